This is an optimization exercise on Yosys and OpenROAD, whose aim is small area, not a production implementation.
The RTL was checked by simulation tests, not by an equivalence proof against the original design.
Runs are listed by start time; runs that overlapped did not see each other's results, and the first one shown may already differ from the original design.
Some runs may be left out. An edit can pass the tests and still lose a function that they never use.
Power and IR drop assume default switching activity.

==> design/flow/design.v <==
package branch_predictor_pkg;
    typedef enum logic [1:0] {
        BR_NONE = 2'd0,
        BR_EQ   = 2'd1,
        BR_NE   = 2'd2,
        BR_JUMP = 2'd3
    } branch_op_e;
    typedef enum logic [1:0] {
        CNT_SNT = 2'd0,
        CNT_WNT = 2'd1,
        CNT_WT  = 2'd2,
        CNT_ST  = 2'd3
    } cnt_state_e;
endpackage
module sat_counter2
(
    input  logic [1:0] cnt,
    input  logic       up,
    output logic [1:0] next_cnt
);
    always_comb begin
        next_cnt = cnt;
        if (up) begin
            if (cnt != branch_predictor_pkg::CNT_ST) begin
                next_cnt = cnt + 2'd1;
            end
        end else begin
            if (cnt != branch_predictor_pkg::CNT_SNT) begin
                next_cnt = cnt - 2'd1;
            end
        end
    end
endmodule
module branch_predictor
#(
    parameter int IDX_BITS = 4,
    parameter int ADDR_W   = 32,
    parameter int CNT_W    = 16
) (
    input  logic              clk,
    input  logic              rst,
    input  logic [ADDR_W-1:0] f_pc,
    output logic              pred_taken,
    output logic [ADDR_W-1:0] pred_target,
    input  logic              r_valid,
    input  logic [ADDR_W-1:0] r_pc,
    input  logic [1:0]        r_branchop,
    input  logic              r_taken,
    input  logic [ADDR_W-1:0] r_target,
    input  logic              r_pred_taken,
    input  logic [ADDR_W-1:0] r_pred_target,
    output logic              mispredict,
    output logic [ADDR_W-1:0] redirect_pc,
    output logic [CNT_W-1:0]  branch_cnt,
    output logic [CNT_W-1:0]  miss_cnt
);
    localparam int ENTRIES = 1 << IDX_BITS;
    localparam int TAG_W   = ADDR_W - IDX_BITS - 2;
    logic              valid_q  [ENTRIES];
    logic [TAG_W-1:0]  tag_q    [ENTRIES];
    logic [1:0]        cnt_q    [ENTRIES];
    logic [ADDR_W-1:0] target_q [ENTRIES];
    logic [IDX_BITS-1:0] f_idx;
    logic [TAG_W-1:0]    f_tag;
    logic                f_hit;
    logic [IDX_BITS-1:0] r_idx;
    logic [TAG_W-1:0]    r_tag;
    logic                r_hit;
    logic                is_branch;
    logic                resolve_ev;
    logic                miss_cond;
    logic [1:0]          cnt_next;
    always_comb begin
        f_idx       = f_pc[IDX_BITS+1:2];
        f_tag       = f_pc[ADDR_W-1:IDX_BITS+2];
        f_hit       = valid_q[f_idx] && (tag_q[f_idx] == f_tag);
        pred_taken  = f_hit && cnt_q[f_idx][1];
        pred_target = f_hit ? target_q[f_idx] : f_pc + ADDR_W'(4);
    end
    always_comb begin
        r_idx      = r_pc[IDX_BITS+1:2];
        r_tag      = r_pc[ADDR_W-1:IDX_BITS+2];
        r_hit      = valid_q[r_idx] && (tag_q[r_idx] == r_tag);
        is_branch  = (r_branchop != branch_predictor_pkg::BR_NONE);
        resolve_ev = r_valid && !mispredict;
        if (is_branch) begin
            miss_cond = (r_taken != r_pred_taken) ||
                        (r_taken && (r_target != r_pred_target));
        end else begin
            miss_cond = r_pred_taken;
        end
    end
    sat_counter2 u_sat_counter2 (
        .cnt      (cnt_q[r_idx]),
        .up       (r_taken),
        .next_cnt (cnt_next)
    );
    always_ff @(posedge clk or posedge rst) begin
        if (rst) begin
            mispredict  <= 1'b0;
            redirect_pc <= '0;
            branch_cnt  <= '0;
            miss_cnt    <= '0;
        end else begin
            mispredict <= resolve_ev && miss_cond;
            if (resolve_ev && miss_cond) begin
                redirect_pc <= r_taken ? r_target : r_pc + ADDR_W'(4);
                miss_cnt    <= miss_cnt + CNT_W'(1);
            end
            if (resolve_ev && is_branch) begin
                branch_cnt <= branch_cnt + CNT_W'(1);
            end
        end
    end
    always_ff @(posedge clk or posedge rst) begin
        if (rst) begin
            for (int i = 0; i < ENTRIES; i++) begin
                valid_q[i]  <= 1'b0;
                tag_q[i]    <= '0;
                cnt_q[i]    <= branch_predictor_pkg::CNT_WNT;
                target_q[i] <= '0;
            end
        end else if (resolve_ev) begin
            if (is_branch) begin
                if (r_hit) begin
                    cnt_q[r_idx] <= cnt_next;
                    if (r_taken) begin
                        target_q[r_idx] <= r_target;
                    end
                end else if (r_taken) begin
                    valid_q[r_idx]  <= 1'b1;
                    tag_q[r_idx]    <= r_tag;
                    target_q[r_idx] <= r_target;
                    cnt_q[r_idx]    <= (r_branchop == branch_predictor_pkg::BR_JUMP) ? branch_predictor_pkg::CNT_ST : branch_predictor_pkg::CNT_WT;
                end
            end else if (r_hit) begin
                valid_q[r_idx] <= 1'b0;
            end
        end
    end
endmodule
==> design/flow/run.sh <==
#!/bin/bash
# synth_recipe.tcl (not shown) runs the flow's synth.tcl, then flattens the netlist and writes it again
# the make line also repeats each setting of config.mk as NAME=value (left out here)
make -C /OpenROAD-flow-scripts/flow DESIGN_CONFIG=/design/flow/config.mk WORK_HOME=/design/flow/orfs CLKGATE_MAP_FILE= SYNTH_SCRIPT=/design/flow/synth_recipe.tcl finish
==> design/flow/config.mk <==
export PLATFORM = sky130hd
export DESIGN_NAME = branch_predictor
export DESIGN_NICKNAME = branch_predictor
export VERILOG_FILES = /design/flow/design.v
export SDC_FILE = /design/flow/constraint.sdc
export NUM_CORES = 4
export LEC_CHECK = 0
export CAP_MARGIN = 20
export CORE_MARGIN = 2
export CORE_UTILIZATION = 35
export SLEW_MARGIN = 20
==> design/flow/constraint.sdc <==
create_clock -name core_clock -period 7.5 [get_ports {clk}]
set_input_delay 1.5000 -clock core_clock [delete_from_list [all_inputs] [get_ports {clk}]]
set_output_delay 1.5000 -clock core_clock [all_outputs]
set_load 0.01 [all_outputs]
==> results of run 1 <==
[how the worst min path moves through the flow]
stage | cells past startpoint | end | slack, ns
after floorplan | 1 | tag_q[1][6] | 0.47
after global placement | 1 | miss_cnt[15] | 0.46
after detailed placement | 1 | miss_cnt[15] | 0.47
after CTS | 1 | miss_cnt[15] | 0.48
after global routing | 1 | branch_cnt[15] | 0.51
final | 1 | miss_cnt[15] | 0.48
[cell families (layout without fill, tap and decap cells)]
family	after synthesis	in the layout	synth area share, %
flops	1041	1041	49.5
fa+ha+maj	13	13	0.299
simple gates	746	746	7.26
mux	1060	1060	22.8
compound gates	957	957	13.5
other cells	0	5	0
buf+inv	470	762	4.14
xor+xnor	151	151	2.51
[registers in the layout, indices dropped and copies added, names as in the netlist]
register / flops
tag_q: 416
target_q: 512
miss_cnt: 16
mispredict: 1
branch_cnt: 16
redirect_pc: 32
valid_q: 16
cnt_q: 32
[power breakdown]
part	internal, mW	switching [mW]	leakage, nW	total [mW]
Combinational	1.27	1.33	11.9	2.60
Sequential	6.54	0.846	13.7	7.39
Clock	3.66	2.57	2.04	6.23
Total	11.5	4.75	27.6	16.2
[per-stage QoR]
step / total power, mW / hold slack, ns
final: 16.2 / 0.481
after detailed placement: 9.97 / 0.474
after global placement: 9.92 / 0.461
after floorplan: 8.72 / 0.472
after CTS: 16.2 / 0.481
after global routing: 16.7 / 0.509
[area by class of cell]
| cell class | count | area share (%) |
|---|---|---|
| Multi-Input combinational cell | 2927 | 39.5 |
| Antenna cell | 5 | 0.0200 |
| Timing Repair Buffer | 515 | 7.98 |
| Clock buffer | 153 | 5.14 |
| Sequential cell | 1041 | 41.6 |
| Clock inverter | 63 | 1.54 |
| Tap cell | 2016 | 4.03 |
| Inverter | 31 | 0.192 |
[metal layers]
layer  vias up  GRT usage (%)
li1      17000              -
met1     21900           38.2
met2      2671           42.7
met3       701           9.52
met4        28           13.0
met5         -              0
[worst max-delay path: cells and delay by family]
kind                     cells  cell delay (ns)
multiplexers                 1             0.18
AO/OA/AOI/OAI                3             0.55
buffers and inverters        7             1.91
adder cells (fa/ha/maj)      1             0.32
AND/OR/NAND/NOR              5             1.25
XOR/XNOR                     1             0.17
[cell usage after synthesis (all sizes together) (13+ instances only)]
| cell | count |
|---|---|
| a211oi | 17 |
| a21oi | 80 |
| a221oi | 86 |
| a222oi | 40 |
| a22o | 93 |
| a22oi | 298 |
| a2bb2oi | 17 |
| a31oi | 21 |
| a32oi | 14 |
| and3 | 28 |
| and3b | 13 |
| buf | 185 |
| clkbuf | 254 |
| dfrtp | 1025 |
| dfstp | 16 |
| inv | 30 |
| mux2 | 986 |
| mux2i | 72 |
| nand2 | 215 |
| nand2b | 17 |
| nand3 | 150 |
| nand4 | 75 |
| nor2 | 137 |
| nor2b | 15 |
| nor3 | 20 |
| nor4 | 14 |
| o21ai | 125 |
| o22a | 16 |
| o22ai | 45 |
| or3 | 18 |
| xnor2 | 102 |
| xor2 | 49 |
==> impl.org, run 1 <==
** Status
- Outcome :: timing/DRC/antenna clean

** STA
- Post-route clock period utilization :: 98.8%
- Final Max Tran Viols :: 0
- Based on the critical path, the design can be clocked at up to 135 MHz.
- Final setup violating endpoints :: 0
- Clock skew after layout :: 0.0879 ns
- Setup repair after global routing left no endpoint under its margin.
- Final min period :: 7.41 ns
- Count of final hold-check violations :: 0
- Setup TNS Final :: 0 ns
- In this run the tightest slew margin relative to its limit is 22.7%.
- Setup slack on the critical path of the routed design comes to 0.0910 ns.
- For the pin with the worst max-slew slack, the measured transition is 1.16 ns.

** Floorplanning
- Height of the die :: 392 um
- Once the floorplan was initialized, standard cells occupied 35.2% of the core.
- FP Rows :: 142
- Floorplan Core Area :: 0.150 mm2
- Measured along the x axis, the die boundary spans 392 um.
- Total I/O pin count :: 233
- The die covers 0.154 mm2.

** Drt
- The final route contains 42300 vias.
- After detailed routing, the number of remaining DRC violations is 0.
- After detailed routing, the average wire length per cell comes to 33.3 um.
- Sum of met2 wire segment lengths after detailed routing :: 96500 um
- Signal routing reaches up to met5.
- Wires add up to 225000 um.
- Detailed Route Iter0 Violations :: 5577
- Detailed-routing wirelength on met1 :: 90800 um
- Wire segments on met3 add up to 25700 um in the final route.
- Dividing the detail-routed via count by the number of cells gives 6.27.
- Before antenna repair, the detailed router went through 9 iterations.
- Antenna violation net count after detailed routing :: 0

** Critical path
- Counting stages on the worst path, the most repeated cell is sky130_fd_sc_hd__buf_4.
- For flop-to-flop paths, the worst setup slack is 3.24 ns.
- At the worst endpoint, the required time is 6.00 ns.
- The endpoint identified for the worst register-to-register timing path is tag_q[12][10].
- Cell chain of the critical path :: clkdlybuf4s15_2 > buf_4 > ha_2 > and3b_2 > buf_4 > a22o_1 > a221oi_1 > and3_1 > a31oi_1 > xnor2_1 > nand4_1 > nor3_1 > buf_4 > nand3_2 > buf_12 > buf_12 > mux2i_1 > clkdlybuf4s50_1
- The worst setup path is launched from a primary input.
- Critical Path Fanout Max :: 14
- The worst setup path is captured at a primary output.
- The worst register-to-register path begins at tag_q[15][13].
- Class of the most critical setup path :: primary input to primary output
- Tracing the worst setup path back leads to its startpoint at f_pc[2].
- The slowest stage of the critical path belongs to the cell sky130_fd_sc_hd__clkdlybuf4s50_1.
- The most critical setup path has its endpoint at pred_target[5].
- STA puts the critical path data arrival time at 5.91 ns.
- For this run, the slowest stage of the critical path takes 0.56 ns.
- The worst register-to-register path has a depth of 12.

** Synthesis
- Counting every instance in the synthesized netlist gives 4438.
- Post-synth EDFFs :: 0
- Post-synthesis cell type with the largest combined area :: sky130_fd_sc_hd__dfrtp_1
- Yosys printed 10 warnings.
- Share of synthesized area occupied by flip-flops and latches :: 49.5%
- Most used flip-flop cell after synthesis :: sky130_fd_sc_hd__dfrtp_1
- Each instance of the synthesized netlist takes up on average 11.9 um2.
- Number of distinct library cells after synthesis :: 91
- Counting every net in the synthesized netlist gives 4584.
- In this run the cell area of the synthesized design comes to 0.0527 mm2.
- Asr flop ratio synth :: 100%
- Counting flops and latches in the post-synthesis netlist gives 1041.
- The synthesized design devotes to its leading area cell type 48.7% of total area.
- In the post-synthesis netlist, the biggest area contributors are sky130_fd_sc_hd__dfrtp_1, sky130_fd_sc_hd__mux2_2, sky130_fd_sc_hd__a22oi_1, sky130_fd_sc_hd__clkbuf_1, sky130_fd_sc_hd__xnor2_1.

** Flow run
- The tool flagged a number of max-cap violations equal to 0.

** Finish
- Non-filler instance count after layout :: 6751
- Final std cell area, no fill :: 0.0626 mm2
- Compared with the post-synthesis result, the final layout area differs by 18.8%.
- Count of nets after finishing :: 4776
- Most frequent cells in the layout :: sky130_fd_sc_hd__dfrtp_1, sky130_fd_sc_hd__mux2_2, sky130_fd_sc_hd__a22oi_1
- Fill cell instance count of the final layout :: 14100
- Summing all flip-flop and latch instances after layout gives 0.0261 mm2.
- Final Core Density :: 41.9%
- Of the cells placed in the final design, the portion with a size suffix greater than 1 is 31.7%.
- Leading cell type in the layout, fill and taps excluded :: sky130_fd_sc_hd__dfrtp_1
- In the final layout, the multi-input gates occupy 0.0247 mm2.

** GRT
- Sum of overflow across all layers after global routing :: 0
- Global routing consumed, over all layers together, 28.8% of the routing resources.
- Number of global-route vias before repair :: 41500
- Number of antenna violations at the first check in global routing :: 20
- Wire length of the first global-routing pass :: 318000 um
- Pin count of the biggest net entering global routing :: 165

** CTS
- Root Buffer Master :: sky130_fd_sc_hd__clkbuf_16
- H-tree depth :: 3
- The clock passes through at most 3 buffers.
- The later pin in the worst-skew pair is clocked with a latency of 0.82 ns.
- Clock-pin transition on the worst setup and hold timing paths :: 0.06 ns
- Once the clock tree was built, the setup fixing pass inserted 0 buffers.
- Number of buffers added by the clock tree synthesis step :: 114
- Number of hold buffers added after CTS :: 0
- Resized cells post-CTS :: 8
- TritonCTS built the clock tree.
- Sinks on the clock net :: 1041

** Placement
- Timing analysis after detailed placement gives a worst setup slack of -0.651 ns.
- Placed wire-length estimate :: 155000 um
- Placed cell area :: 0.0584 mm2
- Number of cells after detailed placement :: 6530
- Routability cong. :: 1.05
- Total of buffers placed on input and output ports :: 232

** Power
- IR drop worst, VDD :: 247 uV
- The analysis attributes to cell leakage a power of 27.6 nW.
- In this run the power density over the cells is 259 mW/mm2.

** Worst hold path
- The worst hold path begins at miss_cnt[15].
- The path class of the tightest hold or removal check is flip-flop to flip-flop.
==> run 2, diff against run 1 <==
==> design/flow/design.v (replaced) <==
package branch_predictor_pkg;
    typedef enum logic [1:0] {
        BR_NONE = 2'd0,
        BR_EQ   = 2'd1,
        BR_NE   = 2'd2,
        BR_JUMP = 2'd3
    } branch_op_e;
    typedef enum logic [1:0] {
        CNT_SNT = 2'd0,
        CNT_WNT = 2'd1,
        CNT_WT  = 2'd2,
        CNT_ST  = 2'd3
    } cnt_state_e;
endpackage
module sat_counter2
(
    input  logic [1:0] cnt,
    input  logic       up,
    output logic [1:0] next_cnt
);
    always_comb begin
        next_cnt = cnt;
        if (up) begin
            if (cnt != branch_predictor_pkg::CNT_ST) begin
                next_cnt = cnt + 2'd1;
            end
        end else begin
            if (cnt != branch_predictor_pkg::CNT_SNT) begin
                next_cnt = cnt - 2'd1;
            end
        end
    end
endmodule
module bp_hold
#(
    parameter int W = 1
) (
    input  logic         we,
    input  logic         wn,
    input  logic [W-1:0] d,
    input  logic [W-1:0] q,
    output logic [W-1:0] y
);
    assign y = ({W{we}} & d) | ({W{wn}} & q);
endmodule
module bp_aoi222
(
    input  logic [2:0] s,
    input  logic [2:0] d,
    output logic       y_n
);
    assign y_n = ~|(s & d);
endmodule
module bp_rd16
(
    input  logic [15:0] sel,
    input  logic [15:0] d,
    output logic        y
);
    logic [5:0] g_n;
    for (genvar k = 0; k < 5; k++) begin : g_grp
        bp_aoi222 u_grp (.s(sel[3*k+2:3*k]), .d(d[3*k+2:3*k]), .y_n(g_n[k]));
    end
    assign g_n[5] = ~(sel[15] & d[15]);
    assign y = ~&g_n;
endmodule
module branch_predictor
#(
    parameter int IDX_BITS = 4,
    parameter int ADDR_W   = 32,
    parameter int CNT_W    = 16
) (
    input  logic              clk,
    input  logic              rst,
    input  logic [ADDR_W-1:0] f_pc,
    output logic              pred_taken,
    output logic [ADDR_W-1:0] pred_target,
    input  logic              r_valid,
    input  logic [ADDR_W-1:0] r_pc,
    input  logic [1:0]        r_branchop,
    input  logic              r_taken,
    input  logic [ADDR_W-1:0] r_target,
    input  logic              r_pred_taken,
    input  logic [ADDR_W-1:0] r_pred_target,
    output logic              mispredict,
    output logic [ADDR_W-1:0] redirect_pc,
    output logic [CNT_W-1:0]  branch_cnt,
    output logic [CNT_W-1:0]  miss_cnt
);
    localparam int ENTRIES = 1 << IDX_BITS;
    localparam int TAG_W   = ADDR_W - IDX_BITS - 2;
    localparam int ROW_W   = TAG_W + ADDR_W;    
    logic [ENTRIES-1:0] valid_q;
    logic [ROW_W-1:0]   row_q    [ENTRIES];     
    logic [1:0]         cnt_q    [ENTRIES];
    logic [ROW_W-1:0]   row_d    [ENTRIES];
    logic [1:0]         cnt_d    [ENTRIES];
    logic [ENTRIES-1:0] f_sel, r_sel;
    logic [TAG_W-1:0]   f_tag, r_tag;
    logic [ROW_W-1:0]   f_row_rd;
    logic [TAG_W-1:0]   r_tag_rd;
    logic [1:0]         r_cnt_rd;
    logic               f_vld_rd, f_cnt1_rd, r_vld_rd;
    logic               f_hit, r_hit;
    logic               is_branch;
    logic               resolve_ev;
    logic               miss_cond;
    logic [1:0]         cnt_next;
    logic [1:0]         cnt_wdata;
    logic               wr_tt, wr_cnt, wr_clr;
    logic [ENTRIES-1:0] we_tt, we_cnt;
    always_comb begin
        for (int i = 0; i < ENTRIES; i++) begin
            f_sel[i] = (f_pc[IDX_BITS+1:2] == IDX_BITS'(i));
            r_sel[i] = (r_pc[IDX_BITS+1:2] == IDX_BITS'(i));
        end
        f_tag = f_pc[ADDR_W-1:IDX_BITS+2];
        r_tag = r_pc[ADDR_W-1:IDX_BITS+2];
    end
    logic [ENTRIES-1:0] f_col_row [ROW_W];
    logic [ENTRIES-1:0] r_col_tag [TAG_W];
    logic [ENTRIES-1:0] col_cnt0, col_cnt1;
    always_comb begin
        for (int b = 0; b < ROW_W; b++) begin
            for (int i = 0; i < ENTRIES; i++) f_col_row[b][i] = row_q[i][b];
        end
        for (int b = 0; b < TAG_W; b++) begin
            for (int i = 0; i < ENTRIES; i++) r_col_tag[b][i] = row_q[i][ADDR_W+b];
        end
        for (int i = 0; i < ENTRIES; i++) begin
            col_cnt0[i] = cnt_q[i][0];
            col_cnt1[i] = cnt_q[i][1];
        end
    end
    for (genvar b = 0; b < ROW_W; b++) begin : g_frd
        bp_rd16 u_rd (.sel(f_sel), .d(f_col_row[b]), .y(f_row_rd[b]));
    end
    for (genvar b = 0; b < TAG_W; b++) begin : g_rrd
        bp_rd16 u_rd (.sel(r_sel), .d(r_col_tag[b]), .y(r_tag_rd[b]));
    end
    bp_rd16 u_f_vld  (.sel(f_sel), .d(valid_q),  .y(f_vld_rd));
    bp_rd16 u_f_cnt1 (.sel(f_sel), .d(col_cnt1), .y(f_cnt1_rd));
    bp_rd16 u_r_vld  (.sel(r_sel), .d(valid_q),  .y(r_vld_rd));
    bp_rd16 u_r_cnt0 (.sel(r_sel), .d(col_cnt0), .y(r_cnt_rd[0]));
    bp_rd16 u_r_cnt1 (.sel(r_sel), .d(col_cnt1), .y(r_cnt_rd[1]));
    always_comb begin
        f_hit       = f_vld_rd && (f_row_rd[ROW_W-1:ADDR_W] == f_tag);
        pred_taken  = f_hit && f_cnt1_rd;
        pred_target = f_hit ? f_row_rd[ADDR_W-1:0] : f_pc + ADDR_W'(4);
    end
    always_comb begin
        r_hit      = r_vld_rd && (r_tag_rd == r_tag);
        is_branch  = (r_branchop != branch_predictor_pkg::BR_NONE);
        resolve_ev = r_valid && !mispredict;
        if (is_branch) begin
            miss_cond = (r_taken != r_pred_taken) ||
                        (r_taken && (r_target != r_pred_target));
        end else begin
            miss_cond = r_pred_taken;
        end
        wr_tt     = resolve_ev && is_branch && r_taken;
        wr_cnt    = resolve_ev && is_branch && (r_taken || r_hit);
        wr_clr    = resolve_ev && !is_branch && r_hit;
        cnt_wdata = r_hit ? cnt_next :
                    ((r_branchop == branch_predictor_pkg::BR_JUMP) ? branch_predictor_pkg::CNT_ST : branch_predictor_pkg::CNT_WT);
        we_tt     = r_sel & {ENTRIES{wr_tt}};
        we_cnt    = r_sel & {ENTRIES{wr_cnt}};
    end
    sat_counter2 u_sat_counter2 (
        .cnt      (r_cnt_rd),
        .up       (r_taken),
        .next_cnt (cnt_next)
    );
    always_ff @(posedge clk or posedge rst) begin
        if (rst) begin
            mispredict  <= 1'b0;
            redirect_pc <= '0;
            branch_cnt  <= '0;
            miss_cnt    <= '0;
        end else begin
            mispredict <= resolve_ev && miss_cond;
            if (resolve_ev && miss_cond) begin
                redirect_pc <= r_taken ? r_target : r_pc + ADDR_W'(4);
                miss_cnt    <= miss_cnt + CNT_W'(1);
            end
            if (resolve_ev && is_branch) begin
                branch_cnt <= branch_cnt + CNT_W'(1);
            end
        end
    end
    always_ff @(posedge clk or posedge rst) begin
        if (rst) begin
            valid_q <= '0;
        end else begin
            for (int i = 0; i < ENTRIES; i++) begin
                if (r_sel[i] && wr_tt)  valid_q[i] <= 1'b1;
                if (r_sel[i] && wr_clr) valid_q[i] <= 1'b0;
            end
        end
    end
    for (genvar i = 0; i < ENTRIES; i++) begin : g_row
        bp_hold #(.W(ROW_W)) u_row (.we(we_tt[i]), .wn(!we_tt[i]), .d({r_tag, r_target}), .q(row_q[i]), .y(row_d[i]));
        bp_hold #(.W(2))     u_cnt (.we(we_cnt[i]), .wn(!we_cnt[i]), .d(cnt_wdata), .q(cnt_q[i]), .y(cnt_d[i]));
    end
    always_ff @(posedge clk) begin
        for (int i = 0; i < ENTRIES; i++) begin
            row_q[i] <= row_d[i];
            cnt_q[i] <= cnt_d[i];
        end
    end
endmodule
==> design/flow/flow/run.sh (new file) <==
#!/bin/bash
set -euo pipefail
export BUFFER_PORTS_ARGS="-buffer_cell sky130_fd_sc_hd__buf_2"
bash standard.sh > standard.log 2>&1
==> design/flow/standard.sh (new file) <==
#!/bin/bash
# synth_recipe.tcl (not shown) runs the flow's synth.tcl, then flattens the netlist and writes it again
# the make line also repeats each setting of config.mk as NAME=value (left out here)
make -C /OpenROAD-flow-scripts/flow DESIGN_CONFIG=/design/flow/config.mk WORK_HOME=/design/flow/orfs CLKGATE_MAP_FILE= SYNTH_SCRIPT=/design/flow/synth_recipe.tcl "${@:-finish}"
--- a/design/flow/config.mk
+++ b/design/flow/config.mk
@@ -7,5 +7,9 @@
 export LEC_CHECK = 0
 export CAP_MARGIN = 20
 export CORE_MARGIN = 2
-export CORE_UTILIZATION = 35
+export CORE_UTILIZATION = 40
+export CTS_BUF_LIST = sky130_fd_sc_hd__clkbuf_8
+export CTS_CLUSTER_DIAMETER = 50
+export CTS_CLUSTER_SIZE = 15
 export SLEW_MARGIN = 20
+export SYNTH_HIERARCHICAL = 1
removed: design/flow/run.sh
==> impl.org, run 2 <==
** Status
- Outcome :: timing/DRC/antenna clean (unchanged)

** GRT
- Number of global-route vias before repair :: 35600 (was 41500)
- The initial antenna violation count came to 16 (was 20).
- Overall fraction of global-route tracks in use :: 32.1% (was 28.8%)
- The wire length of the first global-routing pass is 256000 um (was 318000 um).
- Sum of overflow across all layers after global routing :: 0 (unchanged)
- The maximum number of pins on one net before global-route repair was 70 (was 165).

** Worst hold path
- Hold Path Depth :: 1 (unchanged)
- The worst hold path class is flip-flop to flip-flop (unchanged).

** Finish
- Most frequent cells in the layout: sky130_fd_sc_hd__a22o_1, sky130_fd_sc_hd__dfxtp_1, sky130_fd_sc_hd__a222oi_1 (was sky130_fd_sc_hd__dfrtp_1, sky130_fd_sc_hd__mux2_2, sky130_fd_sc_hd__a22oi_1).
- Fraction of layout instances using a drive strength above 1 :: 16.1% (was 31.7%)
- Fill cell instance count of the final layout :: 9617 (was 14100)
- The flip-flop count of the largest register, all copies and words added is 928 (was 512).
- Largest registers :: row_q: 928 flops, cnt_q: 32 flops, redirect_pc: 32 flops (was target_q: 512 flops, tag_q: 416 flops)
- Count of nets after finishing :: 4015 (was 4776)
- The final non-filler cell area was 0.0468 mm2 (was 0.0626 mm2).
- The final cell count without fillers came to 5347 (was 6751).
- The register with the most flip-flops was row_q (was target_q).
- Area growth from synthesis to layout :: 12.1% (was 18.8%)

** Synthesis
- The post-synth net total is 3780 (was 4584).
- The gate count after technology mapping was 3635 (was 4438).
- The most used flip-flop cell after synthesis is sky130_fd_sc_hd__dfxtp_1 (was sky130_fd_sc_hd__dfrtp_1).
- Number of synthesized register bits :: 1041 (unchanged)
- Asr flop ratio synth :: 7.78% (was 100%)
- Total standard cell area after synthesis :: 0.0417 mm2 (was 0.0527 mm2)
- Share of synthesized area occupied by flip-flops and latches :: 50.9% (was 49.5%)
- The top-area cell type share of the netlist area was 46.1% (was 48.7%).
- Top post-synthesis cells by area :: sky130_fd_sc_hd__dfxtp_1, sky130_fd_sc_hd__a22o_1, sky130_fd_sc_hd__a222oi_1, sky130_fd_sc_hd__dfrtp_1, sky130_fd_sc_hd__nand4_1 (was sky130_fd_sc_hd__dfrtp_1, sky130_fd_sc_hd__mux2_2, sky130_fd_sc_hd__a22oi_1, sky130_fd_sc_hd__clkbuf_1, sky130_fd_sc_hd__xnor2_1)
- The count of cell types in the netlist was 48 (was 91).
- The cell accounting for the most synthesized area is sky130_fd_sc_hd__dfxtp_1 (was sky130_fd_sc_hd__dfrtp_1).
- The number of flops mapped to enable cells by yosys was 0 (unchanged).
- The count of warnings emitted by yosys is 18 (was 10).
- Post-synthesis area per instance :: 11.5 um2 (was 11.9 um2)
- Top cell types by occurrence after synthesis :: sky130_fd_sc_hd__a22o_1, sky130_fd_sc_hd__dfxtp_1, sky130_fd_sc_hd__a222oi_1, sky130_fd_sc_hd__nand2_1, sky130_fd_sc_hd__nand4_1 (was sky130_fd_sc_hd__dfrtp_1, sky130_fd_sc_hd__mux2_2, sky130_fd_sc_hd__a22oi_1, sky130_fd_sc_hd__clkbuf_1, sky130_fd_sc_hd__nand2_1)

** Placement
- Total of buffers placed on input and output ports :: 232 (unchanged)
- Placed wire-length estimate :: 109000 um (was 155000 um)
- Placed cell area :: 0.0441 mm2 (was 0.0584 mm2)
- Routability cong. :: 0.900 (was 1.05)
- Number of cells after detailed placement :: 5138 (was 6530)

** STA
- The clock skew was 0.0641 ns (was 0.0879 ns).
- The final count of negative-setup-slack endpoints came to 0 (unchanged).
- The worst max-slew margin expressed relative to the limit came to 18.9% (was 22.7%).
- Post-route clock period utilization :: 88.8% (was 98.8%)
- The time the worst path needs with I/O delays and setup came to 6.66 ns (was 7.41 ns).
- Pin slew with the least headroom to its limit :: 1.21 ns (was 1.16 ns)
- The final hold violation count is 0 (unchanged).
- The post-route setup TNS was 0 ns (unchanged).
- Final Max Tran Viols :: 0 (unchanged)
- RSZ-0062 raised after global routing: false (unchanged).
- Fmax :: 150 MHz (was 135 MHz)
- Worst hold slack across all endpoints :: 0.470 ns (was 0.481 ns)

** CTS
- The number of CTS-inserted buffers was 110 (was 114).
- The total number of clock tree sinks came to 1041 (unchanged).
- Number of hold buffers added after CTS :: 0 (unchanged)
- Root Buffer Master :: sky130_fd_sc_hd__clkbuf_8 (was sky130_fd_sc_hd__clkbuf_16)
- The post-cts gate resize count was 0 (was 8).
- H-tree depth :: 3 (unchanged)
- # Post-CTS Setup Buffers :: 0 (unchanged)
- The clock tree from TritonCTS is done (unchanged).
- The clock-pin slew on the worst setup and hold paths came to 0.08 ns (was 0.06 ns).
- The maximum clock path buffer count is 3 (unchanged).
- The insertion delay to the later sink of the worst-skew pair is 0.82 ns (about the same).

** Critical path
- The library cell appearing most often on the critical path was sky130_fd_sc_hd__nand4_1 (was sky130_fd_sc_hd__buf_4).
- Number of buffer and inverter instances along the worst setup path :: 4 (was 7)
- The cell depth of the worst flop-to-flop path was 6 (was 12).
- The endpoint type of the worst setup path is a primary output (unchanged).
- The kind of start point of the critical path is a primary input (unchanged).
- Cell chain of the critical path :: buf_2 > inv_1 > ha_1 > and3_4 > a222oi_1 > and3_1 > nand4_1 > xnor2_1 > nand4_1 > nor4_1 > nand4_1 > buf_4 > mux2_2 > buf_2 (was clkdlybuf4s15_2 > buf_4 > ha_2 > and3b_2 > buf_4 > a22o_1 > a221oi_1 > and3_1 > a31oi_1 > xnor2_1 > nand4_1 > nor3_1 > buf_4 > nand3_2 > buf_12 > buf_12 > mux2i_1 > clkdlybuf4s50_1)
- CP top delay family :: simple AND/OR/NAND/NOR gates (was buffers and inverters)
- The data required time at the worst endpoint is 6.00 ns (about the same).
- The highest-delay cell along the critical path is sky130_fd_sc_hd__and3_4 (was sky130_fd_sc_hd__clkdlybuf4s50_1).
- WP data arrival :: 5.16 ns (was 5.91 ns)
- Class of the most critical setup path :: primary input to primary output (unchanged)
- Delay of the slowest critical-path stage :: 0.44 ns (was 0.56 ns)
- The number of logic stages on the critical path including buffering was 14 (was 18).
- The maximum fanout along the worst path was 56 (was 14).

** Floorplanning
- Die outline area :: 0.107 mm2 (was 0.154 mm2)
- Floorplan Core Area :: 0.103 mm2 (was 0.150 mm2)
- The overall die height came to 327 um (was 392 um).
- The horizontal die dimension came to 327 um (was 392 um).
- Total I/O pin count :: 233 (unchanged)
- Initial Utilization :: 40.3% (was 35.2%)
- FP Rows :: 118 (was 142)

** Drt
- Routed wirelength normalized by instance count :: 33.7 um (was 33.3 um)
- 1st-pass router iterations :: 14 (was 9)
- The detailed-route vias per instance is 7.16 (was 6.27).
- The post-detailed-route count of antenna-violating nets is 0 (unchanged).
- The number of DRC violations after detailed-routing iteration 0 came to 8249 (was 5577).
- The final routed DRC violation total came to 0 (unchanged).
- The total number of vias is 38300 (was 42300).
- The aggregate routed wire length is 180000 um (was 225000 um).

** Power
- The sequential power share was 53.1% (was 45.6%).
- The largest vdd supply drop is 147 uV (was 247 uV).
- The total power per unit cell area came to 286 mW/mm2 (was 259 mW/mm2).
- Power spent charging and discharging nets :: 3.91 mW (was 4.75 mW)
- The part of the total power dissipated in combinational logic is 14.1% (was 16.0%).
- The reported leakage power came to 19.0 nW (was 27.6 nW).
- Internal Pwr Total :: 9.48 mW (was 11.5 mW)
- Switching share of total power :: 29.2% (was 29.3%)
- Clock share of power :: 32.8% (was 38.4%)

** Flow run
- The total of max-cap violations is 0 (unchanged).
## run 2: cell count changes after synthesis, moves of 84 or more
cell	delta
sky130_fd_sc_hd__a221oi_1	-84
sky130_fd_sc_hd__a22o_1	+867
sky130_fd_sc_hd__dfrtp_1	-944
sky130_fd_sc_hd__nand3_1	-108
sky130_fd_sc_hd__and3_1	+84
sky130_fd_sc_hd__clkbuf_1	-233
sky130_fd_sc_hd__buf_1	-85
sky130_fd_sc_hd__dfxtp_1	+960
sky130_fd_sc_hd__a222oi_1	+405
sky130_fd_sc_hd__o21ai_0	-93
sky130_fd_sc_hd__mux2_2	-859
sky130_fd_sc_hd__a22oi_1	-298
## run 2: layout make-up
cell class	instances	area, um2	share of cell area [%]
antenna	6	15.0	0.0321
clock buffer	123	1690	3.62
clock inverter	80	943	2.02
inverter	45	170	0.364
multi-input combinational	2328	18900	40.4
sequential	1041	21200	45.4
tap	1380	1730	3.69
timing repair buffer	344	2060	4.42
## run 2: through the flow
stage | util (%) | worst slack [ns] | total power [mW]
4_1_cts | 45.2 | 1.01 | 13.3
2_1_floorplan | - | 0.731 | 8.19
3_5_place_dp | 42.6 | 1.02 | 9.01
3_3_place_gp | 42.6 | 1.07 | 8.98
6_report | 45.2 | 0.839 | 13.4
5_1_grt | 45.2 | 0.711 | 13.8
## run 2: power by group through the flow
stage / clock, mW / combinational, mW / sequential [mW]
after floorplan: 0 / 1.14 / 7.05
after global placement: 0 / 1.78 / 7.20
after detailed placement: 0 / 1.82 / 7.19
after CTS: 4.41 / 1.82 / 7.08
after global routing: 4.62 / 1.99 / 7.21
final: 4.39 / 1.89 / 7.12
## run 2: path summary, 6_finish.rpt
kind	startpoint	to	slack (ns)
max	f_pc[2]	pred_target[31]	0.84
min	miss_cnt[15]	miss_cnt[15]	0.47
max reg2reg	mispredict	row_q[13][8]	3.18
min reg2reg	miss_cnt[15]	miss_cnt[15]	0.47
max in group asynchronous	rst	valid_q[3]	5.69
min in group asynchronous	rst	miss_cnt[7]	0.60
## run 2: cells by family after synthesis
group                    synth area share, %
AO/OA/AOI/OAI                           31.9
buffers and inverters                   4.19
XOR/XNOR                                3.57
AND/OR/NAND/NOR                         7.67
flip-flops                              50.9
multiplexers                            1.43
adder cells (fa/ha/maj)                0.354
## run 2: layer usage
layer | track usage [%] | part of all wire [%] | routed length [um] | up-vias
li1 | - | - | - | 15600
met1 | 46.4 | 41 | 73200 | 18800
met2 | 45.0 | 40 | 72900 | 3340
met3 | 9.59 | 15 | 27200 | 495
met4 | 11.5 | 3.9 | 7020 | 6
met5 | 0 | 0.021 | 38 | -
## run 2: modules after synthesis, one instance, submodules excluded, a selection
module,cells,times used
bp_rd16,3,89
bp_aoi222,1,445
sat_counter2,3,1
branch_predictor,1768,1
==> run 3, diff against run 2 <==
==> design/flow/flow/run.sh (replaced) <==
#!/bin/bash
set -euo pipefail
export BUFFER_PORTS_ARGS="-buffer_cell sky130_fd_sc_hd__buf_1"
bash standard.sh > standard.log 2>&1
==> impl.org, run 3 <==
** Critical path
- Cell with the largest stage delay on the worst path :: sky130_fd_sc_hd__buf_1 (was sky130_fd_sc_hd__and3_4)
- The kind of start point of the critical path was a primary input (unchanged).
- Register-to-Register Path Depth :: 8 (was 6)
- The highest cell delay on the worst timing path is 0.48 ns (was 0.44 ns).
- Most common cell on crit path :: sky130_fd_sc_hd__nand4_1 (unchanged)
- Cell chain of the critical path :: buf_1 > nor2_1 > and2_4 > a222oi_1 > and3_1 > nand4_1 > xnor2_1 > nand4_1 > nor4_1 > nand4_1 > buf_4 > mux2_2 > buf_1 (was buf_2 > inv_1 > ha_1 > and3_4 > a222oi_1 > and3_1 > nand4_1 > xnor2_1 > nand4_1 > nor4_1 > nand4_1 > buf_4 > mux2_2 > buf_2)
- The maximum fanout along the worst path is 56 (unchanged).
- The class of the most critical setup path was primary input to primary output (unchanged).
- The endpoint type of the worst setup path was a primary output (unchanged).
- The arrival time at the worst endpoint was 5.31 ns (was 5.16 ns).
- Crit path required time :: 6.00 ns (about the same)

** Synthesis
- The count of cell types in the netlist came to 48 (unchanged).
- Fraction of synthesized cell area taken by the top area cell type :: 46.1% (unchanged)
- The mean cell area of the mapped netlist came to 11.5 um2 (unchanged).
- Synthesized instance count :: 3635 (unchanged)
- The number of flops mapped to enable cells by yosys was 0 (unchanged).
- Number of synthesized register bits :: 1041 (unchanged)
- The fraction of the yosys area taken by sequential cells came to 50.9% (unchanged).
- Asr flop ratio synth :: 7.78% (unchanged)
- The cell accounting for the most synthesized area is sky130_fd_sc_hd__dfxtp_1 (unchanged).
- Total standard cell area after synthesis :: 0.0417 mm2 (unchanged)
- Top post-synthesis cells by area: sky130_fd_sc_hd__dfxtp_1, sky130_fd_sc_hd__a22o_1, sky130_fd_sc_hd__a222oi_1, sky130_fd_sc_hd__dfrtp_1, sky130_fd_sc_hd__nand4_1 (unchanged).
- The post-synth net total is 3780 (unchanged).
- Total of warnings raised by yosys :: 18 (unchanged)
- Top cell types by occurrence after synthesis :: sky130_fd_sc_hd__a22o_1, sky130_fd_sc_hd__dfxtp_1, sky130_fd_sc_hd__a222oi_1, sky130_fd_sc_hd__nand2_1, sky130_fd_sc_hd__nand4_1 (unchanged)
- The most used flip-flop cell after synthesis was sky130_fd_sc_hd__dfxtp_1 (unchanged).

** STA
- The final count of negative-setup-slack endpoints came to 0 (unchanged).
- The clock skew is 0.0720 ns (was 0.0641 ns).
- The time the worst path needs with I/O delays and setup came to 6.81 ns (was 6.66 ns).
- The period utilization came to 90.8% (was 88.8%).
- RSZ-0062 raised after global routing :: false (unchanged)
- Setup TNS Final :: 0 ns (unchanged)
- The slew at the pin closest to its max-slew limit was 1.18 ns (was 1.21 ns).
- Headroom to the max-slew limit :: 21.1% (was 18.9%)
- The peak clock frequency supported by timing came to 147 MHz (was 150 MHz).
- Final Max Tran Viols :: 0 (unchanged)
- Count of final hold-check violations :: 0 (unchanged)

** Placement
- The number of buffer cells added on primary ports came to 232 (unchanged).
- The HPWL reported at the end of detailed placement was 110000 um (was 109000 um).
- Placed cell area :: 0.0441 mm2 (about the same)
- The routability congestion estimate is 0.924 (was 0.900).

** Power
- The reported leakage power is 18.5 nW (was 19.0 nW).
- The total power per unit cell area was 283 mW/mm2 (was 286 mW/mm2).
- The total power is 13.2 mW (was 13.4 mW).
- The largest vdd supply drop came to 154 uV (was 147 uV).

** Drt
- The detailed-route vias per instance came to 7.15 (was 7.16).
- The total number of vias came to 38400 (was 38300).
- The average detailed-routed wire length per instance was 33.9 um (was 33.7 um).
- Detailed Route Iter0 Violations :: 8333 (was 8249)
- Antenna violation net count after detailed routing :: 0 (unchanged)
- WL final :: 182000 um (was 180000 um)
- 1st-pass router iterations :: 17 (was 14)
- Number of remaining DRC errors :: 0 (unchanged)

** Finish
- The register with the most flip-flops is row_q (unchanged).
- Count of nets after finishing :: 4045 (was 4015)
- Fraction of layout instances using a drive strength above 1 :: 10.9% (was 16.1%)
- The final non-filler cell area came to 0.0466 mm2 (was 0.0468 mm2).
- The total area of multi-input combinational cells was 0.0189 mm2 (unchanged).
- The combined flip-flop and latch cell area is 0.0212 mm2 (unchanged).
- The area added between synthesis and finish came to 11.7% (was 12.1%).
- Fill cell instance count of the final layout :: 9587 (was 9617)
- Most frequent cells in the layout :: sky130_fd_sc_hd__a22o_1, sky130_fd_sc_hd__dfxtp_1, sky130_fd_sc_hd__a222oi_1 (unchanged)
- The flip-flop count of the largest register, all copies and words added was 928 (unchanged).
- Largest registers :: row_q: 928 flops, cnt_q: 32 flops, redirect_pc: 32 flops (unchanged)

** Worst hold path
- Hold Path Depth :: 1 (unchanged)
- Min-Delay Path Class :: flip-flop to flip-flop (unchanged)

** GRT
- Wire length of the first global-routing pass :: 258000 um (was 256000 um)
- Number of antenna violations at the first check in global routing :: 10 (was 16)
- The leftover overflow at the end of global routing is 0 (unchanged).
- Number of global-route vias before repair :: 36000 (was 35600)
- Pin count of the biggest net entering global routing :: 63 (was 70)
- The all-layer global routing usage is 32.4% (was 32.1%).

** Floorplanning
- Overall die width :: 327 um (unchanged)
- The area inside the core boundary was 0.103 mm2 (unchanged).
- The overall die height is 327 um (unchanged).
- Total I/O pin count :: 233 (unchanged)
- The row count came to 118 (unchanged).
- The die outline area came to 0.107 mm2 (unchanged).
- Initial Utilization :: 40.3% (unchanged)

** CTS
- Root Buffer Master :: sky130_fd_sc_hd__clkbuf_8 (unchanged)
- H-tree depth :: 3 (unchanged)
- The total number of clock tree sinks is 1041 (unchanged).
- Worst skew pair latency :: 0.85 ns (was 0.82 ns)
- The number of CTS-inserted buffers is 108 (was 110).
- The maximum clock path buffer count is 3 (unchanged).
- Number of hold buffers added after CTS :: 0 (unchanged)
- The clock-pin slew on the worst setup and hold paths was 0.09 ns (was 0.08 ns).
- Resized cells post-CTS :: 0 (unchanged)
- The total setup buffers inserted after CTS is 0 (unchanged).
- The clock tree from TritonCTS is done (unchanged).

** Status
- Outcome: timing/DRC/antenna clean (unchanged).

** Flow run
- Number of max-cap violations :: 0 (unchanged)
==> run 3: cell counts after synthesis <==
Identical to the previous run, type by type.
==> run 3: kinds of logic after synthesis <==
group           count (synthesis)  share of synthesized area, %
buf+inv                       266                          4.19
simple gates                  619                          7.67
fa+ha+maj                      12                         0.354
xor+xnor                      170                          3.57
mux                            44                          1.43
flops                        1041                          50.9
compound gates               1483                          31.9
==> run 3: where the power goes <==
| part | switching, mW | internal (mW) | leakage [nW] |
|---|---|---|---|
| Combinational | 0.985 | 0.895 | 8.23 |
| Sequential | 0.670 | 6.46 | 8.95 |
| Clock | 2.31 | 1.87 | 1.30 |
| Total | 3.96 | 9.23 | 18.5 |
==> run 3: worst paths after layout <==
path | start | end | slack, ns
max | f_pc[4] | pred_target[31] | 0.69
min | branch_cnt[15] | branch_cnt[15] | 0.47
max reg2reg | mispredict | row_q[4][9] | 3.34
min reg2reg | branch_cnt[15] | branch_cnt[15] | 0.47
max in group asynchronous | rst | branch_cnt[2] | 5.70
min in group asynchronous | rst | redirect_pc[25] | 0.69
==> run 3: Yosys stat by module, one instance, submodules excluded, excerpt <==
module / copies in the design / flip-flops and latches / area [um2] / cells
bp_aoi222: 445 / 0 / 10.0 / 1
sat_counter2: 1 / 0 / 26.3 / 3
branch_predictor: 1 / 1041 / 25900 / 1768
bp_rd16: 89 / 0 / 16.3 / 3
==> run 3: routing by layer <==
layer  global-route usage [%]  vias to the layer above  routed length [um]
li1                         -                    15700                   -
met1                     44.8                    18900               72800
met2                     45.4                     3278               73200
met3                     12.1                      535               28300
met4                     12.7                       14                7670
met5                        0                        -                 323
==> run 3: critical path, delay by kind of cell <==
family | cells | cell delay [ns]
buffers and inverters | 3 | 0.93
and+or+nand+nor | 7 | 1.67
AOI/OAI and AO/OA | 1 | 0.45
muxes | 1 | 0.35
xor gates and xnor gates | 1 | 0.31
==> run 3: area by class of cell <==
class | count | area share (%)
diodes | 3 | 0.0161
clock buffers | 119 | 3.52
clock inverters | 82 | 1.79
inverters | 45 | 0.365
multi-input cells | 2328 | 40.6
flip-flops and latches | 1041 | 45.6
well taps | 1380 | 3.71
repair buffers | 376 | 4.44
==> run 3: through the flow <==
stage	hold slack [ns]	setup WS (ns)	utilization, %	cells
floorplan	0.438	0.731	-	3635
global placement	0.451	1.04	42.6	5169
detailed placement	0.452	0.878	42.6	5170
CTS	0.476	0.870	45.0	5371
global route	0.481	0.515	45.0	5372
finish	0.473	0.688	45.0	5374
==> run 4, diff against run 3 <==
--- a/design/flow/config.mk
+++ b/design/flow/config.mk
@@ -7,7 +7,7 @@
 export LEC_CHECK = 0
 export CAP_MARGIN = 20
 export CORE_MARGIN = 2
-export CORE_UTILIZATION = 40
+export CORE_UTILIZATION = 50
 export CTS_BUF_LIST = sky130_fd_sc_hd__clkbuf_8
 export CTS_CLUSTER_DIAMETER = 50
 export CTS_CLUSTER_SIZE = 15
==> impl.org, run 4 <==
** Power
- PD cells :: 287 mW/mm2 (was 283 mW/mm2)
- The reported leakage power is 18.5 nW (about the same).
- The largest vdd supply drop came to 187 uV (was 154 uV).

** Drt
- WL final :: 186000 um (was 182000 um)
- The detailed-route vias per instance is 7.71 (was 7.15).
- Antenna violation net count after detailed routing :: 0 (unchanged)
- Detailed Route Iter0 Violations :: 9167 (was 8333)
- The final routed DRC violation total is 0 (unchanged).
- The length of the first detailed-routing pass in iterations is 13 (was 17).
- The average detailed-routed wire length per instance was 36.6 um (was 33.9 um).
- Total vias in the final route :: 39200 (was 38400)

** CTS
- Clock-pin transition on the worst setup and hold timing paths :: 0.08 ns (was 0.09 ns)
- The maximum clock path buffer count was 3 (unchanged).
- Resized cells post-CTS :: 0 (unchanged)
- The total setup buffers inserted after CTS came to 0 (unchanged).
- CTS tree :: done (unchanged)
- Root Buffer Master :: sky130_fd_sc_hd__clkbuf_8 (unchanged)
- The insertion delay to the later sink of the worst-skew pair is 0.79 ns (was 0.85 ns).
- The level count of the clock H-tree was 3 (unchanged).
- Number of buffers added by the clock tree synthesis step :: 110 (was 108)
- Number of hold buffers added after CTS :: 0 (unchanged)
- The total number of clock tree sinks was 1041 (unchanged).

** Synthesis
- Asr flop ratio synth :: 7.78% (unchanged)
- The gate count after technology mapping was 3635 (unchanged).
- The number of flops mapped to enable cells by yosys came to 0 (unchanged).
- The most used flip-flop cell after synthesis was sky130_fd_sc_hd__dfxtp_1 (unchanged).
- The cell accounting for the most synthesized area is sky130_fd_sc_hd__dfxtp_1 (unchanged).
- The synthesized area came to 0.0417 mm2 (unchanged).
- Top cell types by occurrence after synthesis: sky130_fd_sc_hd__a22o_1, sky130_fd_sc_hd__dfxtp_1, sky130_fd_sc_hd__a222oi_1, sky130_fd_sc_hd__nand2_1, sky130_fd_sc_hd__nand4_1 (unchanged).
- Share of synthesized area occupied by flip-flops and latches :: 50.9% (unchanged)
- Fraction of synthesized cell area taken by the top area cell type :: 46.1% (unchanged)
- The mean cell area of the mapped netlist was 11.5 um2 (unchanged).
- The post-synth net total came to 3780 (unchanged).
- The number of synthesized register bits was 1041 (unchanged).
- Top post-synthesis cells by area :: sky130_fd_sc_hd__dfxtp_1, sky130_fd_sc_hd__a22o_1, sky130_fd_sc_hd__a222oi_1, sky130_fd_sc_hd__dfrtp_1, sky130_fd_sc_hd__nand4_1 (unchanged)
- The count of cell types in the netlist is 48 (unchanged).
- Total of warnings raised by yosys :: 18 (unchanged)

** STA
- The final count of negative-setup-slack endpoints came to 0 (unchanged).
- The slew at the pin closest to its max-slew limit is 1.32 ns (was 1.18 ns).
- RSZ-0062 raised after global routing :: false (unchanged)
- Clock skew after layout :: 0.0440 ns (was 0.0720 ns)
- The worst max-slew margin expressed relative to the limit came to 12.2% (was 21.1%).
- Final Max Tran Viols :: 0 (unchanged)
- The period utilization was 93.1% (was 90.8%).
- The final hold slack was 0.477 ns (was 0.473 ns).
- Setup TNS Final :: 0 ns (unchanged)
- The final hold violation count came to 0 (unchanged).
- Final min period :: 6.98 ns (was 6.81 ns)
- The peak clock frequency supported by timing came to 143 MHz (was 147 MHz).

** Critical path
- Critical Path Fanout Max :: 60 (was 56)
- Most common cell on crit path :: sky130_fd_sc_hd__nand4_1 (unchanged)
- Cell chain of the critical path: buf_1 > inv_1 > ha_1 > and3_4 > a222oi_1 > and3_1 > nand4_1 > xnor2_1 > nand4_1 > nor4_1 > nand4_1 > buf_4 > mux2_2 > buf_1 (was buf_1 > nor2_1 > and2_4 > a222oi_1 > and3_1 > nand4_1 > xnor2_1 > nand4_1 > nor4_1 > nand4_1 > buf_4 > mux2_2 > buf_1).
- Delay of the slowest critical-path stage :: 0.53 ns (was 0.48 ns)
- WP data arrival :: 5.48 ns (was 5.31 ns)
- Sort of element at the end of the critical path :: primary output (unchanged)
- The number of logic stages on the critical path including buffering was 14 (was 13).
- The class of the most critical setup path was primary input to primary output (unchanged).
- The data required time at the worst endpoint is 6.00 ns (about the same).
- The highest-delay cell along the critical path was sky130_fd_sc_hd__and3_4 (was sky130_fd_sc_hd__buf_1).
- The kind of start point of the critical path is a primary input (unchanged).
- The cell depth of the worst flop-to-flop path was 9 (was 8).
- Number of buffer and inverter instances along the worst setup path :: 4 (was 3)
- CP top delay family :: simple AND/OR/NAND/NOR gates (unchanged)

** Worst hold path
- The worst hold path class was flip-flop to flip-flop (unchanged).
- Hold Path Depth :: 1 (unchanged)

** Finish
- The fraction of layout cells with a size suffix above 1 was 11.4% (was 10.9%).
- The final cell utilization of the core came to 56.2% (was 45.0%).
- Count of nets after finishing :: 4060 (was 4045)
- Most frequent cells in the layout: sky130_fd_sc_hd__a22o_1, sky130_fd_sc_hd__dfxtp_1, sky130_fd_sc_hd__a222oi_1 (unchanged).
- Area growth from synthesis to layout :: 11.1% (was 11.7%)
- Register name with the most flops :: row_q (unchanged)
- Largest registers: row_q: 928 flops, cnt_q: 32 flops, redirect_pc: 32 flops (unchanged).
- Max FFs per register :: 928 (unchanged)

** Floorplanning
- FP Rows :: 105 (was 118)
- The horizontal die dimension was 293 um (was 327 um).
- Die outline area :: 0.0857 mm2 (was 0.107 mm2)
- Total I/O pin count :: 233 (unchanged)
- The overall die height is 293 um (was 327 um).
- The initial cell density of the core came to 50.6% (was 40.3%).
- Floorplan Core Area :: 0.0824 mm2 (was 0.103 mm2)

** GRT
- The all-layer global routing usage came to 41.4% (was 32.4%).
- The initial antenna violation count is 9 (was 10).
- Sum of overflow across all layers after global routing :: 0 (unchanged)
- The wire length of the first global-routing pass is 263000 um (was 258000 um).
- The maximum number of pins on one net before global-route repair came to 63 (unchanged).
- The number of global-route vias before repair is 37800 (was 36000).

** Placement
- The routability congestion estimate is 0.959 (was 0.924).
- The HPWL reported at the end of detailed placement is 111000 um (was 110000 um).
- Total of buffers placed on input and output ports :: 232 (unchanged)

** Status
- Outcome :: timing/DRC/antenna clean (unchanged)

** Flow run
- The total of max-cap violations is 0 (unchanged).
[run 4: final timing paths]
path                                start               to  slack, ns
min                        branch_cnt[15]   branch_cnt[15]       0.48
min reg2reg                branch_cnt[15]   branch_cnt[15]       0.48
min in group asynchronous             rst      miss_cnt[4]       0.71
max                               f_pc[2]  pred_target[22]       0.52
max reg2reg                    mispredict     row_q[8][56]       3.20
max in group asynchronous             rst       valid_q[1]       5.66
[run 4: per-stage QoR]
| step | std cells | total power [mW] | setup WS, ns | cell area, um2 |
|---|---|---|---|---|
| after global placement | 4872 | 8.94 | 0.846 | 43800 |
| final | 5083 | 13.3 | 0.519 | 46300 |
| after floorplan | 3635 | 8.19 | 0.731 | 41700 |
| after detailed placement | 4873 | 9.03 | 0.749 | 43800 |
| after global routing | 5080 | 13.7 | 0.375 | 46300 |
| after CTS | 5078 | 13.2 | 0.715 | 46300 |
[run 4: final cells by class]
type                       count  area [um2]
clock buffer                 118        1620
fill                        7012       36000
multi-input combinational   2328       18900
timing repair buffer         389        2130
antenna                        5        12.5
clock inverter                87         908
tap                         1070        1340
inverter                      45         174
sequential                  1041       21200
[run 4: cells by family (layout without fill, tap and decap cells)]
kind of cell,Yosys count,in the layout,synth area share (%)
AO/OA/AOI/OAI,1483,1483,31.9
flip-flops,1041,1041,50.9
AND/OR/NAND/NOR,619,619,7.67
buffers and inverters,266,639,4.19
XOR/XNOR,170,170,3.57
multiplexers,44,44,1.43
adder cells (fa/ha/maj),12,12,0.354
other,0,5,0
[run 4: worst register-to-register path, cell delays in order (launching register included)]
cell	delay, ns
sky130_fd_sc_hd__dfrtp_1	0.38
sky130_fd_sc_hd__nand2b_1	0.12
sky130_fd_sc_hd__buf_4	0.20
sky130_fd_sc_hd__nor2_4	0.04
sky130_fd_sc_hd__buf_4	0.30
sky130_fd_sc_hd__nand2_4	0.11
sky130_fd_sc_hd__buf_4	0.85
sky130_fd_sc_hd__clkinv_2	1.23
sky130_fd_sc_hd__buf_4	0.65
sky130_fd_sc_hd__a22o_1	0.31
[run 4: per-module statistics from Yosys (local to each module, per instance), excerpt]
module	cells inside	flip-flops and latches
bp_rd16	3	0
sat_counter2	3	0
branch_predictor	1768	1041
bp_aoi222	1	0
[run 4: power by group]
part	switching, mW	total, mW	internal [mW]
logic	0.999	1.90	0.904
registers	0.670	7.13	6.46
clock network	2.33	4.27	1.94
[run 4: per-layer routing]
| layer | global-route usage (%) | up-vias | share of wire (%) |
|---|---|---|---|
| met5 | 0 | - | 0.018 |
| met4 | 18.9 | 6 | 5.1 |
| met3 | 15.3 | 660 | 16 |
| met2 | 58.1 | 3607 | 40 |
| met1 | 56.5 | 19200 | 38 |
| li1 | - | 15700 | - |
==> run 5, diff against run 4 <==
--- a/design/flow/design.v
+++ b/design/flow/design.v
@@ -64,6 +64,31 @@
     assign g_n[5] = ~(sel[15] & d[15]);
     assign y = ~&g_n;
 endmodule
+module bp_mux2
+#(
+    parameter int W = 1
+) (
+    input  logic         s,
+    input  logic [W-1:0] a,
+    input  logic [W-1:0] b,
+    output logic [W-1:0] y
+);
+    assign y = s ? a : b;
+endmodule
+module bp_sel3
+#(
+    parameter int W = 1
+) (
+    input  logic         sa,
+    input  logic         sb,
+    input  logic         sc,
+    input  logic [W-1:0] a,
+    input  logic [W-1:0] b,
+    input  logic [W-1:0] c,
+    output logic [W-1:0] y
+);
+    assign y = ({W{sa}} & a) | ({W{sb}} & b) | ({W{sc}} & c);
+endmodule
 module branch_predictor
 #(
     parameter int IDX_BITS = 4,
@@ -102,6 +127,8 @@
     logic [1:0]         r_cnt_rd;
     logic               f_vld_rd, f_cnt1_rd, r_vld_rd;
     logic               f_hit, r_hit;
+    logic [ADDR_W-1:0]  f_pc_inc, r_pc_inc, redirect_d;
+    logic               rd_tgt, rd_inc, rd_hold;
     logic               is_branch;
     logic               resolve_ev;
     logic               miss_cond;
@@ -146,8 +173,9 @@
     always_comb begin
         f_hit       = f_vld_rd && (f_row_rd[ROW_W-1:ADDR_W] == f_tag);
         pred_taken  = f_hit && f_cnt1_rd;
-        pred_target = f_hit ? f_row_rd[ADDR_W-1:0] : f_pc + ADDR_W'(4);
-    end
+        f_pc_inc    = f_pc + ADDR_W'(4);
+    end
+    bp_mux2 #(.W(ADDR_W)) u_pred_target (.s(f_hit), .a(f_row_rd[ADDR_W-1:0]), .b(f_pc_inc), .y(pred_target));
     always_comb begin
         r_hit      = r_vld_rd && (r_tag_rd == r_tag);
         is_branch  = (r_branchop != branch_predictor_pkg::BR_NONE);
@@ -166,6 +194,17 @@
         we_tt     = r_sel & {ENTRIES{wr_tt}};
         we_cnt    = r_sel & {ENTRIES{wr_cnt}};
     end
+    always_comb begin
+        r_pc_inc = r_pc + ADDR_W'(4);
+        rd_tgt   = resolve_ev && miss_cond && r_taken;
+        rd_inc   = resolve_ev && miss_cond && !r_taken;
+        rd_hold  = !(resolve_ev && miss_cond);
+    end
+    bp_sel3 #(.W(ADDR_W)) u_redirect (
+        .sa (rd_tgt), .sb (rd_inc), .sc (rd_hold),
+        .a  (r_target), .b (r_pc_inc), .c (redirect_pc),
+        .y  (redirect_d)
+    );
     sat_counter2 u_sat_counter2 (
         .cnt      (r_cnt_rd),
         .up       (r_taken),
@@ -179,8 +218,8 @@
             miss_cnt    <= '0;
         end else begin
             mispredict <= resolve_ev && miss_cond;
+            redirect_pc <= redirect_d;
             if (resolve_ev && miss_cond) begin
-                redirect_pc <= r_taken ? r_target : r_pc + ADDR_W'(4);
                 miss_cnt    <= miss_cnt + CNT_W'(1);
             end
             if (resolve_ev && is_branch) begin
--- a/design/flow/config.mk
+++ b/design/flow/config.mk
@@ -7,7 +7,7 @@
 export LEC_CHECK = 0
 export CAP_MARGIN = 20
 export CORE_MARGIN = 2
-export CORE_UTILIZATION = 50
+export CORE_UTILIZATION = 45
 export CTS_BUF_LIST = sky130_fd_sc_hd__clkbuf_8
 export CTS_CLUSTER_DIAMETER = 50
 export CTS_CLUSTER_SIZE = 15
==> impl.org, run 5 <==
** Synthesis
- The number of synthesized register bits is 1041 (unchanged).
- Share of synthesized area occupied by flip-flops and latches :: 51.1% (was 50.9%)
- The gate count after technology mapping was 3558 (was 3635).
- The synthesized area is 0.0415 mm2 (was 0.0417 mm2).
- The count of warnings emitted by yosys came to 18 (unchanged).
- Asr flop ratio synth :: 7.78% (unchanged)
- The mean cell area of the mapped netlist came to 11.7 um2 (was 11.5 um2).
- Fraction of synthesized cell area taken by the top area cell type :: 46.3% (was 46.1%)
- The post-synth net total was 3703 (was 3780).
- Top cell types by occurrence after synthesis: sky130_fd_sc_hd__a22o_1, sky130_fd_sc_hd__dfxtp_1, sky130_fd_sc_hd__a222oi_1, sky130_fd_sc_hd__nand2_1, sky130_fd_sc_hd__nand4_1 (unchanged).
- The number of flops mapped to enable cells by yosys was 0 (unchanged).
- Top post-synthesis cells by area :: sky130_fd_sc_hd__dfxtp_1, sky130_fd_sc_hd__a22o_1, sky130_fd_sc_hd__a222oi_1, sky130_fd_sc_hd__dfrtp_1, sky130_fd_sc_hd__xnor2_1 (was sky130_fd_sc_hd__dfxtp_1, sky130_fd_sc_hd__a22o_1, sky130_fd_sc_hd__a222oi_1, sky130_fd_sc_hd__dfrtp_1, sky130_fd_sc_hd__nand4_1)
- Number of distinct library cells after synthesis :: 49 (was 48)
- Post-synthesis cell type with the largest combined area :: sky130_fd_sc_hd__dfxtp_1 (unchanged)
- Most used flip-flop cell after synthesis :: sky130_fd_sc_hd__dfxtp_1 (unchanged)

** Floorplanning
- Total I/O pin count :: 233 (unchanged)
- The row count was 111 (was 105).
- The initial cell density of the core was 45.4% (was 50.6%).
- The overall die height was 308 um (was 293 um).
- Overall die width :: 308 um (was 293 um)
- The area inside the core boundary was 0.0915 mm2 (was 0.0824 mm2).
- Die outline area :: 0.0948 mm2 (was 0.0857 mm2)

** STA
- Count of final hold-check violations :: 0 (unchanged)
- RSZ-0062 raised after global routing: false (unchanged).
- Pin slew with the least headroom to its limit :: 1.24 ns (was 1.32 ns)
- The period utilization is 96.4% (was 93.1%).
- The worst max-slew margin expressed relative to the limit came to 17.2% (was 12.2%).
- Final Max Tran Viols :: 0 (unchanged)
- Setup TNS Final :: 0 ns (unchanged)
- The final count of negative-setup-slack endpoints was 0 (unchanged).
- Worst setup slack after layout :: 0.268 ns (was 0.519 ns)
- Final min period :: 7.23 ns (was 6.98 ns)
- Fmax :: 138 MHz (was 143 MHz)
- Clock skew after layout :: 0.0408 ns (was 0.0440 ns)

** Status
- Outcome :: timing/DRC/antenna clean (unchanged)

** Critical path
- Class of the most critical setup path :: primary input to primary output (unchanged)
- Cell with the largest stage delay on the worst path :: sky130_fd_sc_hd__or4_1 (was sky130_fd_sc_hd__and3_4)
- R2R Path Start :: mispredict (unchanged)
- The end of the worst register-to-register path is row_q[15][3] (was row_q[8][56]).
- Cell chain of the critical path: buf_1 > inv_1 > ha_1 > and2_2 > buf_4 > a222oi_1 > nand4_1 > xnor2_1 > nand4_1 > or4_1 > nor4_2 > buf_12 > mux2_2 > buf_1 (was buf_1 > inv_1 > ha_1 > and3_4 > a222oi_1 > and3_1 > nand4_1 > xnor2_1 > nand4_1 > nor4_1 > nand4_1 > buf_4 > mux2_2 > buf_1).
- The maximum fanout along the worst path was 32 (was 60).
- Register-to-Register Setup Slack :: 3.18 ns (was 3.20 ns)
- The arrival time at the worst endpoint is 5.73 ns (was 5.48 ns).
- Register-to-Register Path Depth :: 7 (was 9)
- The endpoint type of the worst setup path was a primary output (unchanged).
- Kind of launch point of the worst setup path :: primary input (unchanged)
- Number of buffer and inverter instances along the worst setup path :: 5 (was 4)
- Crit path required time :: 6.00 ns (about the same)
- The highest cell delay on the worst timing path came to 0.49 ns (was 0.53 ns).
- Launch point of the worst path :: f_pc[3] (was f_pc[2])
- The top cell family by delay on the critical path was simple AND/OR/NAND/NOR gates (unchanged).
- The number of logic stages on the critical path including buffering came to 14 (unchanged).

** CTS
- The insertion delay to the later sink of the worst-skew pair was 0.83 ns (was 0.79 ns).
- The maximum clock path buffer count is 3 (unchanged).
- Resized cells post-CTS :: 0 (unchanged)
- The total number of clock tree sinks came to 1041 (unchanged).
- The level count of the clock H-tree was 3 (unchanged).
- CTS tree :: done (unchanged)
- The number of CTS-inserted buffers came to 112 (was 110).
- Number of hold buffers added after CTS :: 0 (unchanged)
- Clock-pin transition on the worst setup and hold timing paths :: 0.09 ns (was 0.08 ns)
- The cell at the root of the clock tree is sky130_fd_sc_hd__clkbuf_8 (unchanged).
- # Post-CTS Setup Buffers :: 0 (unchanged)

** Power
- PD cells :: 288 mW/mm2 (was 287 mW/mm2)
- The largest vdd supply drop came to 168 uV (was 187 uV).
- Combinational share of power :: 13.5% (was 14.3%)
- The sequential power share is 53.4% (was 53.6%).
- Switching share of total power :: 29.8% (was 30.0%)
- Clock share of power :: 33.1% (was 32.1%)
- Internal Pwr Total :: 9.43 mW (was 9.31 mW)
- The reported leakage power is 18.8 nW (was 18.5 nW).
- Power spent charging and discharging nets :: 4.01 mW (was 4.00 mW)

** GRT
- Overall fraction of global-route tracks in use :: 37.2% (was 41.4%)
- The leftover overflow at the end of global routing came to 0 (unchanged).
- The maximum number of pins on one net before global-route repair is 64 (was 63).
- Number of global-route vias before repair :: 35100 (was 37800)
- The initial antenna violation count was 14 (was 9).
- Wire length of the first global-routing pass :: 260000 um (was 263000 um)

** Finish
- Fraction of layout instances using a drive strength above 1 :: 12.3% (was 11.4%)
- Largest registers :: row_q: 928 flops, cnt_q: 32 flops, redirect_pc: 32 flops (unchanged)
- The number of fill cells is 8221 (was 7012).
- Area growth from synthesis to layout :: 12.2% (was 11.1%)
- Register name with the most flops :: row_q (unchanged)
- Count of nets after finishing :: 4009 (was 4060)
- The combined flip-flop and latch cell area is 0.0212 mm2 (unchanged).
- The total area of multi-input combinational cells was 0.0186 mm2 (was 0.0189 mm2).
- Max FFs per register :: 928 (unchanged)
- Most frequent cells in the layout: sky130_fd_sc_hd__a22o_1, sky130_fd_sc_hd__dfxtp_1, sky130_fd_sc_hd__a222oi_1 (unchanged).

** Flow run
- The total of max-cap violations is 0 (unchanged).

** Drt
- The average detailed-routed wire length per instance is 35.6 um (was 36.6 um).
- The wire length the detailed router placed on met1 was 72100 um (was 70800 um).
- Antenna violation net count after detailed routing :: 0 (unchanged)
- 1st-pass router iterations :: 14 (was 13)
- The total length of routed met3 wires was 26900 um (was 30500 um).
- Number of remaining DRC errors :: 0 (unchanged)
- The amount of wire on met2 after detailed routing is 75100 um (about the same).
- Top layer reached by signal wires :: met5 (unchanged)
- Detailed Route Iter0 Violations :: 8480 (was 9167)
- The total number of vias came to 37900 (was 39200).
- Via count normalized by instance count :: 7.36 (was 7.71)
- WL final :: 184000 um (was 186000 um)

** Placement
- The pre-CTS setup slack is 0.473 ns (was 0.749 ns).
- The routability congestion estimate was 0.956 (was 0.959).
- The number of buffer cells added on primary ports is 232 (unchanged).
- The HPWL reported at the end of detailed placement was 113000 um (was 111000 um).

** Worst hold path
- The hold-critical path depth is 1 (unchanged).
- The start point of the worst min-delay path is branch_cnt[15] (unchanged).
- Sink of the worst hold path :: branch_cnt[15] (unchanged)
- Min-Delay Path Class :: flip-flop to flip-flop (unchanged)
run 5: cell types whose count changed after synthesis, sizes merged, moves of 6 or more:
| cell | delta |
|---|---|
| o21ai | -30 |
| xor2 | -6 |
| clkbuf | -15 |
| buf | +11 |
| inv | +34 |
| a21oi | -22 |
| xnor2 | +6 |
| nand4 | -17 |
| nor2 | -25 |
| a222oi | +32 |
| and3 | -11 |
| mux2 | -8 |
| nand2 | -25 |
run 5: area by class of cell:
class                      instances  share of cell area (%)
multi-input combinational       2221                    39.8
sequential                      1041                    45.6
clock inverter                    85                    2.15
clock buffer                     123                    3.63
timing repair buffer             409                    4.91
inverter                          79                   0.642
tap                             1186                    3.18
antenna                            8                  0.0430
run 5: worst max path at each step:
stage                                 end  slack (ns)
final                     pred_target[29]        0.27
after global routing      pred_target[29]        0.08
after CTS                 pred_target[29]        0.46
after detailed placement  pred_target[29]        0.47
after global placement    pred_target[31]        0.59
after floorplan            pred_target[0]        0.76
run 5: per-layer routing:
layer  vias to the layer above  track usage, %
li1                      15500               -
met1                     18500            50.5
met2                      3220            53.4
met3                       597            12.6
met4                        14            16.3
met5                         -           0.465
run 5: per-stage QoR:
stage / cells / util (%) / hold WS, ns / cell area (um2) / power, mW
after floorplan: 3558 / - / 0.438 / 41500 / 8.17
after global placement: 4936 / 47.9 / 0.450 / 43900 / 8.98
after detailed placement: 4936 / 47.9 / 0.452 / 43900 / 9.00
after CTS: 5144 / 50.9 / 0.477 / 46600 / 13.4
after global routing: 5146 / 50.9 / 0.486 / 46600 / 13.9
final: 5152 / 50.9 / 0.478 / 46600 / 13.4
run 5: logic make-up (layout without fill, tap and decap cells):
family	after synthesis	in the layout	share of synthesized area, %
compound gates	1458	1458	32.0
mux	34	34	1.20
fa+ha+maj	12	12	0.355
simple gates	547	547	7.02
other cells	0	8	0
xor+xnor	170	170	3.58
flops	1041	1041	51.1
buf+inv	296	696	4.68
run 5: power by group through the flow:
stage | Combinational (mW) | Sequential, mW | Clock (mW)
6_report | 1.82 | 7.17 | 4.45
5_1_grt | 1.93 | 7.26 | 4.69
4_1_cts | 1.77 | 7.13 | 4.46
3_5_place_dp | 1.77 | 7.23 | 0
3_3_place_gp | 1.72 | 7.25 | 0
2_1_floorplan | 1.11 | 7.06 | 0
run 5: modules after synthesis, one instance, submodules excluded, a selection:
| module | cells | flops+latches |
|---|---|---|
| bp_rd16 | 3 | 0 |
| bp_aoi222 | 1 | 0 |
| sat_counter2 | 3 | 0 |
| branch_predictor | 1582 | 1041 |
==> run 6, diff against run 5 <==
==> design/flow/design.v: back to that of run 2 <==
==> design/flow/flow/run.sh (replaced) <==
#!/bin/bash
set -euo pipefail
export BUFFER_PORTS_ARGS="-buffer_cell sky130_fd_sc_hd__buf_1"
export CTS_ARGS="-sink_clustering_enable -repair_clock_nets -sink_clustering_size 15 -sink_clustering_max_diameter 50 -buf_list sky130_fd_sc_hd__clkbuf_8 -dont_use_dummy_load"
bash standard.sh > standard.log 2>&1
--- a/design/flow/config.mk
+++ b/design/flow/config.mk
@@ -7,7 +7,7 @@
 export LEC_CHECK = 0
 export CAP_MARGIN = 20
 export CORE_MARGIN = 2
-export CORE_UTILIZATION = 45
+export CORE_UTILIZATION = 40
 export CTS_BUF_LIST = sky130_fd_sc_hd__clkbuf_8
 export CTS_CLUSTER_DIAMETER = 50
 export CTS_CLUSTER_SIZE = 15
==> impl.org, run 6 <==
** Status
- Outcome: timing/DRC/antenna clean (unchanged).

** Worst hold path
- The end point of the worst hold path was branch_cnt[15] (unchanged).
- Launch instance of the worst min-delay path :: branch_cnt[15] (unchanged)
- Hold Path Depth :: 1 (unchanged)
- The worst hold path class was flip-flop to flip-flop (unchanged).

** Finish
- Final std cell area, no fill :: 0.0456 mm2 (was 0.0466 mm2)
- Largest registers: row_q: 928 flops, cnt_q: 32 flops, redirect_pc: 32 flops (unchanged).
- Final Core Density :: 44.1% (was 50.9%)
- Count of nets after finishing :: 4045 (was 4009)
- The area added between synthesis and finish is 9.36% (was 12.2%).
- The register with the most flip-flops was row_q (unchanged).
- Fill cell instance count of the final layout :: 9636 (was 8221)
- Most frequent cells in the layout :: sky130_fd_sc_hd__a22o_1, sky130_fd_sc_hd__dfxtp_1, sky130_fd_sc_hd__a222oi_1 (unchanged)
- Fraction of layout instances using a drive strength above 1 :: 9.11% (was 12.3%)
- The flip-flop count of the largest register, all copies and words added was 928 (unchanged).
- The final cell count without fillers was 5283 (was 5152).

** CTS
- Clock-pin transition on the worst setup and hold timing paths :: 0.07 ns (was 0.09 ns)
- Root Buffer Master :: sky130_fd_sc_hd__clkbuf_8 (unchanged)
- The insertion delay to the later sink of the worst-skew pair came to 0.81 ns (was 0.83 ns).
- Number of buffers added by the clock tree synthesis step :: 108 (was 112)
- The post-cts gate resize count is 0 (unchanged).
- The level count of the clock H-tree is 3 (unchanged).
- The total number of clock tree sinks came to 1041 (unchanged).
- The maximum clock path buffer count is 3 (unchanged).
- The total setup buffers inserted after CTS is 0 (unchanged).
- Number of hold buffers added after CTS :: 0 (unchanged)
- CTS tree :: done (unchanged)

** Synthesis
- The number of flops mapped to enable cells by yosys is 0 (unchanged).
- The top-area cell type share of the netlist area was 46.1% (was 46.3%).
- The gate count after technology mapping was 3635 (was 3558).
- Share of synthesized area occupied by flip-flops and latches :: 50.9% (was 51.1%)
- Total of warnings raised by yosys :: 18 (unchanged)
- Top cell types by occurrence after synthesis: sky130_fd_sc_hd__a22o_1, sky130_fd_sc_hd__dfxtp_1, sky130_fd_sc_hd__a222oi_1, sky130_fd_sc_hd__nand2_1, sky130_fd_sc_hd__nand4_1 (unchanged).
- The fraction of registers with async set or reset after synthesis is 7.78% (unchanged).
- The synthesized area came to 0.0417 mm2 (was 0.0415 mm2).
- Top post-synthesis cells by area: sky130_fd_sc_hd__dfxtp_1, sky130_fd_sc_hd__a22o_1, sky130_fd_sc_hd__a222oi_1, sky130_fd_sc_hd__dfrtp_1, sky130_fd_sc_hd__nand4_1 (was sky130_fd_sc_hd__dfxtp_1, sky130_fd_sc_hd__a22o_1, sky130_fd_sc_hd__a222oi_1, sky130_fd_sc_hd__dfrtp_1, sky130_fd_sc_hd__xnor2_1).
- The count of cell types in the netlist is 48 (was 49).
- Post-synthesis cell type with the largest combined area :: sky130_fd_sc_hd__dfxtp_1 (unchanged)
- The most used flip-flop cell after synthesis is sky130_fd_sc_hd__dfxtp_1 (unchanged).
- Post-Syn Nets :: 3780 (was 3703)
- The number of synthesized register bits was 1041 (unchanged).
- The mean cell area of the mapped netlist was 11.5 um2 (was 11.7 um2).

** GRT
- Number of antenna violations at the first check in global routing :: 10 (was 14)
- The number of global-route vias before repair came to 35800 (was 35100).
- The all-layer global routing usage is 32.3% (was 37.2%).
- Wire length of the first global-routing pass :: 257000 um (was 260000 um)
- Sum of overflow across all layers after global routing :: 0 (unchanged)
- The maximum number of pins on one net before global-route repair was 63 (was 64).

** Drt
- WL final :: 182000 um (was 184000 um)
- The average detailed-routed wire length per instance is 34.4 um (was 35.6 um).
- Number of remaining DRC errors :: 0 (unchanged)
- Detailed Route Iter0 Violations :: 8288 (was 8480)
- The length of the first detailed-routing pass in iterations came to 13 (was 14).
- Via count normalized by instance count :: 7.22 (was 7.36)
- Antenna violation net count after detailed routing :: 0 (unchanged)
- Total vias in the final route :: 38100 (was 37900)

** Floorplanning
- Die outline area :: 0.107 mm2 (was 0.0948 mm2)
- The top-level I/O count is 233 (unchanged).
- The initial cell density of the core is 40.3% (was 45.4%).
- Floorplan Core Area :: 0.103 mm2 (was 0.0915 mm2)
- The row count was 118 (was 111).
- Height of the die :: 327 um (was 308 um)
- The horizontal die dimension came to 327 um (was 308 um).

** Placement
- The count of placed standard cells including taps is 5170 (was 4936).
- Total of buffers placed on input and output ports :: 232 (unchanged)
- Routability cong. :: 0.924 (was 0.956)
- The instance area after placement was 0.0441 mm2 (was 0.0439 mm2).
- Post-place setup slack :: 0.878 ns (was 0.473 ns)
- The HPWL reported at the end of detailed placement came to 110000 um (was 113000 um).

** Critical path
- The highest cell delay on the worst timing path was 0.49 ns (about the same).
- Cell chain of the critical path :: buf_1 > nor2b_1 > and2_4 > a222oi_1 > and3_1 > nand4_1 > xnor2_1 > nand4_1 > nor4_1 > nand4_1 > buf_4 > mux2_2 > buf_1 (was buf_1 > inv_1 > ha_1 > and2_2 > buf_4 > a222oi_1 > nand4_1 > xnor2_1 > nand4_1 > or4_1 > nor4_2 > buf_12 > mux2_2 > buf_1)
- CP top delay family :: simple AND/OR/NAND/NOR gates (unchanged)
- Class of the most critical setup path :: primary input to primary output (unchanged)
- The data required time at the worst endpoint came to 6.00 ns (about the same).
- The kind of start point of the critical path is a primary input (unchanged).
- Most common cell on crit path :: sky130_fd_sc_hd__nand4_1
- The number of buffer and inverter stages on the critical path was 3 (was 5).
- The maximum fanout along the worst path was 56 (was 32).
- Register-to-Register Setup Slack :: 3.30 ns (was 3.18 ns)
- The start of the worst register-to-register path is mispredict (unchanged).
- Register-to-Register Path Depth :: 8 (was 7)
- R2R Path End :: row_q[4][9] (was row_q[15][3])
- WP data arrival :: 5.31 ns (was 5.73 ns)
- The highest-delay cell along the critical path is sky130_fd_sc_hd__buf_1 (was sky130_fd_sc_hd__or4_1).
- Sort of element at the end of the critical path :: primary output (unchanged)

** STA
- Final setup violating endpoints :: 0 (unchanged)
- Count of final hold-check violations :: 0 (unchanged)
- The time the worst path needs with I/O delays and setup was 6.81 ns (was 7.23 ns).
- The slew at the pin closest to its max-slew limit is 1.23 ns (was 1.24 ns).
- Worst hold slack across all endpoints :: 0.470 ns (was 0.478 ns)
- The post-route setup TNS came to 0 ns (unchanged).
- Fmax :: 147 MHz (was 138 MHz)
- The period utilization was 90.7% (was 96.4%).
- Headroom to the max-slew limit :: 18.1% (was 17.2%)
- RSZ-0062 raised after global routing :: false (unchanged)
- Worst setup slack after layout :: 0.695 ns (was 0.268 ns)
- Final Max Tran Viols :: 0 (unchanged)
- Clock skew after layout :: 0.0991 ns (was 0.0408 ns)

** Power
- Post-layout total power :: 12.2 mW (was 13.4 mW)
- IR drop worst, VDD :: 143 uV (was 168 uV)
- PD cells :: 267 mW/mm2 (was 288 mW/mm2)
- Power spent charging and discharging nets :: 3.56 mW (was 4.01 mW)
- Clock share of power :: 26.1% (was 33.1%)
- The switching power share of the total was 29.2% (was 29.8%).
- Static power due to leakage :: 18.0 nW (was 18.8 nW)
- Internal Pwr Total :: 8.63 mW (was 9.43 mW)
- Combinational share of power :: 15.4% (was 13.5%)
- Share of power burned in registers :: 58.5% (was 53.4%)

** Flow run
- Number of max-cap violations :: 0 (unchanged)
[run 6: cell types whose count changed in the layout (fill, tap and decap cells not counted), sizes merged, moves of 22 or more]
cell	previous run	this run
nand2	168	193
buf	409	375
a21oi	14	36
o21ai	3	33
inv	118	44
nor2	51	76
a222oi	477	445
[run 6: worst reg2reg max path, cell delays in order, from the launching register on]
cell and delay [ns]:
sky130_fd_sc_hd__dfrtp_1 0.41, sky130_fd_sc_hd__nand2b_1 0.33, sky130_fd_sc_hd__nor2_4 0.53, sky130_fd_sc_hd__buf_4 0.46, sky130_fd_sc_hd__nand2_4 0.07, sky130_fd_sc_hd__buf_4 0.48, sky130_fd_sc_hd__inv_2 1.07, sky130_fd_sc_hd__buf_4 0.57
sky130_fd_sc_hd__a22o_1 0.23
[run 6: power groups by stage]
| stage | registers, mW | clock network [mW] | logic (mW) |
|---|---|---|---|
| floorplan | 7.05 | 0 | 1.14 |
| global placement | 7.21 | 0 | 1.77 |
| detailed placement | 7.20 | 0 | 1.81 |
| CTS | 7.10 | 3.19 | 1.82 |
| global route | 7.22 | 3.40 | 1.97 |
| finish | 7.13 | 3.18 | 1.88 |
[run 6: area by class of cell]
| class | count | area, um2 | share of cell area [%] |
|---|---|---|---|
| repair buffers | 376 | 2070 | 4.53 |
| clock buffers | 108 | 1490 | 3.26 |
| multi-input cells | 2328 | 18900 | 41.4 |
| inverters | 45 | 170 | 0.373 |
| diodes | 5 | 12.5 | 0.0274 |
| well taps | 1380 | 1730 | 3.79 |
| flip-flops and latches | 1041 | 21200 | 46.6 |
[run 6: logic make-up (layout without fill, tap and decap cells)]
group,count (synthesis),in the layout,synth area share [%]
adder cells (fa/ha/maj),12,12,0.354
AND/OR/NAND/NOR,619,619,7.67
other,0,5,0
multiplexers,44,44,1.43
AO/OA/AOI/OAI,1483,1483,31.9
flip-flops,1041,1041,50.9
buffers and inverters,266,529,4.19
XOR/XNOR,170,170,3.57
[run 6: worst max-delay path by stage]
stage | cells past startpoint | to | from | slack [ns]
finish | 13 | pred_target[31] | f_pc[4] | 0.69
global route | 13 | pred_target[15] | f_pc[4] | 0.52
CTS | 13 | pred_target[31] | f_pc[4] | 0.87
detailed placement | 13 | pred_target[31] | f_pc[4] | 0.88
global placement | 13 | pred_target[22] | f_pc[4] | 1.04
floorplan | 11 | pred_target[2] | f_pc[2] | 0.73
[run 6: per-module statistics from Yosys, one instance, submodules excluded, a selection]
module / flops+latches / cells / copies in the design / cell area (um2)
bp_aoi222: 0 / 1 / 445 / 10.0
bp_rd16: 0 / 3 / 89 / 16.3
branch_predictor: 1041 / 1768 / 1 / 25900
sat_counter2: 0 / 3 / 1 / 26.3
[run 6: routing by layer]
metal  vias up  global-route usage (%)  share of wire [%]
met1     18800                    44.8                 41
met4        12                    12.1                4.2
met5         -                       0              0.043
met2      3155                    45.4                 40
li1      15600                       -                  -
met3       539                    11.8                 15
==> run 7, diff against run 6 <==
==> design/flow/flow/run.sh (replaced) <==
#!/bin/bash
set -euo pipefail
export BUFFER_PORTS_ARGS="-buffer_cell sky130_fd_sc_hd__buf_1"
export CTS_ARGS="-sink_clustering_enable -repair_clock_nets -sink_clustering_size 16 -sink_clustering_max_diameter 55 -buf_list sky130_fd_sc_hd__clkbuf_8 -dont_use_dummy_load"
bash standard.sh > standard.log 2>&1
--- a/design/flow/config.mk
+++ b/design/flow/config.mk
@@ -9,7 +9,7 @@
 export CORE_MARGIN = 2
 export CORE_UTILIZATION = 40
 export CTS_BUF_LIST = sky130_fd_sc_hd__clkbuf_8
-export CTS_CLUSTER_DIAMETER = 50
-export CTS_CLUSTER_SIZE = 15
+export CTS_CLUSTER_DIAMETER = 55
+export CTS_CLUSTER_SIZE = 16
 export SLEW_MARGIN = 20
 export SYNTH_HIERARCHICAL = 1
==> impl.org, run 7 <==
** Status
- Outcome :: timing/DRC/antenna clean (unchanged)

** Synthesis
- The fraction of registers with async set or reset after synthesis is 7.78% (unchanged).
- Post-synth EDFFs :: 0 (unchanged)
- Fraction of synthesized cell area taken by the top area cell type :: 46.1% (unchanged)
- Number of distinct library cells after synthesis :: 48 (unchanged)
- Post-synthesis cell type with the largest combined area :: sky130_fd_sc_hd__dfxtp_1 (unchanged)
- Top post-synthesis cells by area :: sky130_fd_sc_hd__dfxtp_1, sky130_fd_sc_hd__a22o_1, sky130_fd_sc_hd__a222oi_1, sky130_fd_sc_hd__dfrtp_1, sky130_fd_sc_hd__nand4_1 (unchanged)
- The most used flip-flop cell after synthesis is sky130_fd_sc_hd__dfxtp_1 (unchanged).
- Share of synthesized area occupied by flip-flops and latches :: 50.9% (unchanged)
- The mean cell area of the mapped netlist is 11.5 um2 (unchanged).
- The count of warnings emitted by yosys came to 18 (unchanged).
- Total standard cell area after synthesis :: 0.0417 mm2 (unchanged)
- Top cell types by occurrence after synthesis: sky130_fd_sc_hd__a22o_1, sky130_fd_sc_hd__dfxtp_1, sky130_fd_sc_hd__a222oi_1, sky130_fd_sc_hd__nand2_1, sky130_fd_sc_hd__nand4_1 (unchanged).
- Number of synthesized register bits :: 1041 (unchanged)
- Synthesized instance count :: 3635 (unchanged)
- The post-synth net total came to 3780 (unchanged).

** Drt
- The detailed-route vias per instance came to 7.24 (was 7.22).
- The aggregate routed wire length was 181000 um (was 182000 um).
- Number of remaining DRC errors :: 0 (unchanged)
- The average detailed-routed wire length per instance is 34.4 um (about the same).
- Detailed Route Iter0 Violations :: 8106 (was 8288)
- 1st-pass router iterations :: 14 (was 13)
- Antenna violation net count after detailed routing :: 0 (unchanged)
- Total vias in the final route :: 38200 (was 38100)

** Finish
- Final std cell area, no fill :: 0.0455 mm2 (was 0.0456 mm2)
- The final cell count without fillers is 5271 (was 5283).
- The final cell utilization of the core is 43.9% (was 44.1%).
- Fill cell instance count of the final layout :: 9658 (was 9636)
- Largest registers: row_q: 928 flops, cnt_q: 32 flops, redirect_pc: 32 flops (unchanged).
- Max FFs per register :: 928 (unchanged)
- Area growth from synthesis to layout :: 9.04% (was 9.36%)
- The fraction of layout cells with a size suffix above 1 is 8.90% (was 9.11%).
- Area used by multi-input combinational logic :: 0.0189 mm2 (unchanged)
- The register with the most flip-flops is row_q (unchanged).
- The total number of nets in the final design was 4036 (was 4045).
- Most frequent cells in the layout: sky130_fd_sc_hd__a22o_1, sky130_fd_sc_hd__dfxtp_1, sky130_fd_sc_hd__a222oi_1 (unchanged).
- FF+latch area :: 0.0212 mm2 (unchanged)

** CTS
- Worst-case clock buffer depth :: 3 (unchanged)
- The clock tree from TritonCTS is done (unchanged).
- The clock-pin slew on the worst setup and hold paths came to 0.05 ns (was 0.07 ns).
- H-tree depth :: 3 (unchanged)
- The number of hold buffers added after cts is 0 (unchanged).
- # Post-CTS Setup Buffers :: 0 (unchanged)
- Sinks on the clock net :: 1041 (unchanged)
- Worst skew pair latency :: 0.81 ns (about the same)
- The number of CTS-inserted buffers came to 99 (was 108).
- Resized cells post-CTS :: 0 (unchanged)
- The cell at the root of the clock tree is sky130_fd_sc_hd__clkbuf_8 (unchanged).

** STA
- Fmax :: 146 MHz (was 147 MHz)
- Pin slew with the least headroom to its limit :: 1.20 ns (was 1.23 ns)
- The final hold violation count came to 0 (unchanged).
- RSZ-0062 raised after global routing: false (unchanged).
- The final count of pins violating max slew was 0 (unchanged).
- The final hold slack came to 0.470 ns (about the same).
- The time the worst path needs with I/O delays and setup is 6.84 ns (was 6.81 ns).
- The final count of negative-setup-slack endpoints was 0 (unchanged).
- Post-route clock period utilization :: 91.2% (was 90.7%)
- Clock skew after layout :: 0.128 ns (was 0.0991 ns)
- Setup TNS Final :: 0 ns (unchanged)
- Headroom to the max-slew limit :: 19.6% (was 18.1%)
- Worst setup slack after layout :: 0.663 ns (was 0.695 ns)

** GRT
- Wire length of the first global-routing pass :: 257000 um (about the same)
- The leftover overflow at the end of global routing is 0 (unchanged).
- The maximum number of pins on one net before global-route repair is 63 (unchanged).
- The all-layer global routing usage came to 32.2% (was 32.3%).
- Number of antenna violations at the first check in global routing :: 11 (was 10)
- The number of global-route vias before repair was 35700 (was 35800).

** Critical path
- The kind of start point of the critical path is a primary input (unchanged).
- Crit path required time :: 6.00 ns (about the same)
- Launch point of the worst path :: f_pc[4] (unchanged)
- The endpoint type of the worst setup path is a primary output (unchanged).
- R2R Path Start :: mispredict (unchanged)
- The arrival time at the worst endpoint came to 5.34 ns (was 5.31 ns).
- The class of the most critical setup path is primary input to primary output (unchanged).
- Critical Path Fanout Max :: 56 (unchanged)

** Placement
- The routability congestion estimate is 0.924 (unchanged).
- Post-place setup slack :: 0.878 ns (unchanged)
- The instance area after placement came to 0.0441 mm2 (unchanged).
- The number of buffer cells added on primary ports is 232 (unchanged).
- Number of cells after detailed placement :: 5170 (unchanged)
- Placed wire-length estimate :: 110000 um (unchanged)

** Floorplanning
- Height of the die :: 327 um (unchanged)
- FP Rows :: 118 (unchanged)
- The top-level I/O count was 233 (unchanged).
- The initial cell density of the core is 40.3% (unchanged).
- The area inside the core boundary came to 0.103 mm2 (unchanged).
- Die outline area :: 0.107 mm2 (unchanged)
- The horizontal die dimension was 327 um (unchanged).

** Power
- The total power was 12.1 mW (was 12.2 mW).
- The reported leakage power came to 17.9 nW (was 18.0 nW).
- The largest vdd supply drop came to 170 uV (was 143 uV).
- The total power per unit cell area is 265 mW/mm2 (was 267 mW/mm2).

** Worst hold path
- Launch instance of the worst min-delay path :: miss_cnt[15] (was branch_cnt[15])
- Min-Delay Path Class :: flip-flop to flip-flop (unchanged)

** Flow run
- Number of max-cap violations :: 0 (unchanged)
run 7: Yosys stat by module (local to each module, per instance), excerpt:
module | copies in the design | area (um2) | cells
bp_aoi222 | 445 | 10.0 | 1
bp_rd16 | 89 | 16.3 | 3
branch_predictor | 1 | 25900 | 1768
sat_counter2 | 1 | 26.3 | 3
run 7: worst paths after layout:
check / end / slack (ns) / depth (start not counted)
max in group asynchronous: branch_cnt[2] / 5.58 / 3
worst min-delay path: miss_cnt[15] / 0.47 / 1
worst min register to register: miss_cnt[15] / 0.47 / 1
worst max register to register: row_q[4][28] / 3.33 / 8
worst max-delay path: pred_target[22] / 0.66 / 13
min in group asynchronous: redirect_pc[25] / 0.76 / 2
run 7: routing by layer:
layer / global-route usage (%) / up-vias / wire length [um]
met1: 44.9 / 18800 / 72600
met2: 45.5 / 3231 / 73100
met3: 11.8 / 549 / 28200
met4: 11.4 / 10 / 7350
met5: 0 / - / 69
li1: - / 15600 / -
run 7: worst max-delay path: stages:
cell                       delay [ns]
sky130_fd_sc_hd__buf_1           0.48
sky130_fd_sc_hd__nor2b_1         0.20
sky130_fd_sc_hd__and2_4          0.42
sky130_fd_sc_hd__a222oi_1        0.43
sky130_fd_sc_hd__and3_1          0.22
sky130_fd_sc_hd__nand4_1         0.34
sky130_fd_sc_hd__xnor2_1         0.33
sky130_fd_sc_hd__nand4_1         0.12
sky130_fd_sc_hd__nor4_1          0.25
sky130_fd_sc_hd__nand4_1         0.16
sky130_fd_sc_hd__buf_4           0.32
sky130_fd_sc_hd__mux2_2          0.35
sky130_fd_sc_hd__buf_1           0.13
run 7: kinds of logic after synthesis:
| logic type | count (synthesis) | synth area share [%] |
|---|---|---|
| AOI/OAI and AO/OA | 1483 | 31.9 |
| DFF | 1041 | 50.9 |
| xor gates and xnor gates | 170 | 3.57 |
| adders and majority gates | 12 | 0.354 |
| and+or+nand+nor | 619 | 7.67 |
| muxes | 44 | 1.43 |
| buffers and inverters | 266 | 4.19 |
run 7: final cells by class:
type                            instances  share of cell area, %
Tap cell                             1380                   3.80
Antenna cell                            2                 0.0110
Timing Repair Buffer                  376                   4.55
Multi-Input combinational cell       2328                   41.6
Sequential cell                      1041                   46.7
Clock buffer                           99                   3.00
Inverter                               45                  0.374
run 7: power breakdown:
group          internal [mW]  switching [mW]  total [mW]
combinational          0.895           0.983        1.88
sequential              6.46           0.668        7.13
clock                   1.17            1.89        3.06
total                   8.53            3.54        12.1
==> run 8, diff against run 7 <==
==> design/flow/flow/run.sh (replaced) <==
#!/bin/bash
set -euo pipefail
export BUFFER_PORTS_ARGS="-buffer_cell sky130_fd_sc_hd__buf_1"
export CTS_ARGS="-sink_clustering_enable -repair_clock_nets -sink_clustering_size 18 -sink_clustering_max_diameter 60 -buf_list sky130_fd_sc_hd__clkbuf_8 -dont_use_dummy_load"
bash standard.sh > standard.log 2>&1
--- a/design/flow/config.mk
+++ b/design/flow/config.mk
@@ -9,7 +9,7 @@
 export CORE_MARGIN = 2
 export CORE_UTILIZATION = 40
 export CTS_BUF_LIST = sky130_fd_sc_hd__clkbuf_8
-export CTS_CLUSTER_DIAMETER = 55
-export CTS_CLUSTER_SIZE = 16
+export CTS_CLUSTER_DIAMETER = 60
+export CTS_CLUSTER_SIZE = 18
 export SLEW_MARGIN = 20
 export SYNTH_HIERARCHICAL = 1
==> impl.org, run 8 <==
** Finish
- Max FFs per register :: 928 (unchanged)
- The final non-filler cell area is 0.0453 mm2 (was 0.0455 mm2).
- The total number of nets in the final design is 4024 (was 4036).
- The final cell utilization of the core came to 43.8% (was 43.9%).
- Area growth from synthesis to layout :: 8.65% (was 9.04%)
- The register with the most flip-flops is row_q (unchanged).
- Fill cell instance count of the final layout :: 9674 (was 9658)
- Non-filler instance count after layout :: 5259 (was 5271)
- Largest registers: row_q: 928 flops, cnt_q: 32 flops, redirect_pc: 32 flops (unchanged).
- Most frequent cells in the layout :: sky130_fd_sc_hd__a22o_1, sky130_fd_sc_hd__dfxtp_1, sky130_fd_sc_hd__a222oi_1 (unchanged)
- Fraction of layout instances using a drive strength above 1 :: 8.61% (was 8.90%)

** Synthesis
- Share of the synthesized netlist area taken by xor and xnor gates :: 3.57% (unchanged)
- The number of flops mapped to enable cells by yosys came to 0 (unchanged).
- The multiplexer fraction of the synthesized cell area was 1.43% (unchanged).
- The post-synth net total came to 3780 (unchanged).
- Main combinational cell family by area after synthesis :: compound AO/OA/AOI/OAI gates (unchanged)
- Adder-Cell Fraction of Synth Area :: 0.354% (unchanged)
- The gate count after technology mapping is 3635 (unchanged).
- Fraction of synthesized cell area taken by the top area cell type :: 46.1% (unchanged)
- Top post-synthesis cells by area: sky130_fd_sc_hd__dfxtp_1, sky130_fd_sc_hd__a22o_1, sky130_fd_sc_hd__a222oi_1, sky130_fd_sc_hd__dfrtp_1, sky130_fd_sc_hd__nand4_1 (unchanged).
- The area share of and/or/nand/nor cells after synthesis is 7.67% (unchanged).
- Synthesized-area fraction occupied by ao, oa, aoi and oai cells :: 31.9% (unchanged)
- The mean cell area of the mapped netlist is 11.5 um2 (unchanged).
- Top cell types by occurrence after synthesis :: sky130_fd_sc_hd__a22o_1, sky130_fd_sc_hd__dfxtp_1, sky130_fd_sc_hd__a222oi_1, sky130_fd_sc_hd__nand2_1, sky130_fd_sc_hd__nand4_1 (unchanged)
- Most used flip-flop cell after synthesis :: sky130_fd_sc_hd__dfxtp_1 (unchanged)
- The count of warnings emitted by yosys is 18 (unchanged).
- Number of synthesized register bits :: 1041 (unchanged)
- The fraction of registers with async set or reset after synthesis was 7.78% (unchanged).
- Total standard cell area after synthesis :: 0.0417 mm2 (unchanged)
- The fraction of the yosys area taken by sequential cells is 50.9% (unchanged).
- The count of cell types in the netlist is 48 (unchanged).
- The cell accounting for the most synthesized area is sky130_fd_sc_hd__dfxtp_1 (unchanged).

** Power
- Post-layout total power :: 11.9 mW (was 12.1 mW)
- The largest vdd supply drop is 116 uV (was 170 uV).
- The switching power summed over all nets is 3.49 mW (was 3.54 mW).
- PD cells :: 262 mW/mm2 (was 265 mW/mm2)
- Internal Pwr Total :: 8.39 mW (was 8.53 mW)
- Clock share of power :: 24.2% (was 25.3%)
- Switching share of total power :: 29.4% (was 29.3%)
- Combinational share of power :: 15.8% (was 15.6%)
- The sequential power share was 60.0% (was 59.1%).
- The reported leakage power was 17.8 nW (was 17.9 nW).

** Drt
- Total vias in the final route :: 37900 (was 38200)
- The final routed DRC violation total was 0 (unchanged).
- The post-detailed-route count of antenna-violating nets is 0 (unchanged).
- WL final :: 181000 um (about the same)
- The length of the first detailed-routing pass in iterations was 15 (was 14).
- Routed wirelength normalized by instance count :: 34.3 um (was 34.4 um)
- The detailed-route vias per instance came to 7.21 (was 7.24).
- Detailed Route Iter0 Violations :: 8510 (was 8106)

** STA
- The post-route setup TNS was 0 ns (unchanged).
- Final setup violating endpoints :: 0 (unchanged)
- Pin slew with the least headroom to its limit :: 1.17 ns (was 1.20 ns)
- Post-route clock period utilization :: 91.7% (was 91.2%)
- Fmax :: 145 MHz (was 146 MHz)
- The final hold slack came to 0.471 ns (was 0.470 ns).
- Headroom to the max-slew limit :: 21.9% (was 19.6%)
- The final hold violation count came to 0 (unchanged).
- The final critical-path setup slack was 0.623 ns (was 0.663 ns).
- RSZ-0062 raised after global routing: false (unchanged).
- The clock skew is 0.110 ns (was 0.128 ns).
- Final min period :: 6.88 ns (was 6.84 ns)
- The final count of pins violating max slew came to 0 (unchanged).

** Placement
- Number of cells after detailed placement :: 5170 (unchanged)
- Placed cell area :: 0.0441 mm2 (unchanged)
- Routability cong. :: 0.924 (unchanged)
- Placed wire-length estimate :: 110000 um (unchanged)
- Total of buffers placed on input and output ports :: 232 (unchanged)
- Post-place setup slack :: 0.878 ns (unchanged)

** CTS
- Resized cells post-CTS :: 0 (unchanged)
- The clock tree from TritonCTS was done (unchanged).
- Number of hold buffers added after CTS :: 0 (unchanged)
- The level count of the clock H-tree is 3 (unchanged).
- Clock-pin transition on the worst setup and hold timing paths :: 0.07 ns (was 0.05 ns)
- Root Buffer Master :: sky130_fd_sc_hd__clkbuf_8 (unchanged)
- Sinks on the clock net :: 1041 (unchanged)
- The maximum clock path buffer count is 3 (unchanged).
- The number of CTS-inserted buffers came to 87 (was 99).
- # Post-CTS Setup Buffers :: 0 (unchanged)
- Worst skew pair latency :: 0.78 ns (was 0.81 ns)

** GRT
- The initial antenna violation count is 4 (was 11).
- Sum of overflow across all layers after global routing :: 0 (unchanged)
- Number of global-route vias before repair :: 35600 (was 35700)
- Wire length of the first global-routing pass :: 256000 um (was 257000 um)
- The all-layer global routing usage is 32.2% (about the same).
- Pin count of the biggest net entering global routing :: 63 (unchanged)

** Critical path
- The highest-delay cell along the critical path is sky130_fd_sc_hd__buf_1 (unchanged).
- The launching instance or port of the critical path is f_pc[4] (unchanged).
- The arrival time at the worst endpoint is 5.38 ns (was 5.34 ns).
- Crit path required time :: 6.00 ns (about the same)
- The capturing instance or port of the critical path is pred_target[31] (was pred_target[22]).
- Most common cell on crit path :: sky130_fd_sc_hd__nand4_1 (unchanged)
- The slack of the worst reg-to-reg path is 3.37 ns (was 3.33 ns).
- Sort of element at the end of the critical path :: primary output (unchanged)
- The highest cell delay on the worst timing path came to 0.49 ns (was 0.48 ns).
- The top cell family by delay on the critical path is simple AND/OR/NAND/NOR gates (unchanged).
- The kind of start point of the critical path was a primary input (unchanged).
- Critical Path Fanout Max :: 56 (unchanged)
- Cell chain of the critical path: buf_1 > nor2_1 > and2_4 > a222oi_1 > and3_1 > nand4_1 > xnor2_1 > nand4_1 > nor4_1 > nand4_1 > buf_4 > mux2_2 > buf_1 (was buf_1 > nor2b_1 > and2_4 > a222oi_1 > and3_1 > nand4_1 > xnor2_1 > nand4_1 > nor4_1 > nand4_1 > buf_4 > mux2_2 > buf_1).
- The end of the worst register-to-register path is row_q[4][18] (was row_q[4][28]).
- The number of logic stages on the critical path including buffering is 13 (unchanged).
- Register-to-Register Path Depth :: 8 (unchanged)
- The start of the worst register-to-register path was mispredict (unchanged).
- Number of buffer and inverter instances along the worst setup path :: 3 (unchanged)
- The class of the most critical setup path was primary input to primary output (unchanged).

** Floorplanning
- The die outline area is 0.107 mm2 (unchanged).
- Overall die width :: 327 um (unchanged)
- FP Rows :: 118 (unchanged)
- The area inside the core boundary was 0.103 mm2 (unchanged).
- The initial cell density of the core was 40.3% (unchanged).
- The overall die height was 327 um (unchanged).
- Total I/O pin count :: 233 (unchanged)

** Flow run
- The total of max-cap violations is 0 (unchanged).

** Status
- Outcome :: timing/DRC/antenna clean (unchanged)

** Worst hold path
- Min-Delay Path Class :: flip-flop to flip-flop (unchanged)
[run 8: cell counts after synthesis]
No cell type changed its count.
[run 8: how the worst min path moves through the flow]
stage          cells past startpoint        endpoint            from  slack (ns)
6_report                           1  branch_cnt[15]  branch_cnt[15]        0.47
5_1_grt                            1   row_q[12][11]   row_q[12][11]        0.48
4_1_cts                            1  branch_cnt[15]  branch_cnt[15]        0.47
3_5_place_dp                       1    row_q[12][6]    row_q[12][6]        0.45
3_3_place_gp                       1    row_q[6][11]    row_q[6][11]        0.45
2_1_floorplan                      1     row_q[0][0]     row_q[0][0]        0.44
[run 8: layout make-up]
| type | count | area [um2] | area share [%] |
|---|---|---|---|
| sequential | 1041 | 21200 | 46.9 |
| tap | 1380 | 1730 | 3.81 |
| antenna | 2 | 5.00 | 0.0110 |
| multi-input combinational | 2328 | 18900 | 41.7 |
| inverter | 45 | 170 | 0.376 |
| timing repair buffer | 376 | 2070 | 4.56 |
| clock buffer | 87 | 1200 | 2.64 |
[run 8: power groups by stage]
stage / registers, mW / logic (mW) / clock network, mW
floorplan: 7.05 / 1.14 / 0
global placement: 7.21 / 1.77 / 0
detailed placement: 7.20 / 1.81 / 0
CTS: 7.09 / 1.82 / 2.89
global route: 7.22 / 1.97 / 3.08
finish: 7.13 / 1.88 / 2.88
[run 8: kinds of logic (layout without fill, tap and decap cells)]
family                   Yosys count  count (layout)
other                              0               2
multiplexers                      44              44
buffers and inverters            266             508
AND/OR/NAND/NOR                  619             619
AO/OA/AOI/OAI                   1483            1483
flip-flops                      1041            1041
adder cells (fa/ha/maj)           12              12
XOR/XNOR                         170             170
[run 8: per-module statistics from Yosys (local to each module, per instance), a selection]
module | cells inside | flops+latches | copies in the design
sat_counter2 | 3 | 0 | 1
bp_rd16 | 3 | 0 | 89
bp_aoi222 | 1 | 0 | 445
branch_predictor | 1768 | 1041 | 1
[run 8: routing by layer]
layer	vias up	GRT usage, %	part of all wire [%]
li1	15600	-	-
met1	18700	44.8	40
met2	3202	45.7	41
met3	465	11.9	16
met4	0	10.7	3.8
met5	-	0	0

[port drivers added, routing unchanged]
In the flow no input, the clock included, has a driving cell. The finished layouts below were timed again as built, in two steps. Step 1: set_driving_cell puts a clkbuf_16 on clk and a buf_2 on each other input, an assumption about the parent block. Step 2 moves the port delays by t, midway between the first and last clock arrival at a register: inputs arrive t later, outputs are due t later. That takes back most of the time a late clock gives input paths. a / b / c = ideal / step 1 / step 2; a / b = the first two.
run | shift t [ns] | setup slack, ns | pins driven straight from the clock port
run 1 | 0.863 | 0.091 / 0.060 / 0.060 | 1
run 2 | 0.850 | 0.839 / 0.816 / 0.816 | 1
run 3 | 0.879 | 0.688 / 0.659 / 0.659 | 1
run 4 | 0.839 | 0.519 / 0.496 / 0.496 | 1
run 5 | 0.873 | 0.268 / 0.243 / 0.243 | 1
run 6 | 0.812 | 0.695 / 0.666 / 0.666 | 1
run 7 | 0.793 | 0.663 / 0.634 / 0.634 | 1
run 8 | 0.780 | 0.623 / 0.593 / 0.593 | 1
After both steps setup and hold are still met in every run listed. For run 1, which loses most, drivers alone change the setup slack by -0.031 ns; drivers and shift together by -0.031 ns.
